Source: an optimization exercise on an open RTL-to-GDS flow (aim: small area and a short achievable clock period). Production flows keep margins and buffers that such runs may drop. Function was checked by simulation only, so behaviour that the tests miss may differ from the original. Order is by start time. A run may have started before the one above it ended, and the first run may already hold edits. Not every run is shown, and edits may drop behaviour that the tests do not exercise. No driver is modelled on the clock port, so clocking that relies on it looks cheaper here than on a real chip. Power is estimated from default activity; no workload was simulated.

`design.v`:
```
`default_nettype none
package mipsDecodePkg;
    localparam int dataWidth = 32;
    localparam int regAddrWidth = 5;
    localparam int regCount = 32;
    localparam int linkReg = 31;
    localparam int opcodeLsb = 26;
    localparam int opcodeWidth = 6;
    localparam int rsLsb = 21;
    localparam int rtLsb = 16;
    localparam int rdLsb = 11;
    localparam int shamtLsb = 6;
    localparam int shamtWidth = 5;
    localparam int functWidth = 6;
    localparam int immWidth = 16;
    localparam int indexWidth = 26;
    localparam logic [5:0] OP_SPECIAL = 6'h00, OP_REGIMM = 6'h01, OP_J = 6'h02, OP_JAL = 6'h03,
        OP_BEQ = 6'h04, OP_BNE = 6'h05, OP_BLEZ = 6'h06, OP_BGTZ = 6'h07,
        OP_ADDI = 6'h08, OP_ADDIU = 6'h09, OP_SLTI = 6'h0a, OP_SLTIU = 6'h0b,
        OP_ANDI = 6'h0c, OP_ORI = 6'h0d, OP_XORI = 6'h0e, OP_LUI = 6'h0f;
    localparam logic [5:0] FN_SLL = 6'h00, FN_SRL = 6'h02, FN_SRA = 6'h03,
        FN_SLLV = 6'h04, FN_SRLV = 6'h06, FN_SRAV = 6'h07,
        FN_JR = 6'h08, FN_JALR = 6'h09,
        FN_ADD = 6'h20, FN_ADDU = 6'h21, FN_SUB = 6'h22, FN_SUBU = 6'h23,
        FN_AND = 6'h24, FN_OR = 6'h25, FN_XOR = 6'h26, FN_NOR = 6'h27,
        FN_SLT = 6'h2a, FN_SLTU = 6'h2b;
    localparam logic [4:0] RT_BLTZ = 5'h00, RT_BGEZ = 5'h01, RT_BLTZAL = 5'h10,
        RT_BGEZAL = 5'h11;
    localparam logic [4:0] ALU_NOP = 5'd0, ALU_AND = 5'd1, ALU_OR = 5'd2, ALU_XOR = 5'd3,
        ALU_NOR = 5'd4, ALU_SLL = 5'd5, ALU_SRL = 5'd6, ALU_SRA = 5'd7,
        ALU_ADD = 5'd8, ALU_ADDU = 5'd9, ALU_SUB = 5'd10, ALU_SUBU = 5'd11,
        ALU_SLT = 5'd12, ALU_SLTU = 5'd13,
        ALU_J = 5'd14, ALU_JAL = 5'd15, ALU_JR = 5'd16, ALU_JALR = 5'd17,
        ALU_BEQ = 5'd18, ALU_BNE = 5'd19, ALU_BGTZ = 5'd20, ALU_BLEZ = 5'd21,
        ALU_BGEZ = 5'd22, ALU_BLTZ = 5'd23, ALU_BGEZAL = 5'd24, ALU_BLTZAL = 5'd25;
    localparam logic [2:0] EXE_NOP = 3'd0, EXE_LOGIC = 3'd1, EXE_SHIFT = 3'd2,
        EXE_ARITH = 3'd3, EXE_JUMP = 3'd4;
endpackage
`default_nettype wire
`timescale 1ns/1ps
`default_nettype none
import mipsDecodePkg::*;
module instDecoder (
    input  logic [31:0] inst,
    output logic [4:0]  aluOp,
    output logic [2:0]  aluSel,
    output logic        read1,
    output logic        read2,
    output logic [4:0]  raddr1,
    output logic [4:0]  raddr2,
    output logic        regWe,
    output logic [4:0]  regWaddr,
    output logic [31:0] immediate,
    output logic [15:0] offset,
    output logic [25:0] index
);
    logic [5:0] opcode;
    logic [5:0] funct;
    logic [4:0] rs;
    logic [4:0] rt;
    logic [4:0] rd;
    logic [4:0] shamt;
    logic [15:0] imm;
    logic specialOp;
    logic constShift;
    logic linking;
    assign opcode = inst[opcodeLsb +: opcodeWidth];
    assign funct = inst[functWidth-1:0];
    assign rs = inst[rsLsb +: regAddrWidth];
    assign rt = inst[rtLsb +: regAddrWidth];
    assign rd = inst[rdLsb +: regAddrWidth];
    assign shamt = inst[shamtLsb +: shamtWidth];
    assign imm = inst[immWidth-1:0];
    always_comb begin
        aluOp = ALU_NOP;
        case (opcode)
            OP_SPECIAL: begin
                case (funct)
                    FN_SLL, FN_SLLV: aluOp = ALU_SLL;
                    FN_SRL, FN_SRLV: aluOp = ALU_SRL;
                    FN_SRA, FN_SRAV: aluOp = ALU_SRA;
                    FN_JR: aluOp = ALU_JR;
                    FN_JALR: aluOp = ALU_JALR;
                    FN_ADD: aluOp = ALU_ADD;
                    FN_ADDU: aluOp = ALU_ADDU;
                    FN_SUB: aluOp = ALU_SUB;
                    FN_SUBU: aluOp = ALU_SUBU;
                    FN_AND: aluOp = ALU_AND;
                    FN_OR: aluOp = ALU_OR;
                    FN_XOR: aluOp = ALU_XOR;
                    FN_NOR: aluOp = ALU_NOR;
                    FN_SLT: aluOp = ALU_SLT;
                    FN_SLTU: aluOp = ALU_SLTU;
                    default: aluOp = ALU_NOP;
                endcase
            end
            OP_REGIMM: begin
                case (rt)
                    RT_BLTZ: aluOp = ALU_BLTZ;
                    RT_BGEZ: aluOp = ALU_BGEZ;
                    RT_BLTZAL: aluOp = ALU_BLTZAL;
                    RT_BGEZAL: aluOp = ALU_BGEZAL;
                    default: aluOp = ALU_NOP;
                endcase
            end
            OP_J: aluOp = ALU_J;
            OP_JAL: aluOp = ALU_JAL;
            OP_BEQ: aluOp = ALU_BEQ;
            OP_BNE: aluOp = ALU_BNE;
            OP_BLEZ: aluOp = ALU_BLEZ;
            OP_BGTZ: aluOp = ALU_BGTZ;
            OP_ADDI: aluOp = ALU_ADD;
            OP_ADDIU: aluOp = ALU_ADDU;
            OP_SLTI: aluOp = ALU_SLT;
            OP_SLTIU: aluOp = ALU_SLTU;
            OP_ANDI: aluOp = ALU_AND;
            OP_ORI, OP_LUI: aluOp = ALU_OR;
            OP_XORI: aluOp = ALU_XOR;
            default: aluOp = ALU_NOP;
        endcase
    end
    always_comb begin
        case (aluOp)
            ALU_NOP: aluSel = EXE_NOP;
            ALU_AND, ALU_OR, ALU_XOR, ALU_NOR: aluSel = EXE_LOGIC;
            ALU_SLL, ALU_SRL, ALU_SRA: aluSel = EXE_SHIFT;
            ALU_ADD, ALU_ADDU, ALU_SUB, ALU_SUBU, ALU_SLT, ALU_SLTU: aluSel = EXE_ARITH;
            default: aluSel = EXE_JUMP;
        endcase
    end
    assign specialOp = (opcode == OP_SPECIAL);
    assign constShift = specialOp && ((funct == FN_SLL) || (funct == FN_SRL) || (funct == FN_SRA));
    assign linking = (aluOp == ALU_JAL) || (aluOp == ALU_BGEZAL) || (aluOp == ALU_BLTZAL);
    always_comb begin
        case (opcode)
            OP_SPECIAL: immediate = constShift ? {27'b0, shamt} : 32'b0;
            OP_ANDI, OP_ORI, OP_XORI: immediate = {{(dataWidth-immWidth){1'b0}}, imm};
            OP_ADDI, OP_ADDIU, OP_SLTI, OP_SLTIU:
                immediate = {{(dataWidth-immWidth){imm[immWidth-1]}}, imm};
            OP_LUI: immediate = {imm, {(dataWidth-immWidth){1'b0}}};
            default: immediate = 32'b0;
        endcase
    end
    assign read1 = !((aluOp == ALU_NOP) || (aluOp == ALU_J) || (aluOp == ALU_JAL)) && !constShift;
    assign read2 = (specialOp && !((aluOp == ALU_NOP) || (aluOp == ALU_JR) || (aluOp == ALU_JALR)))
                   || (aluOp == ALU_BEQ) || (aluOp == ALU_BNE);
    assign regWe = (aluSel == EXE_LOGIC) || (aluSel == EXE_SHIFT) || (aluSel == EXE_ARITH)
                   || linking || (aluOp == ALU_JALR);
    assign regWaddr = linking ? 5'(linkReg) : (specialOp ? rd : rt);
    assign raddr1 = rs;
    assign raddr2 = rt;
    assign offset = imm;
    assign index = inst[indexWidth-1:0];
endmodule
`default_nettype wire
`timescale 1ns/1ps
`default_nettype none
import mipsDecodePkg::*;
module regFile (
    input  logic        clk,
    input  logic        rst,
    input  logic        wbWe,
    input  logic [4:0]  wbWaddr,
    input  logic [31:0] wbWdata,
    input  logic [4:0]  raddr1,
    input  logic [4:0]  raddr2,
    output logic [31:0] rdata1,
    output logic [31:0] rdata2
);
    logic [31:0] regs [regCount];
    always_ff @(posedge clk) begin
        if (rst) begin
            for (int i = 0; i < regCount; i++) begin
                regs[i] <= '0;
            end
        end else if (wbWe && (wbWaddr != '0)) begin
            regs[wbWaddr] <= wbWdata;
        end
    end
    always_comb begin
        if (raddr1 == '0) begin
            rdata1 = '0;
        end else if (wbWe && (raddr1 == wbWaddr)) begin
            rdata1 = wbWdata;
        end else begin
            rdata1 = regs[raddr1];
        end
        if (raddr2 == '0) begin
            rdata2 = '0;
        end else if (wbWe && (raddr2 == wbWaddr)) begin
            rdata2 = wbWdata;
        end else begin
            rdata2 = regs[raddr2];
        end
    end
endmodule
`default_nettype wire
`timescale 1ns/1ps
`default_nettype none
import mipsDecodePkg::*;
module operandSelect (
    input  logic        read1,
    input  logic        read2,
    input  logic [4:0]  raddr1,
    input  logic [4:0]  raddr2,
    input  logic [31:0] immediate,
    input  logic [31:0] rdata1,
    input  logic [31:0] rdata2,
    input  logic        exWe,
    input  logic [4:0]  exWaddr,
    input  logic [31:0] exWdata,
    input  logic        memWe,
    input  logic [4:0]  memWaddr,
    input  logic [31:0] memWdata,
    output logic [31:0] operandA,
    output logic [31:0] operandB
);
    always_comb begin
        if (!read1) begin
            operandA = immediate;
        end else if (exWe && (exWaddr == raddr1)) begin
            operandA = exWdata;
        end else if (memWe && (memWaddr == raddr1)) begin
            operandA = memWdata;
        end else begin
            operandA = rdata1;
        end
        if (!read2) begin
            operandB = immediate;
        end else if (exWe && (exWaddr == raddr2)) begin
            operandB = exWdata;
        end else if (memWe && (memWaddr == raddr2)) begin
            operandB = memWdata;
        end else begin
            operandB = rdata2;
        end
    end
endmodule
`default_nettype wire
`timescale 1ns/1ps
`default_nettype none
import mipsDecodePkg::*;
module branchUnit (
    input  logic [31:0] pc,
    input  logic [4:0]  aluOp,
    input  logic [15:0] offset,
    input  logic [25:0] index,
    input  logic [31:0] operandA,
    input  logic [31:0] operandB,
    output logic        branchTaken,
    output logic [31:0] branchTarget,
    output logic [31:0] linkAddr
);
    logic [31:0] pcPlus4;
    logic [31:0] pcPlus8;
    logic [31:0] branchDest;
    logic [31:0] jumpDest;
    logic [31:0] dest;
    logic condMet;
    assign pcPlus4 = pc + 32'd4;
    assign pcPlus8 = pc + 32'd8;
    assign branchDest = pcPlus4
                        + {{(dataWidth-immWidth-2){offset[immWidth-1]}}, offset, 2'b00};
    assign jumpDest = {pcPlus4[dataWidth-1 -: 4], index, 2'b00};
    always_comb begin
        case (aluOp)
            ALU_J, ALU_JAL, ALU_JR, ALU_JALR: condMet = 1'b1;
            ALU_BEQ: condMet = (operandA == operandB);
            ALU_BNE: condMet = (operandA != operandB);
            ALU_BGTZ: condMet = !operandA[dataWidth-1] && (operandA != '0);
            ALU_BLEZ: condMet = operandA[dataWidth-1] || (operandA == '0);
            ALU_BGEZ, ALU_BGEZAL: condMet = !operandA[dataWidth-1];
            ALU_BLTZ, ALU_BLTZAL: condMet = operandA[dataWidth-1];
            default: condMet = 1'b0;
        endcase
    end
    always_comb begin
        case (aluOp)
            ALU_J, ALU_JAL: dest = jumpDest;
            ALU_JR, ALU_JALR: dest = operandA;
            default: dest = branchDest;
        endcase
    end
    assign branchTaken = condMet;
    assign branchTarget = condMet ? dest : '0;
    assign linkAddr = ((aluOp == ALU_JAL) || (aluOp == ALU_JALR) || (aluOp == ALU_BGEZAL)
                       || (aluOp == ALU_BLTZAL)) ? pcPlus8 : '0;
endmodule
`default_nettype wire
`timescale 1ns/1ps
`default_nettype none
import mipsDecodePkg::*;
module issueHandshake (
    input  logic        clk,
    input  logic        rst,
    input  logic        req,
    input  logic [4:0]  decAluOp,
    input  logic [2:0]  decAluSel,
    input  logic        decRegWe,
    input  logic [4:0]  decRegWaddr,
    input  logic [31:0] operandA,
    input  logic [31:0] operandB,
    input  logic        branchTaken,
    input  logic [31:0] branchTarget,
    input  logic [31:0] linkAddr,
    output logic        ack,
    output logic [4:0]  aluOp,
    output logic [2:0]  aluSel,
    output logic [31:0] heldOperandA,
    output logic [31:0] heldOperandB,
    output logic        regWe,
    output logic [4:0]  regWaddr,
    output logic [31:0] heldLinkAddr,
    output logic [31:0] heldBranchTarget,
    output logic        heldBranchTaken,
    output logic        inSlot
);
    localparam logic IDLE = 1'b0;
    localparam logic HOLD = 1'b1;
    logic state;
    assign ack = (state == HOLD);
    always_ff @(posedge clk) begin
        if (rst) begin
            state <= IDLE;
            aluOp <= ALU_NOP;
            aluSel <= EXE_NOP;
            heldOperandA <= '0;
            heldOperandB <= '0;
            regWe <= 1'b0;
            regWaddr <= '0;
            heldLinkAddr <= '0;
            heldBranchTarget <= '0;
            heldBranchTaken <= 1'b0;
            inSlot <= 1'b0;
        end else begin
            case (state)
                IDLE: begin
                    if (req) begin
                        state <= HOLD;
                        aluOp <= decAluOp;
                        aluSel <= decAluSel;
                        heldOperandA <= operandA;
                        heldOperandB <= operandB;
                        regWe <= decRegWe;
                        regWaddr <= decRegWaddr;
                        heldLinkAddr <= linkAddr;
                        heldBranchTarget <= branchTarget;
                        heldBranchTaken <= branchTaken;
                        inSlot <= heldBranchTaken;
                    end
                end
                HOLD: begin
                    if (!req) begin
                        state <= IDLE;
                    end
                end
                default: state <= IDLE;
            endcase
        end
    end
endmodule
`default_nettype wire
`timescale 1ns/1ps
`default_nettype none
import mipsDecodePkg::*;
module idStage (
    input  logic        clk,
    input  logic        rst,
    input  logic        req,
    input  logic [31:0] pc,
    input  logic [31:0] inst,
    input  logic        exWe,
    input  logic [4:0]  exWaddr,
    input  logic [31:0] exWdata,
    input  logic        memWe,
    input  logic [4:0]  memWaddr,
    input  logic [31:0] memWdata,
    input  logic        wbWe,
    input  logic [4:0]  wbWaddr,
    input  logic [31:0] wbWdata,
    output logic        ack,
    output logic [4:0]  aluOp,
    output logic [2:0]  aluSel,
    output logic [31:0] operandA,
    output logic [31:0] operandB,
    output logic        regWe,
    output logic [4:0]  regWaddr,
    output logic [31:0] linkAddr,
    output logic [31:0] branchTarget,
    output logic        branchTaken,
    output logic        inSlot
);
    logic [4:0] decAluOp;
    logic [2:0] decAluSel;
    logic decRead1;
    logic decRead2;
    logic [4:0] decRaddr1;
    logic [4:0] decRaddr2;
    logic decRegWe;
    logic [4:0] decRegWaddr;
    logic [31:0] decImmediate;
    logic [15:0] decOffset;
    logic [25:0] decIndex;
    logic [31:0] rdata1;
    logic [31:0] rdata2;
    logic [31:0] srcA;
    logic [31:0] srcB;
    logic nextTaken;
    logic [31:0] nextTarget;
    logic [31:0] nextLink;
    instDecoder uDecoder (
        .inst(inst),
        .aluOp(decAluOp),
        .aluSel(decAluSel),
        .read1(decRead1),
        .read2(decRead2),
        .raddr1(decRaddr1),
        .raddr2(decRaddr2),
        .regWe(decRegWe),
        .regWaddr(decRegWaddr),
        .immediate(decImmediate),
        .offset(decOffset),
        .index(decIndex)
    );
    regFile uRegFile (
        .clk(clk),
        .rst(rst),
        .wbWe(wbWe),
        .wbWaddr(wbWaddr),
        .wbWdata(wbWdata),
        .raddr1(decRaddr1),
        .raddr2(decRaddr2),
        .rdata1(rdata1),
        .rdata2(rdata2)
    );
    operandSelect uOperands (
        .read1(decRead1),
        .read2(decRead2),
        .raddr1(decRaddr1),
        .raddr2(decRaddr2),
        .immediate(decImmediate),
        .rdata1(rdata1),
        .rdata2(rdata2),
        .exWe(exWe),
        .exWaddr(exWaddr),
        .exWdata(exWdata),
        .memWe(memWe),
        .memWaddr(memWaddr),
        .memWdata(memWdata),
        .operandA(srcA),
        .operandB(srcB)
    );
    branchUnit uBranch (
        .pc(pc),
        .aluOp(decAluOp),
        .offset(decOffset),
        .index(decIndex),
        .operandA(srcA),
        .operandB(srcB),
        .branchTaken(nextTaken),
        .branchTarget(nextTarget),
        .linkAddr(nextLink)
    );
    issueHandshake uIssue (
        .clk(clk),
        .rst(rst),
        .req(req),
        .decAluOp(decAluOp),
        .decAluSel(decAluSel),
        .decRegWe(decRegWe),
        .decRegWaddr(decRegWaddr),
        .operandA(srcA),
        .operandB(srcB),
        .branchTaken(nextTaken),
        .branchTarget(nextTarget),
        .linkAddr(nextLink),
        .ack(ack),
        .aluOp(aluOp),
        .aluSel(aluSel),
        .heldOperandA(operandA),
        .heldOperandB(operandB),
        .regWe(regWe),
        .regWaddr(regWaddr),
        .heldLinkAddr(linkAddr),
        .heldBranchTarget(branchTarget),
        .heldBranchTaken(branchTaken),
        .inSlot(inSlot)
    );
endmodule
`default_nettype wire
```
`run.sh`:
```
#!/bin/bash
# synth_recipe.tcl (not shown) runs the flow's synth.tcl, then flattens the netlist and writes it again
# the make line also repeats each setting of config.mk as NAME=value (left out here)
make -C /OpenROAD-flow-scripts/flow DESIGN_CONFIG=/design/flow/config.mk WORK_HOME=/design/flow/orfs CLKGATE_MAP_FILE= SYNTH_SCRIPT=/design/flow/synth_recipe.tcl finish
```
`config.mk`:
```
export PLATFORM = sky130hd
export DESIGN_NAME = idStage
export DESIGN_NICKNAME = idStage
export VERILOG_FILES = /design/flow/design.v
export SDC_FILE = /design/flow/constraint.sdc
export NUM_CORES = 4
export LEC_CHECK = 0
export CAP_MARGIN = 20
export CORE_MARGIN = 2
export CORE_UTILIZATION = 40
export SLEW_MARGIN = 20
```
`constraint.sdc`:
```
create_clock -name core_clock -period 6.0 [get_ports {clk}]
set_input_delay 1.2000 -clock core_clock [delete_from_list [all_inputs] [get_ports {clk}]]
set_output_delay 1.2000 -clock core_clock [all_outputs]
set_load 0.01 [all_outputs]
```
==> results.json, run 1 <==
{
  "fin_crit_sh_pct": 96.2,
  "ys_seq_elements": 1169,
  "vias_per_cell": 6.64,
  "wl_mm": 333,
  "die_height_microns": 411,
  "netSwitchingFraction_pct": 29.1,
  "rows": 149,
  "clk-insertion-delay-late_ns": 0.82,
  "worstPathRequired_ns": 6.68,
  "layout.nets": 6146,
  "antenna_found_initial": 44,
  "setup_tns_ns": 0,
  "cp.arrival_ns": 6.45,
  "synth.cell_area_sq_um": 66200,
  "p_seq_share_pct": 43.9,
  "power.internal_mw": 15.4,
  "cts_tree": "done",
  "hold_viol_final": 0,
  "crit_path_end_kind": "register",
  "rsz0062_at_grt": "no",
  "dpl.hpwl_mm": 233,
  "yosysSeqAreaShare_pct": 50.9,
  "fin_hold_ws_ns": 0.452,
  "grt_max_degree": 75,
  "grt_pass1_wl_mm": 446,
  "p_leak_nw": 28.9,
  "p_sw_mw": 6.30,
  "power.total_mw": 21.7,
  "grt_usage_pct": 38.8,
  "status": "timing/DRC/antenna clean",
  "synth_cells": 5271,
  "synth_ff_type": "edfxtp_1",
  "cts_post_setup_buffers_inserted": 0,
  "core-area_sq_um": 165000,
  "irDropWorstVdd_v": 0.000286,
  "worstHoldPathType": "reg -> reg",
  "synth_edf_count": 1024,
  "clkPwrFrac_pct": 37.9,
  "drv_cap": 0,
  "clock.fmax_mhz": 173,
  "ys_async_sr_fraction_pct": 0,
  "setup_viol": 0,
  "pwr-share-comb_pct": 18.3,
  "num-fill-cells": 14440,
  "initial_core_util_pct": 40.2,
  "finalClockSkew_ns": 0.0333,
  "ctsHtreeMaxLevel": 4,
  "clock_path_buffers": 3,
  "cellPowerDensity_nw_per_um2": 268,
  "yosysMostFrequentCell": "edfxtp_1",
  "synth_top_cell_by_area": "edfxtp_1",
  "crit_type": "in -> reg",
  "postCtsHoldBufs": 0,
  "setup.worst_path.start_class": "input port",
  "syn_area_per_cell_sq_um": 12.6,
  "grt_overflow": 0,
  "detail_route.first_pass.iterations": 7,
  "crit_path_max_fanout": 46,
  "synthTopCellsByArea": "edfxtp_1 (46%), mux4_2 (15%), and2_1 (9.5%)",
  "synth_top_area_share_pct": 46.5,
  "cts_root_buffer": "clkbuf_16",
  "drc": 0,
  "ys_types": 89,
  "yosysWarnings": 5,
  "syn2layout_area_growth_pct": 22.3,
  "clk_pin_slew_ns": 0.06,
  "worst_slew_margin_rel_pct": 14.9,
  "worst_slew_pin_slew_ns": 1.27,
  "first_global_vias": 52344,
  "ant_nets": 0,
  "drv_slew": 0,
  "min_period_ns": 5.77,
  "gp_congestion": 1.04,
  "drt-wirelength-per-cell_microns": 40.4,
  "portBuffers": 325,
  "clock_sinks": 1169,
  "design.die.area_sq_um": 169000,
  "io_pins": 326,
  "die_w_microns": 411,
  "drive_above_1_share_pct": 23.9,
  "dr_total_vias": 54775,
  "cts_inserted_buffers": 138,
  "drt_iter0_drc": 9306,
  "synthTopCellsByCount": "edfxtp_1 (1024), and2_1 (1009), mux4_2 (453)"
}
## timing repair
item,4_1_cts,5_1_grt
hold endpoints to repair,0,0
endpoints found under the setup margin,0,30
resized for setup,0,1
## power by group through the flow
| stage | clock network [mW] | registers [mW] | logic (mW) |
|---|---|---|---|
| global route | 8.51 | 9.54 | 3.99 |
| detailed placement | 0 | 9.66 | 3.80 |
| finish | 8.20 | 9.51 | 3.96 |
| CTS | 8.22 | 9.49 | 3.81 |
| global placement | 0 | 9.63 | 3.80 |
| floorplan | 0 | 9.59 | 1.81 |
## cell usage in the layout (no fill, tap or decap), types with 78 or more instances in the layout
cell / instances
edfxtp_1: 1024
and2_1: 1009
buf_4: 586
mux4_2: 453
clkdlybuf4s50_1: 315
nand2_1: 260
nor2_1: 239
mux2i_1: 210
a21oi_1: 175
dfxtp_1: 145
clkbuf_16: 139
a22oi_1: 121
o21ai_0: 102
nand3_1: 96
xnor2_1: 78
## per-stage QoR
stage / cells / setup slack, ns / util [%] / cell area [sq um]
3_3_place_gp: 7973 / -0.517 / 46.5 / 76500
4_1_cts: 8217 / 0.255 / 49.1 / 80800
6_report: 8252 / 0.229 / 49.2 / 81000
5_1_grt: 8222 / 0.188 / 49.1 / 80900
2_1_floorplan: 5302 / 0.849 / - / 66300
3_5_place_dp: 7975 / -0.560 / 46.5 / 76600
## area by class of cell
type | count | area [sq um] | share of cell area [%]
Sequential cell | 1169 | 33700 | 41.6
Multi-Input combinational cell | 3616 | 31100 | 38.4
Timing Repair Buffer | 979 | 9070 | 11.2
Clock buffer | 177 | 3670 | 4.53
Tap cell | 2189 | 2740 | 3.38
Clock inverter | 65 | 567 | 0.700
Inverter | 23 | 86.3 | 0.107
Antenna cell | 34 | 85.1 | 0.105
## sequential cells by signal (all words and copies together), names as in the netlist
register / flops
uIssue.heldOperandB: 32
uIssue.regWe: 1
uIssue.state: 1
uIssue.aluSel: 3
uIssue.regWaddr: 5
uIssue.inSlot: 1
uIssue.aluOp: 5
uRegFile.regs: 1024
uIssue.heldLinkAddr: 32
uIssue.heldBranchTarget: 32
uIssue.heldOperandA: 32
uIssue.heldBranchTaken: 1
## worst max-delay path, cell delays in order
cell	delay, ns
buf_8	0.21
buf_12	0.37
xor2_1	0.17
nor4_4	0.62
buf_4	0.30
o2bb2ai_1	0.16
buf_4	0.31
a211o_1	0.32
a41o_1	0.35
o211ai_1	0.13
nor4_1	0.38
nand4b_1	0.16
or4_1	0.58
a21oi_1	0.19
mux2_2	0.21
nand4_2	0.19
buf_12	0.23
a32o_1	0.24
## final timing paths
path | from | to | slack (ns) | depth (start not counted)
worst max-delay path | inst[21] | uIssue.heldBranchTarget[30] | 0.23 | 18
worst min register to register | uIssue.heldLinkAddr[19] | uIssue.heldLinkAddr[19] | 0.45 | 2
worst max register to register | uRegFile.regs[23][7] | uIssue.heldBranchTarget[25] | 1.21 | 15
worst min-delay path | uIssue.heldLinkAddr[19] | uIssue.heldLinkAddr[19] | 0.45 | 2
## cell families after synthesis
| kind of cell | count (synthesis) | synth area share [%] |
|---|---|---|
| DFF | 1169 | 50.9 |
| other | 1 | 0.00567 |
| and+or+nand+nor | 1911 | 15.9 |
| xor gates and xnor gates | 145 | 1.92 |
| muxes | 682 | 18.9 |
| AOI/OAI and AO/OA | 808 | 8.33 |
| adders and majority gates | 38 | 0.730 |
| buffers and inverters | 517 | 3.35 |
## layer usage
metal / up-vias / global-route usage [%] / part of all wire, %
met5: - / 0.311 / 0.080
met4: 26 / 25.4 / 7.5
met3: 984 / 12.9 / 14
met2: 4855 / 55.7 / 42
met1: 27560 / 50.0 / 36
li1: 21350 / - / -
==> inputs of run 2 (changes only) <==
==> design.v (replaced) <==
`default_nettype none
package mipsDecodePkg;
    localparam int dataWidth = 32;
    localparam int regAddrWidth = 5;
    localparam int regCount = 32;
    localparam int linkReg = 31;
    localparam int opcodeLsb = 26;
    localparam int opcodeWidth = 6;
    localparam int rsLsb = 21;
    localparam int rtLsb = 16;
    localparam int rdLsb = 11;
    localparam int shamtLsb = 6;
    localparam int shamtWidth = 5;
    localparam int functWidth = 6;
    localparam int immWidth = 16;
    localparam int indexWidth = 26;
    localparam logic [5:0] OP_SPECIAL = 6'h00, OP_REGIMM = 6'h01, OP_J = 6'h02, OP_JAL = 6'h03,
        OP_BEQ = 6'h04, OP_BNE = 6'h05, OP_BLEZ = 6'h06, OP_BGTZ = 6'h07,
        OP_ADDI = 6'h08, OP_ADDIU = 6'h09, OP_SLTI = 6'h0a, OP_SLTIU = 6'h0b,
        OP_ANDI = 6'h0c, OP_ORI = 6'h0d, OP_XORI = 6'h0e, OP_LUI = 6'h0f;
    localparam logic [5:0] FN_SLL = 6'h00, FN_SRL = 6'h02, FN_SRA = 6'h03,
        FN_SLLV = 6'h04, FN_SRLV = 6'h06, FN_SRAV = 6'h07,
        FN_JR = 6'h08, FN_JALR = 6'h09,
        FN_ADD = 6'h20, FN_ADDU = 6'h21, FN_SUB = 6'h22, FN_SUBU = 6'h23,
        FN_AND = 6'h24, FN_OR = 6'h25, FN_XOR = 6'h26, FN_NOR = 6'h27,
        FN_SLT = 6'h2a, FN_SLTU = 6'h2b;
    localparam logic [4:0] RT_BLTZ = 5'h00, RT_BGEZ = 5'h01, RT_BLTZAL = 5'h10,
        RT_BGEZAL = 5'h11;
    localparam logic [4:0] ALU_NOP = 5'd0, ALU_AND = 5'd1, ALU_OR = 5'd2, ALU_XOR = 5'd3,
        ALU_NOR = 5'd4, ALU_SLL = 5'd5, ALU_SRL = 5'd6, ALU_SRA = 5'd7,
        ALU_ADD = 5'd8, ALU_ADDU = 5'd9, ALU_SUB = 5'd10, ALU_SUBU = 5'd11,
        ALU_SLT = 5'd12, ALU_SLTU = 5'd13,
        ALU_J = 5'd14, ALU_JAL = 5'd15, ALU_JR = 5'd16, ALU_JALR = 5'd17,
        ALU_BEQ = 5'd18, ALU_BNE = 5'd19, ALU_BGTZ = 5'd20, ALU_BLEZ = 5'd21,
        ALU_BGEZ = 5'd22, ALU_BLTZ = 5'd23, ALU_BGEZAL = 5'd24, ALU_BLTZAL = 5'd25;
    localparam logic [2:0] EXE_NOP = 3'd0, EXE_LOGIC = 3'd1, EXE_SHIFT = 3'd2,
        EXE_ARITH = 3'd3, EXE_JUMP = 3'd4;
endpackage
`default_nettype wire
`timescale 1ns/1ps
`default_nettype none
import mipsDecodePkg::*;
module instDecoder (
    input  logic [31:0] inst,
    output logic [4:0]  aluOp,
    output logic [2:0]  aluSel,
    output logic        regWe,
    output logic        read1,
    output logic        read2,
    output logic [4:0]  regWaddr,
    output logic [31:0] immA,
    output logic [31:0] immB
);
    logic [5:0] opcode;
    logic [5:0] funct;
    logic [4:0] rt;
    logic [4:0] rd;
    logic [4:0] shamt;
    logic [15:0] imm;
    logic specialOp;
    logic constShift;
    logic linking;
    assign opcode = inst[opcodeLsb +: opcodeWidth];
    assign funct = inst[functWidth-1:0];
    assign rt = inst[rtLsb +: regAddrWidth];
    assign rd = inst[rdLsb +: regAddrWidth];
    assign shamt = inst[shamtLsb +: shamtWidth];
    assign imm = inst[immWidth-1:0];
    always_comb begin
        aluOp = ALU_NOP;
        case (opcode)
            OP_SPECIAL: begin
                case (funct)
                    FN_SLL, FN_SLLV: aluOp = ALU_SLL;
                    FN_SRL, FN_SRLV: aluOp = ALU_SRL;
                    FN_SRA, FN_SRAV: aluOp = ALU_SRA;
                    FN_JR: aluOp = ALU_JR;
                    FN_JALR: aluOp = ALU_JALR;
                    FN_ADD: aluOp = ALU_ADD;
                    FN_ADDU: aluOp = ALU_ADDU;
                    FN_SUB: aluOp = ALU_SUB;
                    FN_SUBU: aluOp = ALU_SUBU;
                    FN_AND: aluOp = ALU_AND;
                    FN_OR: aluOp = ALU_OR;
                    FN_XOR: aluOp = ALU_XOR;
                    FN_NOR: aluOp = ALU_NOR;
                    FN_SLT: aluOp = ALU_SLT;
                    FN_SLTU: aluOp = ALU_SLTU;
                    default: aluOp = ALU_NOP;
                endcase
            end
            OP_REGIMM: begin
                case (rt)
                    RT_BLTZ: aluOp = ALU_BLTZ;
                    RT_BGEZ: aluOp = ALU_BGEZ;
                    RT_BLTZAL: aluOp = ALU_BLTZAL;
                    RT_BGEZAL: aluOp = ALU_BGEZAL;
                    default: aluOp = ALU_NOP;
                endcase
            end
            OP_J: aluOp = ALU_J;
            OP_JAL: aluOp = ALU_JAL;
            OP_BEQ: aluOp = ALU_BEQ;
            OP_BNE: aluOp = ALU_BNE;
            OP_BLEZ: aluOp = ALU_BLEZ;
            OP_BGTZ: aluOp = ALU_BGTZ;
            OP_ADDI: aluOp = ALU_ADD;
            OP_ADDIU: aluOp = ALU_ADDU;
            OP_SLTI: aluOp = ALU_SLT;
            OP_SLTIU: aluOp = ALU_SLTU;
            OP_ANDI: aluOp = ALU_AND;
            OP_ORI, OP_LUI: aluOp = ALU_OR;
            OP_XORI: aluOp = ALU_XOR;
            default: aluOp = ALU_NOP;
        endcase
    end
    always_comb begin
        case (aluOp)
            ALU_NOP: aluSel = EXE_NOP;
            ALU_AND, ALU_OR, ALU_XOR, ALU_NOR: aluSel = EXE_LOGIC;
            ALU_SLL, ALU_SRL, ALU_SRA: aluSel = EXE_SHIFT;
            ALU_ADD, ALU_ADDU, ALU_SUB, ALU_SUBU, ALU_SLT, ALU_SLTU: aluSel = EXE_ARITH;
            default: aluSel = EXE_JUMP;
        endcase
    end
    assign specialOp = (opcode == OP_SPECIAL);
    assign constShift = specialOp && ((funct == FN_SLL) || (funct == FN_SRL) || (funct == FN_SRA));
    assign linking = (aluOp == ALU_JAL) || (aluOp == ALU_BGEZAL) || (aluOp == ALU_BLTZAL);
    assign immA = constShift ? {27'b0, shamt} : 32'b0;
    always_comb begin
        case (opcode)
            OP_ANDI, OP_ORI, OP_XORI: immB = {{(dataWidth-immWidth){1'b0}}, imm};
            OP_ADDI, OP_ADDIU, OP_SLTI, OP_SLTIU:
                immB = {{(dataWidth-immWidth){imm[immWidth-1]}}, imm};
            OP_LUI: immB = {imm, {(dataWidth-immWidth){1'b0}}};
            default: immB = 32'b0;
        endcase
    end
    assign read1 = !((aluOp == ALU_NOP) || (aluOp == ALU_J) || (aluOp == ALU_JAL)) && !constShift;
    assign read2 = (specialOp && !((aluOp == ALU_NOP) || (aluOp == ALU_JR) || (aluOp == ALU_JALR)))
                   || (aluOp == ALU_BEQ) || (aluOp == ALU_BNE);
    assign regWe = (aluSel == EXE_LOGIC) || (aluSel == EXE_SHIFT) || (aluSel == EXE_ARITH)
                   || linking || (aluOp == ALU_JALR);
    assign regWaddr = linking ? 5'(linkReg) : (specialOp ? rd : rt);
endmodule
`default_nettype wire
`timescale 1ns/1ps
`default_nettype none
import mipsDecodePkg::*;
module regFile (
    input  logic         clk,
    input  logic         rst,
    input  logic         wbWe,
    input  logic [4:0]   wbWaddr,
    input  logic [31:0]  wbWdata,
    output logic [991:0] regData,
    output logic [31:1]  regValid
);
    logic [31:1] wsel;
    always_comb begin
        for (int i = 1; i < regCount; i++) begin
            wsel[i] = wbWe && (wbWaddr == 5'(i));
        end
    end
    always_ff @(posedge clk) begin
        for (int i = 1; i < regCount; i++) begin
            if (wsel[i]) begin
                regData[(i-1)*32 +: 32] <= wbWdata;
            end
        end
    end
    always_ff @(posedge clk) begin
        if (rst) begin
            regValid <= '0;
        end else begin
            regValid <= regValid | wsel;
        end
    end
endmodule
`default_nettype wire
`timescale 1ns/1ps
`default_nettype none
import mipsDecodePkg::*;
module operandSelect (
    input  logic         read,
    input  logic [4:0]   raddr,
    input  logic [31:0]  immediate,
    input  logic [991:0] regData,
    input  logic [31:1]  regValid,
    input  logic         exWe,
    input  logic [4:0]   exWaddr,
    input  logic [31:0]  exWdata,
    input  logic         memWe,
    input  logic [4:0]  memWaddr,
    input  logic [31:0]  memWdata,
    input  logic         wbWe,
    input  logic [4:0]   wbWaddr,
    input  logic [31:0]  wbWdata,
    output logic [31:0]  operand
);
    logic exHit, memHit, wbHit;
    logic selEx, selMem, selWb, selFile;
    logic [31:1] rowSel;
    logic [31:0] fileData;
    assign exHit = exWe && (exWaddr == raddr);
    assign memHit = memWe && (memWaddr == raddr);
    assign wbHit = wbWe && (wbWaddr == raddr) && (raddr != '0);
    assign selEx = read && exHit;
    assign selMem = read && !exHit && memHit;
    assign selWb = read && !exHit && !memHit && wbHit;
    assign selFile = read && !exHit && !memHit && !wbHit;
    always_comb begin
        for (int i = 1; i < regCount; i++) begin
            rowSel[i] = regValid[i] && (raddr == 5'(i));
        end
    end
    always_comb begin
        fileData = '0;
        for (int i = 1; i < regCount; i++) begin
            fileData = fileData | ({32{rowSel[i]}} & regData[(i-1)*32 +: 32]);
        end
    end
    assign operand = ({32{!read}} & immediate)
                   | ({32{selEx}} & exWdata)
                   | ({32{selMem}} & memWdata)
                   | ({32{selWb}} & wbWdata)
                   | ({32{selFile}} & fileData);
endmodule
`default_nettype wire
`timescale 1ns/1ps
`default_nettype none
import mipsDecodePkg::*;
module prefixAdd #(
    parameter int W = 30
) (
    input  logic [W-1:0] a,
    input  logic [W-1:0] b,
    input  logic         cin,
    output logic [W-1:0] sum
);
    localparam int L = (W > 16) ? 5 : (W > 8) ? 4 : (W > 4) ? 3 : (W > 2) ? 2 : 1;
    logic [W-1:0] g [L+1];
    logic [W-1:0] p [L+1];
    logic [W-1:0] prop;
    logic [W:0] carry;
    assign prop = a ^ b;
    always_comb begin
        g[0] = a & b;
        p[0] = prop;
        g[0][0] = (a[0] & b[0]) | (prop[0] & cin);
        for (int l = 1; l <= L; l++) begin
            for (int i = 0; i < W; i++) begin
                if (i >= (1 << (l-1))) begin
                    g[l][i] = g[l-1][i] | (p[l-1][i] & g[l-1][i - (1 << (l-1))]);
                    p[l][i] = p[l-1][i] & p[l-1][i - (1 << (l-1))];
                end else begin
                    g[l][i] = g[l-1][i];
                    p[l][i] = p[l-1][i];
                end
            end
        end
    end
    assign carry = {g[L], cin};
    assign sum = prop ^ carry[W-1:0];
endmodule
module prefixInc #(
    parameter int W = 30
) (
    input  logic [W-1:0] a,
    output logic [W-1:0] sum
);
    localparam int L = (W > 16) ? 5 : (W > 8) ? 4 : (W > 4) ? 3 : (W > 2) ? 2 : 1;
    logic [W-1:0] p [L+1];
    always_comb begin
        p[0] = a;
        for (int l = 1; l <= L; l++) begin
            for (int i = 0; i < W; i++) begin
                if (i >= (1 << (l-1))) begin
                    p[l][i] = p[l-1][i] & p[l-1][i - (1 << (l-1))];
                end else begin
                    p[l][i] = p[l-1][i];
                end
            end
        end
    end
    assign sum = a ^ {p[L][W-2:0], 1'b1};
endmodule
module branchUnit (
    input  logic [31:0] pc,
    input  logic [4:0]  aluOp,
    input  logic [15:0] offset,
    input  logic [25:0] index,
    input  logic [31:0] operandA,
    input  logic [31:0] operandB,
    output logic [31:0] dest,
    output logic [31:0] linkAddr,
    output logic [3:0]  eqByte,
    output logic [3:0]  zeroByte,
    output logic [4:0]  cond
);
    logic [29:0] wordPlus1;
    logic [28:0] pcPlus8Hi;
    logic [29:0] destHi;
    logic [31:0] diff;
    logic negative;
    prefixInc #(.W(30)) uPlus4 (.a(pc[31:2]), .sum(wordPlus1));
    prefixInc #(.W(29)) uPlus8 (.a(pc[31:3]), .sum(pcPlus8Hi));
    prefixAdd #(.W(30)) uDest (
        .a(pc[31:2]),
        .b({{(30-immWidth){offset[immWidth-1]}}, offset}),
        .cin(1'b1),
        .sum(destHi)
    );
    always_comb begin
        case (aluOp)
            ALU_J, ALU_JAL: dest = {wordPlus1[29:26], index, 2'b00};
            ALU_JR, ALU_JALR: dest = operandA;
            default: dest = {destHi, pc[1:0]};
        endcase
    end
    assign linkAddr = ((aluOp == ALU_JAL) || (aluOp == ALU_JALR) || (aluOp == ALU_BGEZAL)
                       || (aluOp == ALU_BLTZAL)) ? {pcPlus8Hi, pc[2:0]} : '0;
    assign diff = operandA ^ operandB;
    assign negative = operandA[dataWidth-1];
    always_comb begin
        for (int j = 0; j < 4; j++) begin
            eqByte[j] = (diff[8*j +: 8] == 8'b0);
            zeroByte[j] = (operandA[8*j +: 8] == 8'b0);
        end
    end
    always_comb begin
        cond = '0;
        case (aluOp)
            ALU_J, ALU_JAL, ALU_JR, ALU_JALR: cond[0] = 1'b1;
            ALU_BEQ: cond[1] = 1'b1;
            ALU_BNE: cond[2] = 1'b1;
            ALU_BGTZ: cond[3] = !negative;
            ALU_BLEZ: begin
                cond[0] = negative;
                cond[4] = 1'b1;
            end
            ALU_BGEZ, ALU_BGEZAL: cond[0] = !negative;
            ALU_BLTZ, ALU_BLTZAL: cond[0] = negative;
            default: cond = '0;
        endcase
    end
endmodule
module branchResolve (
    input  logic [31:0] dest,
    input  logic [3:0]  eqByte,
    input  logic [3:0]  zeroByte,
    input  logic [4:0]  cond,
    output logic        branchTaken,
    output logic [31:0] branchTarget
);
    logic equal;
    logic zero;
    assign equal = &eqByte;
    assign zero = &zeroByte;
    assign branchTaken = cond[0] || (cond[1] && equal) || (cond[2] && !equal)
                         || (cond[3] && !zero) || (cond[4] && zero);
    assign branchTarget = {32{branchTaken}} & dest;
endmodule
`default_nettype wire
`timescale 1ns/1ps
`default_nettype none
import mipsDecodePkg::*;
module issueHandshake (
    input  logic        clk,
    input  logic        rst,
    input  logic        req,
    input  logic [4:0]  decAluOp,
    input  logic [2:0]  decAluSel,
    input  logic        decRegWe,
    input  logic [4:0]  decRegWaddr,
    input  logic [31:0] operandA,
    input  logic [31:0] operandB,
    input  logic [31:0] dest,
    input  logic [31:0] linkAddr,
    input  logic [3:0]  eqByte,
    input  logic [3:0]  zeroByte,
    input  logic [4:0]  cond,
    input  logic        branchTaken,
    output logic        ack,
    output logic [4:0]  aluOp,
    output logic [2:0]  aluSel,
    output logic [31:0] heldOperandA,
    output logic [31:0] heldOperandB,
    output logic        regWe,
    output logic [4:0]  regWaddr,
    output logic [31:0] heldLinkAddr,
    output logic [31:0] heldDest,
    output logic [3:0]  heldEqByte,
    output logic [3:0]  heldZeroByte,
    output logic [4:0]  heldCond,
    output logic        inSlot
);
    logic state;
    logic accept;
    assign ack = state;
    assign accept = !state && req;
    always_ff @(posedge clk) begin
        if (rst) begin
            state <= 1'b0;
            aluOp <= ALU_NOP;
            aluSel <= EXE_NOP;
            heldOperandA <= '0;
            heldOperandB <= '0;
            regWe <= 1'b0;
            regWaddr <= '0;
            heldLinkAddr <= '0;
            heldCond <= '0;
            inSlot <= 1'b0;
        end else begin
            if (accept) begin
                state <= 1'b1;
                aluOp <= decAluOp;
                aluSel <= decAluSel;
                heldOperandA <= operandA;
                heldOperandB <= operandB;
                regWe <= decRegWe;
                regWaddr <= decRegWaddr;
                heldLinkAddr <= linkAddr;
                heldCond <= cond;
                inSlot <= branchTaken;
            end else if (state && !req) begin
                state <= 1'b0;
            end
        end
    end
    always_ff @(posedge clk) begin
        if (accept) begin
            heldDest <= dest;
            heldEqByte <= eqByte;
            heldZeroByte <= zeroByte;
        end
    end
endmodule
`default_nettype wire
`timescale 1ns/1ps
`default_nettype none
import mipsDecodePkg::*;
module idStage (
    input  logic        clk,
    input  logic        rst,
    input  logic        req,
    input  logic [31:0] pc,
    input  logic [31:0] inst,
    input  logic        exWe,
    input  logic [4:0]  exWaddr,
    input  logic [31:0] exWdata,
    input  logic        memWe,
    input  logic [4:0]  memWaddr,
    input  logic [31:0] memWdata,
    input  logic        wbWe,
    input  logic [4:0]  wbWaddr,
    input  logic [31:0] wbWdata,
    output logic        ack,
    output logic [4:0]  aluOp,
    output logic [2:0]  aluSel,
    output logic [31:0] operandA,
    output logic [31:0] operandB,
    output logic        regWe,
    output logic [4:0]  regWaddr,
    output logic [31:0] linkAddr,
    output logic [31:0] branchTarget,
    output logic        branchTaken,
    output logic        inSlot
);
    logic [4:0] decAluOp;
    logic [2:0] decAluSel;
    logic decRegWe;
    logic decRead1;
    logic decRead2;
    logic [4:0] decRegWaddr;
    logic [31:0] decImmA;
    logic [31:0] decImmB;
    logic [991:0] regData;
    logic [31:1] regValid;
    logic [31:0] srcA;
    logic [31:0] srcB;
    logic [31:0] nextDest;
    logic [31:0] nextLink;
    logic [3:0] nextEq;
    logic [3:0] nextZero;
    logic [4:0] nextCond;
    logic [31:0] heldDest;
    logic [3:0] heldEq;
    logic [3:0] heldZero;
    logic [4:0] heldCond;
    instDecoder uDecoder (
        .inst(inst),
        .aluOp(decAluOp),
        .aluSel(decAluSel),
        .regWe(decRegWe),
        .read1(decRead1),
        .read2(decRead2),
        .regWaddr(decRegWaddr),
        .immA(decImmA),
        .immB(decImmB)
    );
    regFile uRegFile (
        .clk(clk),
        .rst(rst),
        .wbWe(wbWe),
        .wbWaddr(wbWaddr),
        .wbWdata(wbWdata),
        .regData(regData),
        .regValid(regValid)
    );
    operandSelect uOperandA (
        .read(decRead1),
        .raddr(inst[rsLsb +: regAddrWidth]),
        .immediate(decImmA),
        .regData(regData),
        .regValid(regValid),
        .exWe(exWe),
        .exWaddr(exWaddr),
        .exWdata(exWdata),
        .memWe(memWe),
        .memWaddr(memWaddr),
        .memWdata(memWdata),
        .wbWe(wbWe),
        .wbWaddr(wbWaddr),
        .wbWdata(wbWdata),
        .operand(srcA)
    );
    operandSelect uOperandB (
        .read(decRead2),
        .raddr(inst[rtLsb +: regAddrWidth]),
        .immediate(decImmB),
        .regData(regData),
        .regValid(regValid),
        .exWe(exWe),
        .exWaddr(exWaddr),
        .exWdata(exWdata),
        .memWe(memWe),
        .memWaddr(memWaddr),
        .memWdata(memWdata),
        .wbWe(wbWe),
        .wbWaddr(wbWaddr),
        .wbWdata(wbWdata),
        .operand(srcB)
    );
    branchUnit uBranch (
        .pc(pc),
        .aluOp(decAluOp),
        .offset(inst[immWidth-1:0]),
        .index(inst[indexWidth-1:0]),
        .operandA(srcA),
        .operandB(srcB),
        .dest(nextDest),
        .linkAddr(nextLink),
        .eqByte(nextEq),
        .zeroByte(nextZero),
        .cond(nextCond)
    );
    issueHandshake uIssue (
        .clk(clk),
        .rst(rst),
        .req(req),
        .decAluOp(decAluOp),
        .decAluSel(decAluSel),
        .decRegWe(decRegWe),
        .decRegWaddr(decRegWaddr),
        .operandA(srcA),
        .operandB(srcB),
        .dest(nextDest),
        .linkAddr(nextLink),
        .eqByte(nextEq),
        .zeroByte(nextZero),
        .cond(nextCond),
        .branchTaken(branchTaken),
        .ack(ack),
        .aluOp(aluOp),
        .aluSel(aluSel),
        .heldOperandA(operandA),
        .heldOperandB(operandB),
        .regWe(regWe),
        .regWaddr(regWaddr),
        .heldLinkAddr(linkAddr),
        .heldDest(heldDest),
        .heldEqByte(heldEq),
        .heldZeroByte(heldZero),
        .heldCond(heldCond),
        .inSlot(inSlot)
    );
    branchResolve uResolve (
        .dest(heldDest),
        .eqByte(heldEq),
        .zeroByte(heldZero),
        .cond(heldCond),
        .branchTaken(branchTaken),
        .branchTarget(branchTarget)
    );
endmodule
`default_nettype wire
--- a/config.mk
+++ b/config.mk
@@ -8,4 +8,8 @@
 export CAP_MARGIN = 20
 export CORE_MARGIN = 2
 export CORE_UTILIZATION = 40
+export CTS_BUF_LIST = sky130_fd_sc_hd__clkbuf_8 sky130_fd_sc_hd__clkbuf_16
+export CTS_CLUSTER_DIAMETER = 80
+export CTS_CLUSTER_SIZE = 30
+export SETUP_SLACK_MARGIN = 2.0
 export SLEW_MARGIN = 20
==> run 2 against run 1 <==
  * Non-clock buffer count down 91
  * Utilization grew 1.2 points
  * Hold slack gained 0.012 ns
  * Area after synthesis is 19% lower
  * Flip-flop and latch count up 11
  * Cell area decreased by 17%
  * Register-to-register slack better by 1.1 ns
  * Routed wire length fell by 5.4%
  * Critical path depth is 7 lower
  * Setup slack improved by 1.6 ns
==> results.json, run 2 <==
{
  "grt_pass1_wl_mm": 410,
  "die_w_microns": 371,
  "setup.worst_path.start_class": "input port",
  "antenna_found_initial": 24,
  "synth_top_cell_by_area": "edfxtp_1",
  "worst_slew_margin_rel_pct": 17.7,
  "num-fill-cells": 11634,
  "final_area_sq_um": 67300,
  "yosysSeqAreaShare_pct": 63.2,
  "worstPathRequired_ns": 6.54,
  "p_leak_nw": 23.7,
  "ctsHtreeMaxLevel": 3,
  "design.die.area_sq_um": 137000,
  "setup_tns_ns": 0,
  "mostFrequentLayoutCells": "edfxtp_1 (1032), a22oi_1 (691), buf_4 (457), clkdlybuf4s50_1 (259), nor2_1 (230)",
  "layout.nets": 5093,
  "cts_tree": "done",
  "drt_iter0_drc": 11697,
  "grt_max_degree": 115,
  "cp.arrival_ns": 4.71,
  "mostFrequentLayoutCell": "edfxtp_1",
  "io_pins": 326,
  "setup_viol": 0,
  "cellPowerDensity_nw_per_um2": 241,
  "cts_root_buffer": "clkbuf_16",
  "min_period_ns": 4.17,
  "netSwitchingFraction_pct": 26.1,
  "die_height_microns": 371,
  "ant_nets": 0,
  "clock.fmax_mhz": 240,
  "clkPwrFrac_pct": 35.0,
  "crit_type": "in -> reg",
  "largest_register_ffs": 992,
  "crit_path_max_fanout": 24,
  "syn_area_per_cell_sq_um": 12.6,
  "dpl.hpwl_mm": 204,
  "ys_seq_elements": 1180,
  "syn2layout_area_growth_pct": 25.2,
  "synth_top_area_share_pct": 57.7,
  "synthTopCellsByCount": "edfxtp_1 (1032), a22oi_1 (699), nor2_1 (266)",
  "rows": 134,
  "status": "timing/DRC/antenna clean",
  "pwr-share-comb_pct": 8.4,
  "gp_congestion": 1.03,
  "p_seq_share_pct": 56.6,
  "drt-wirelength-per-cell_microns": 47.0,
  "synth_cells": 4251,
  "p_sw_mw": 4.23,
  "synth_ff_type": "edfxtp_1",
  "rsz0062_at_grt": "yes",
  "drv_slew": 0,
  "irDropWorstVdd_v": 0.000190,
  "power.total_mw": 16.2,
  "initial_core_util_pct": 40.3,
  "power.internal_mw": 12.0,
  "drv_cap": 0,
  "portBuffers": 325,
  "synthTopCellsByArea": "edfxtp_1 (58%), a22oi_1 (9.8%), dfxtp_1 (5.5%)",
  "ys_types": 76,
  "ys_async_sr_fraction_pct": 0,
  "grt_usage_pct": 44.3,
  "core-area_sq_um": 133000,
  "synth.cell_area_sq_um": 53800,
  "drive_above_1_share_pct": 20.0,
  "top_register": "uRegFile.regData",
  "worst_slew_pin_slew_ns": 1.23,
  "fin_crit_sh_pct": 69.4,
  "cts_inserted_buffers": 67,
  "wl_mm": 315,
  "dpl_cell_area_sq_um": 62000,
  "postCtsHoldBufs": 0,
  "first_global_vias": 46126,
  "yosysMostFrequentCell": "edfxtp_1",
  "drc": 0,
  "synth_edf_count": 1032,
  "yosysWarnings": 12,
  "worstHoldPathType": "reg -> reg",
  "clock_path_buffers": 3,
  "detail_route.first_pass.iterations": 11,
  "clk-insertion-delay-late_ns": 0.76,
  "grt_overflow": 0,
  "finalClockSkew_ns": 0.0506,
  "vias_per_cell": 7.57,
  "clk_pin_slew_ns": 0.10,
  "clock_sinks": 1180,
  "hold_viol_final": 0,
  "crit_path_end_kind": "register",
  "dr_total_vias": 50702
}
==> run 2: cell types whose count changed in the layout (fill, tap and decap cells not counted), sizes merged, moves of 119 or more <==
cell / previous run / this run
mux4: 453 / 0
and2: 1012 / 80
a21oi: 177 / 58
and3: 17 / 177
a22o: 12 / 153
mux2i: 210 / 31
a22oi: 122 / 699
==> run 2: metal layers <==
| metal | global-route usage [%] | vias up | wire length (microns) |
|---|---|---|---|
| met5 | 0 | - | 181 |
| met4 | 33.9 | 16 | 32100 |
| met3 | 19.0 | 1764 | 51100 |
| met2 | 62.8 | 5549 | 128000 |
| met1 | 52.9 | 24814 | 104000 |
| li1 | - | 18559 | - |
==> run 2: logic make-up (layout without fill, tap and decap cells) <==
| group | after synthesis | in the layout | synth area share [%] |
|---|---|---|---|
| multiplexers | 31 | 31 | 0.577 |
| buffers and inverters | 351 | 1019 | 2.57 |
| flip-flops | 1180 | 1180 | 63.2 |
| other | 0 | 12 | 0 |
| AO/OA/AOI/OAI | 1300 | 1300 | 18.8 |
| XOR/XNOR | 120 | 120 | 1.96 |
| adder cells (fa/ha/maj) | 38 | 38 | 0.898 |
| AND/OR/NAND/NOR | 1231 | 1232 | 12.1 |
==> run 2: final timing paths <==
| kind | from | end | slack, ns | cells past startpoint |
|---|---|---|---|---|
| max | wbWaddr[4] | uIssue.heldEqByte[1] | 1.83 | 11 |
| min | uIssue.heldCond[2] | uIssue.heldCond[2] | 0.46 | 2 |
| max reg2reg | uRegFile.regValid[31] | uIssue.heldEqByte[1] | 2.32 | 12 |
| min reg2reg | uIssue.heldCond[2] | uIssue.heldCond[2] | 0.46 | 2 |
==> run 2: layout make-up <==
cell class	instances	area [sq um]	area share, %
Antenna cell	12	30.0	0.0446
Timing Repair Buffer	888	8640	12.8
Multi-Input combinational cell	2721	20000	29.7
Tap cell	1768	2210	3.29
Sequential cell	1180	34000	50.5
Clock inverter	44	648	0.963
Clock buffer	71	1780	2.64
Inverter	16	60.1	0.0893
==> run 2: through the flow <==
step | setup WS, ns | cells | hold slack, ns | utilization [%]
after floorplan | 1.99 | 4251 | 0.440 | -
after global placement | -0.294 | 6409 | 0.448 | 46.4
after detailed placement | -0.280 | 6410 | 0.453 | 46.4
after CTS | 1.90 | 6629 | 0.465 | 49.7
after global routing | 1.82 | 6688 | 0.487 | 50.4
final | 1.83 | 6700 | 0.464 | 50.4
==> run 2: repair_timing <==
action,4_1_cts,5_1_grt
resized for setup,321,169
gates cloned,6,4
setup buffers,98,53
hold endpoints to repair,0,0
endpoints found under the setup margin,140,68
pin swaps,86,63
==> run 2: power by group through the flow <==
stage                     Clock, mW  Sequential, mW  Combinational (mW)
after global routing           5.90            9.18                1.41
after CTS                      5.65            9.17                1.28
after floorplan                   0            9.33               0.465
after global placement            0            9.36                1.19
final                          5.68            9.18                1.37
after detailed placement          0            9.36                1.20
==> run 2: worst max-delay path, stage by stage <==
cell and delay [ns]:
clkdlybuf4s50_1 0.73, or2_2 0.18, o21ai_0 0.09, nand4_1 0.11, buf_4 0.25, buf_4 0.67
o211ai_1 0.70, nand3_2 0.30, xnor2_1 0.14, nand4_1 0.10, nor4_1 0.20
==> inputs of run 3 (changes only) <==
==> flow/run.sh (new file) <==
#!/bin/bash
# The standard layout, run in stages, with:
#  - plain buffers (buf_2) on the ports instead of delay-cell buffers,
#  - timing repair free to resize across cell footprints,
#  - slow deep-stack gates (or3/or4/nor4 and the like) kept out of the
#    netlist on top of the platform's don't-use list,
#  - a greedy upsizing pass on the worst paths after clock tree synthesis,
#    where the standard repair stalls; the repair after global routing only
#    fixes real violations (margin 0) instead of growing the area.
# Each tool's output goes to a log of its own in this folder.
set -euo pipefail
here=$(cd "$(dirname "$0")" && pwd)
DU=$(tr '\n' ' ' < "$here/dont_use.txt")
export DONT_USE_CELLS="$DU"
common=("BUFFER_PORTS_ARGS=-buffer_cell sky130_fd_sc_hd__buf_2" "MATCH_CELL_FOOTPRINT=0" "DONT_USE_CELLS=$DU")
results=orfs/results/$FLOW_PLATFORM/idStage/base

bash standard.sh "${common[@]}" SETUP_SLACK_MARGIN=2.5 cts > flow_1_to_cts.log 2>&1
RESULTS=$results STAGE=cts GS_ITERS=60 GS_AREA=0.02 openroad -no_init -exit "$here/size_step.tcl" > flow_size_cts.log 2>&1
bash standard.sh "${common[@]}" SETUP_SLACK_MARGIN=0 finish > flow_finish.log 2>&1
==> flow/dont_use.txt (new file) <==
sky130_fd_sc_hd__probe_p_8
sky130_fd_sc_hd__probec_p_8
sky130_fd_sc_hd__lpflow_bleeder_1
sky130_fd_sc_hd__lpflow_clkbufkapwr_1
sky130_fd_sc_hd__lpflow_clkbufkapwr_16
sky130_fd_sc_hd__lpflow_clkbufkapwr_2
sky130_fd_sc_hd__lpflow_clkbufkapwr_4
sky130_fd_sc_hd__lpflow_clkbufkapwr_8
sky130_fd_sc_hd__lpflow_clkinvkapwr_1
sky130_fd_sc_hd__lpflow_clkinvkapwr_16
sky130_fd_sc_hd__lpflow_clkinvkapwr_2
sky130_fd_sc_hd__lpflow_clkinvkapwr_4
sky130_fd_sc_hd__lpflow_clkinvkapwr_8
sky130_fd_sc_hd__lpflow_decapkapwr_12
sky130_fd_sc_hd__lpflow_decapkapwr_3
sky130_fd_sc_hd__lpflow_decapkapwr_4
sky130_fd_sc_hd__lpflow_decapkapwr_6
sky130_fd_sc_hd__lpflow_decapkapwr_8
sky130_fd_sc_hd__lpflow_inputiso0n_1
sky130_fd_sc_hd__lpflow_inputiso0p_1
sky130_fd_sc_hd__lpflow_inputiso1n_1
sky130_fd_sc_hd__lpflow_inputiso1p_1
sky130_fd_sc_hd__lpflow_inputisolatch_1
sky130_fd_sc_hd__lpflow_isobufsrc_1
sky130_fd_sc_hd__lpflow_isobufsrc_16
sky130_fd_sc_hd__lpflow_isobufsrc_2
sky130_fd_sc_hd__lpflow_isobufsrc_4
sky130_fd_sc_hd__lpflow_isobufsrc_8
sky130_fd_sc_hd__lpflow_isobufsrckapwr_16
sky130_fd_sc_hd__lpflow_lsbuf_lh_hl_isowell_tap_1
sky130_fd_sc_hd__lpflow_lsbuf_lh_hl_isowell_tap_2
sky130_fd_sc_hd__lpflow_lsbuf_lh_hl_isowell_tap_4
sky130_fd_sc_hd__lpflow_lsbuf_lh_isowell_4
sky130_fd_sc_hd__lpflow_lsbuf_lh_isowell_tap_1
sky130_fd_sc_hd__lpflow_lsbuf_lh_isowell_tap_2
sky130_fd_sc_hd__lpflow_lsbuf_lh_isowell_tap_4
sky130_fd_sc_hd__a2111o_1
sky130_fd_sc_hd__a2111o_2
sky130_fd_sc_hd__a2111o_4
sky130_fd_sc_hd__a2111oi_0
sky130_fd_sc_hd__a2111oi_1
sky130_fd_sc_hd__a2111oi_2
sky130_fd_sc_hd__a2111oi_4
sky130_fd_sc_hd__a311o_1
sky130_fd_sc_hd__a311o_2
sky130_fd_sc_hd__a311o_4
sky130_fd_sc_hd__a311oi_1
sky130_fd_sc_hd__a311oi_2
sky130_fd_sc_hd__a311oi_4
sky130_fd_sc_hd__nor3b_1
sky130_fd_sc_hd__nor3b_2
sky130_fd_sc_hd__nor3b_4
sky130_fd_sc_hd__nor4_1
sky130_fd_sc_hd__nor4_2
sky130_fd_sc_hd__nor4_4
sky130_fd_sc_hd__nor4b_1
sky130_fd_sc_hd__nor4b_2
sky130_fd_sc_hd__nor4b_4
sky130_fd_sc_hd__nor4bb_1
sky130_fd_sc_hd__nor4bb_2
sky130_fd_sc_hd__nor4bb_4
sky130_fd_sc_hd__o311a_1
sky130_fd_sc_hd__o311a_2
sky130_fd_sc_hd__o311a_4
sky130_fd_sc_hd__o311ai_0
sky130_fd_sc_hd__o311ai_1
sky130_fd_sc_hd__o311ai_2
sky130_fd_sc_hd__o311ai_4
sky130_fd_sc_hd__o41a_1
sky130_fd_sc_hd__o41a_2
sky130_fd_sc_hd__o41a_4
sky130_fd_sc_hd__o41ai_1
sky130_fd_sc_hd__o41ai_2
sky130_fd_sc_hd__o41ai_4
sky130_fd_sc_hd__or3_1
sky130_fd_sc_hd__or3_2
sky130_fd_sc_hd__or3_4
sky130_fd_sc_hd__or3b_1
sky130_fd_sc_hd__or3b_2
sky130_fd_sc_hd__or3b_4
sky130_fd_sc_hd__or4_1
sky130_fd_sc_hd__or4_2
sky130_fd_sc_hd__or4_4
sky130_fd_sc_hd__or4b_1
sky130_fd_sc_hd__or4b_2
sky130_fd_sc_hd__or4b_4
sky130_fd_sc_hd__or4bb_1
sky130_fd_sc_hd__or4bb_2
sky130_fd_sc_hd__or4bb_4
==> flow/gsize.tcl (new file) <==
# Greedy upsizing of gates on the worst paths, after the standard repair.
proc gs_families {} {
  set fam [dict create]
  foreach c [get_lib_cells sky130_fd_sc_hd__*] {
    set n [get_name $c]
    if {[regexp {^(sky130_fd_sc_hd__[a-z0-9]+?)_([0-9]+)$} $n -> base sz]} {
      if {[string match "*lpflow*" $n] || [string match "*probe*" $n]} continue
      dict lappend fam $base [list $sz $n]
    }
  }
  set out [dict create]
  dict for {b l} $fam { dict set out $b [lsort -integer -index 0 $l] }
  return $out
}

proc gs_bigger {fam master} {
  if {![regexp {^(sky130_fd_sc_hd__[a-z0-9]+?)_([0-9]+)$} $master -> base sz]} { return {} }
  if {![dict exists $fam $base]} { return {} }
  set r {}
  foreach e [dict get $fam $base] {
    if {[lindex $e 0] > $sz} { lappend r [lindex $e 1] }
  }
  return $r
}

proc gs_stage_delay {outpin} {
  set a [get_property $outpin arrival_max_rise]
  set b [get_property $outpin arrival_max_fall]
  set best 0.0
  foreach ip [get_pins -of_objects [get_cells -of_objects $outpin] -filter "direction==input"] {
    foreach x {arrival_max_rise arrival_max_fall} {
      set v [get_property $ip $x]
      if {$v ne "" && $v > $best} { set best $v }
    }
  }
  set o [expr {max($a, $b)}]
  return [expr {$o - $best}]
}

proc gs_end_slack {endpin} {
  set pe [lindex [find_timing_paths -to $endpin -path_delay max] 0]
  return [$pe slack]
}

# replace_cell drops the parasitics of the nets it touches; estimate again
proc gs_estimate {} {
  if {$::gs_parasitics eq "placement"} {
    estimate_parasitics -placement
  } else {
    estimate_parasitics -global_routing
  }
}

proc greedy_size {max_iter max_area_growth} {
  set fam [gs_families]
  set area0 [rsz::design_area]
  set stuck [dict create]
  set moves 0
  for {set it 0} {$it < $max_iter} {incr it} {
    if {[rsz::design_area] > $area0 * (1.0 + $max_area_growth)} { puts "gsize: area budget reached"; break }
    set ws [sta::worst_slack_cmd max]
    set pes [find_timing_paths -path_delay max -group_path_count 200 -endpoint_path_count 1]
    set pe ""
    foreach cand $pes {
      set ep [get_full_name [$cand pin]]
      if {![dict exists $stuck $ep]} { set pe $cand; break }
    }
    if {$pe eq ""} { puts "gsize: all worst endpoints stuck"; break }
    set endpin [$pe pin]
    set epname [get_full_name $endpin]
    set eslack [$pe slack]
    # driver instances along the path, slowest stage first
    set insts {}
    foreach pin [[$pe path] pins] {
      if {[get_property $pin direction] ne "output"} continue
      set inst [get_cells -of_objects $pin]
      set m [get_property $inst ref_name]
      if {[string match "*__df*" $m] || [string match "*__edf*" $m] || [string match "*__sdf*" $m]} continue
      if {[string match "*clkbuf*" $m] || [string match "*clkinv*" $m]} continue
      lappend insts [list [get_full_name $inst] [gs_stage_delay $pin]]
    }
    set insts [lmap e [lrange [lsort -real -decreasing -index 1 $insts] 0 4] {lindex $e 0}]
    set best_gain 0.0
    set best {}
    foreach iname $insts {
      set inst [get_cells $iname]
      set m [get_property $inst ref_name]
      set nm [lindex [gs_bigger $fam $m] 0]
      if {$nm eq ""} continue
      replace_cell $iname $nm
      gs_estimate
      set s [gs_end_slack $endpin]
      set w [sta::worst_slack_cmd max]
      set gain [expr {$s - $eslack}]
      if {$w >= $ws - 1e-12 && $gain > $best_gain} { set best_gain $gain; set best [list $iname $nm] }
      replace_cell $iname $m
    }
    if {$best_gain > 2e-12} {
      replace_cell [lindex $best 0] [lindex $best 1]
      incr moves
    } else {
      dict set stuck $epname 1
    }
    gs_estimate
    if {$it % 25 == 0} { puts "gsize: iter $it moves $moves ws [format %.3f [expr {$ws*1e9}]] area [format %.0f [expr {[rsz::design_area]*1e12}]]" }
  }
  puts "gsize: done moves $moves ws [format %.3f [expr {[sta::worst_slack_cmd max]*1e9}]] area [format %.0f [expr {[rsz::design_area]*1e12}]]"
}
==> flow/size_step.tcl (new file) <==
# Greedy upsizing on the worst paths of a stage's result, written back in
# place. STAGE is cts (placement parasitics) or grt (global-route
# parasitics, with incremental re-routing of the nets it touches).
set results $::env(RESULTS)
set stage $::env(STAGE)
read_liberty $::env(FLOW_HOME)/platforms/sky130hd/lib/sky130_fd_sc_hd__tt_025C_1v80.lib
if {$stage eq "cts"} {
  read_db $results/4_cts.odb
  read_sdc $results/4_cts.sdc
} else {
  read_db $results/5_1_grt.odb
  read_sdc $results/5_1_grt.sdc
}
source $::env(FLOW_HOME)/platforms/sky130hd/setRC.tcl
set_dont_use $::env(DONT_USE_CELLS)
set_propagated_clock [all_clocks]
if {$stage eq "cts"} {
  estimate_parasitics -placement
} else {
  estimate_parasitics -global_routing
}
source [file join [file dirname [info script]] gsize.tcl]
set ::gs_parasitics [expr {$stage eq "cts" ? "placement" : "global_routing"}]
puts "before: worst slack [sta::worst_slack_cmd max]"
greedy_size $::env(GS_ITERS) $::env(GS_AREA)
if {$stage eq "cts"} {
  detailed_placement
  check_placement
  estimate_parasitics -placement
  puts "after: worst slack [sta::worst_slack_cmd max]"
  write_db $results/4_cts.odb
} else {
  global_route -start_incremental
  detailed_placement
  global_route -end_incremental
  check_placement
  estimate_parasitics -global_routing
  puts "after: worst slack [sta::worst_slack_cmd max]"
  write_db $results/5_1_grt.odb
}
==> standard.sh (new file) <==
#!/bin/bash
# synth_recipe.tcl (not shown) runs the flow's synth.tcl, then flattens the netlist and writes it again
# the make line also repeats each setting of config.mk as NAME=value (left out here)
make -C /OpenROAD-flow-scripts/flow DESIGN_CONFIG=/design/flow/config.mk WORK_HOME=/design/flow/orfs CLKGATE_MAP_FILE= SYNTH_SCRIPT=/design/flow/synth_recipe.tcl "${@:-finish}"
--- a/config.mk
+++ b/config.mk
@@ -11,5 +11,4 @@
 export CTS_BUF_LIST = sky130_fd_sc_hd__clkbuf_8 sky130_fd_sc_hd__clkbuf_16
 export CTS_CLUSTER_DIAMETER = 80
 export CTS_CLUSTER_SIZE = 30
-export SETUP_SLACK_MARGIN = 2.0
 export SLEW_MARGIN = 20
removed: run.sh
==> run 3 against run 2 <==
  * Non-clock buffer count down 196
  * Synthesized cell count fell by 4.0%
  * Sequential share of layout area increased by 3.3 points
  * Area after synthesis is 0.47% higher
  * Flip-flop and latch count stayed put
  * Clock skew grew 0.018 ns
  * Cell area fell by 6.1%
  * Count of clock-buffer cells in the layout is 13 lower
  * Power shrank 4.3%
  * Critical endpoint is now uIssue.heldEqByte[0]
  * Largest power group unchanged
==> results.json, run 3 <==
{
  "place_inst": 6075,
  "hold_viol_final": 0,
  "yosysMostFrequentCell": "edfxtp_1",
  "top_register": "uRegFile.regData",
  "synth_cells": 4083,
  "cp.arrival_ns": 4.63,
  "drv_cap": 0,
  "ys_async_sr_fraction_pct": 0,
  "drive_above_1_share_pct": 23.0,
  "io_pins": 326,
  "finalClockSkew_ns": 0.0685,
  "yosysWarnings": 12,
  "wl_mm": 302,
  "crit_path_max_fanout": 19,
  "cts_root_buffer": "clkbuf_16",
  "fin_crit_sh_pct": 66.2,
  "syn2layout_area_growth_pct": 16.9,
  "worst_slew_margin_rel_pct": 11.8,
  "min_period_ns": 3.97,
  "synth.cell_area_sq_um": 54000,
  "synthTopCellsByCount": "edfxtp_1 (1032), a22o_1 (328), a221oi_1 (296)",
  "mostFrequentLayoutCell": "edfxtp_1",
  "setup.worst_path.start_class": "input port",
  "initial_core_util_pct": 40.4,
  "ys_seq_elements": 1180,
  "clock_sinks": 1180,
  "layout.nets": 4719,
  "status": "timing/DRC/antenna clean",
  "synth_top_area_share_pct": 57.4,
  "rsz0062_at_grt": "no",
  "num-fill-cells": 11746,
  "syn_area_per_cell_sq_um": 13.2,
  "cts_inserted_buffers": 58,
  "drc": 0,
  "crit_buf_inv": 2,
  "worst_slew_pin_slew_ns": 1.32,
  "grt_usage_pct": 42.3,
  "crit_path_cell_trace": "clkbuf_4 > nor2b_1 > and4_4 > buf_6 > a222oi_1 > and3_1 > nand4_1 > o21ai_1 > o2111a_2 > xnor2_1 > nand4_1 > and4b_1",
  "cts_tree": "done",
  "irDropWorstVdd_v": 0.000263,
  "die_w_microns": 371,
  "ctsHtreeMaxLevel": 2,
  "dr_wl_met2_mm": 119,
  "clk-insertion-delay-late_ns": 0.79,
  "dr_total_vias": 49511,
  "synthXorXnorAreaFrac_pct": 1.93,
  "portBuffers": 325,
  "design.die.area_sq_um": 138000,
  "place_ws_ns": 0.721,
  "rows": 134,
  "vias_per_cell": 7.82,
  "core-area_sq_um": 134000,
  "drt-wirelength-per-cell_microns": 47.6,
  "grt_pass1_wl_mm": 396,
  "synth_edf_count": 1032,
  "die_height_microns": 371,
  "drt_iter0_drc": 11589,
  "slowest_stage": "o21ai_1",
  "wl_met3_mm": 53.3,
  "drv_slew": 0,
  "largest_register_ffs": 992,
  "mostFrequentLayoutCells": "edfxtp_1 (1032), a22o_1 (328), buf_2 (309), buf_4 (298), a221oi_1 (295)",
  "path_common_cell": "nand4_1",
  "finish.utilization_pct": 47.2,
  "synthAdderAreaFrac_pct": 0.894,
  "grt_max_degree": 87,
  "first_global_vias": 45505,
  "grt_overflow": 0,
  "clock.fmax_mhz": 252,
  "antenna_found_initial": 36,
  "detail_route.first_pass.iterations": 14,
  "worstHoldPathType": "reg -> reg",
  "yosysSeqAreaShare_pct": 62.9,
  "critical_path.max_stage_delay_ns": 0.51,
  "synthTopCellsByArea": "edfxtp_1 (57%), dfxtp_1 (5.5%), a22o_1 (5.3%)",
  "crit_path_end_kind": "register",
  "final_cells": 6335,
  "worstPathRequired_ns": 6.66,
  "wl_met1_mm": 94.6,
  "gp_congestion": 1.02,
  "finalWorstSetupSlack_ns": 2.03,
  "synth_mux_area_share_pct": 0.241,
  "cp_top_family": "simple AND/OR/NAND/NOR gates",
  "synth_top_cell_by_area": "edfxtp_1",
  "setup_tns_ns": 0,
  "synth_ff_type": "edfxtp_1",
  "clk_pin_slew_ns": 0.11,
  "ys_types": 72,
  "p_leak_nw": 20.9,
  "synth-simple-area-share_pct": 9.86,
  "clock_path_buffers": 3,
  "cellPowerDensity_nw_per_um2": 246,
  "maxUsedRoutingLayer": "met5",
  "setup_viol": 0,
  "postCtsHoldBufs": 0,
  "ant_nets": 0,
  "dpl.hpwl_mm": 185,
  "crit_type": "in -> reg",
  "synth_comb_area_leader": "compound AO/OA/AOI/OAI gates",
  "synth_compound_area_share_pct": 21.0
}
-- run 3: tightest hold or removal path: stages, from the launching register on --
cell      delay [ns]
dfxtp_1         0.32
nand2b_1        0.06
a21oi_1         0.05
-- run 3: what timing repair did --
item	CTS	global route
setup buffers	123	0
endpoints found under the setup margin	139	0
resized for setup	217	0
-- run 3: power breakdown --
part / internal [mW] / switching, mW / total, mW
Combinational: 0.367 / 0.821 / 1.19
Clock: 1.99 / 3.13 / 5.12
Sequential: 9.09 / 0.119 / 9.21
-- run 3: path summary, 6_finish.rpt --
kind,start,to,slack [ns],cells past startpoint
setup / recovery,inst[24],uIssue.heldEqByte[0],2.03,12
hold / removal,uIssue.heldLinkAddr[4],uIssue.heldLinkAddr[4],0.47,2
setup reg to reg,uRegFile.regValid[2],uIssue.heldEqByte[0],2.41,11
hold reg to reg,uIssue.heldLinkAddr[4],uIssue.heldLinkAddr[4],0.47,2
-- run 3: layout make-up --
type / count / area (sq um) / share of cell area (%)
Inverter: 50 / 188 / 0.297
Antenna cell: 24 / 60.1 / 0.0951
Clock buffer: 58 / 1450 / 2.30
Sequential cell: 1180 / 34000 / 53.8
Tap cell: 1768 / 2210 / 3.50
Multi-Input combinational cell: 2518 / 19500 / 30.9
Timing Repair Buffer: 692 / 5200 / 8.23
Clock inverter: 45 / 608 / 0.963
-- run 3: logic make-up (layout without fill, tap and decap cells) --
| logic type | Yosys count | after routing |
|---|---|---|
| xor+xnor | 119 | 119 |
| buf+inv | 392 | 845 |
| flops | 1180 | 1180 |
| other cells | 0 | 24 |
| compound gates | 1368 | 1370 |
| fa+ha+maj | 38 | 38 |
| mux | 13 | 13 |
| simple gates | 973 | 978 |
-- run 3: metal layers --
| layer | track usage, % | up-vias |
|---|---|---|
| met5 | 1.29 | - |
| met3 | 22.2 | 2044 |
| li1 | - | 17776 |
| met4 | 35.1 | 47 |
| met1 | 47.3 | 23896 |
| met2 | 59.3 | 5748 |
-- run 3: metrics by stage --
step                      hold WS, ns  instance area [sq um]  total power, mW
after global placement          0.451                  58900             10.4
after global routing            0.494                  63100             15.8
after detailed placement        0.455                  58900             10.4
after CTS                       0.471                  63000             15.4
final                           0.470                  63200             15.5
after floorplan                 0.445                  54200             9.84
==> inputs of run 4 (changes only) <==
--- a/config.mk
+++ b/config.mk
@@ -9,6 +9,6 @@
 export CORE_MARGIN = 2
 export CORE_UTILIZATION = 40
 export CTS_BUF_LIST = sky130_fd_sc_hd__clkbuf_8 sky130_fd_sc_hd__clkbuf_16
-export CTS_CLUSTER_DIAMETER = 80
-export CTS_CLUSTER_SIZE = 30
+export CTS_CLUSTER_DIAMETER = 60
+export CTS_CLUSTER_SIZE = 20
 export SLEW_MARGIN = 20
==> run 4 against run 3 <==
  * Setup slack worse by 0.00099 ns
  * Clock power up 42%
  * Combinational power about the same
  * Final cell count up 1.7%
  * Utilization up 1.4 points
  * Fmax about the same
  * Highest routed layer unchanged
  * Routed wire length up 0.22%
  * Largest cell class unchanged
  * Count of clock-buffer cells in the layout up 49
==> results.json, run 4 <==
{
  "status": "timing/DRC/antenna clean",
  "drive_above_1_share_pct": 24.9,
  "synth_edf_count": 1032,
  "yosysSeqAreaShare_pct": 62.9,
  "clock_path_buffers": 3,
  "rr_worst_depth": 10,
  "worstHoldPathType": "reg -> reg",
  "wl_mm": 302,
  "layout.nets": 4783,
  "largest_register_ffs": 992,
  "synth_cells": 4083,
  "cp_top_family": "simple AND/OR/NAND/NOR gates",
  "top_register": "uRegFile.regData",
  "busiest_layer": "met2",
  "drv_cap": 0,
  "gp_congestion": 1.02,
  "hold_end": "uIssue.heldLinkAddr[4]",
  "hold_viol_final": 0,
  "grt_overflow": 0,
  "ys_async_sr_fraction_pct": 0,
  "worst_slew_margin_rel_pct": 11.6,
  "drt_iter0_drc": 11793,
  "grtUsageMet2_pct": 59.2,
  "critical_path.max_stage_delay_ns": 0.66,
  "min_period_ns": 3.97,
  "cellPowerDensity_nw_per_um2": 272,
  "crit_path_cell_trace": "clkbuf_4 > and3_1 > and4_4 > buf_4 > a22oi_1 > and4_1 > nand4_1 > o21ai_1 > and3_1 > xor2_1 > nor2_1 > and4b_1",
  "cts_inserted_buffers": 105,
  "die_w_microns": 371,
  "use_met1_pct": 47.9,
  "synthTopCellsByArea": "edfxtp_1 (57%), dfxtp_1 (5.5%), a22o_1 (5.3%)",
  "finalClockSkew_ns": 0.0313,
  "portBuffers": 325,
  "synthTopCellsByCount": "edfxtp_1 (1032), a22o_1 (328), a221oi_1 (296)",
  "mostFrequentLayoutCell": "edfxtp_1",
  "grt_usage_pct": 42.6,
  "syn2layout_area_growth_pct": 20.4,
  "dpl.hpwl_mm": 185,
  "cts_root_buffer": "clkbuf_16",
  "rsz0062_at_grt": "no",
  "setup_viol": 0,
  "vias_per_cell": 7.70,
  "drt-wirelength-per-cell_microns": 46.9,
  "worst_slew_pin_slew_ns": 1.32,
  "rr_endpoint": "uIssue.heldEqByte[0]",
  "drv_slew": 0,
  "io_pins": 326,
  "ant_nets": 0,
  "synth_ff_type": "edfxtp_1",
  "antenna_found_initial": 34,
  "syn_area_per_cell_sq_um": 13.2,
  "setup.worst_path.start_class": "input port",
  "core-area_sq_um": 134000,
  "rows": 134,
  "fin_hold_ws_ns": 0.464,
  "cts_tree": "done",
  "yosysMostFrequentCell": "edfxtp_1",
  "drc": 0,
  "min-delay-start": "uIssue.heldLinkAddr[4]",
  "final_cells": 6444,
  "crit_path_end_kind": "register",
  "num-fill-cells": 11614,
  "p_leak_nw": 21.8,
  "mostFrequentLayoutCells": "edfxtp_1 (1032), a22o_1 (328), buf_2 (308), buf_4 (304), a221oi_1 (294)",
  "setup_tns_ns": 0,
  "path_common_cell": "and3_1",
  "synth.cell_area_sq_um": 54000,
  "first_global_vias": 46323,
  "postCtsHoldBufs": 0,
  "grt_max_degree": 87,
  "design.die.area_sq_um": 138000,
  "worstHoldPathCells": 2,
  "yosysWarnings": 12,
  "crit_type": "in -> reg",
  "r2r_slack_ns": 2.36,
  "r2r-start": "uRegFile.regValid[2]",
  "die_height_microns": 371,
  "ys_types": 72,
  "slowest_stage": "o21ai_1",
  "dr_total_vias": 49627,
  "clk_pin_slew_ns": 0.07,
  "ctsHtreeMaxLevel": 3,
  "ys_seq_elements": 1180,
  "crit_path_max_fanout": 18,
  "detail_route.first_pass.iterations": 12,
  "place_inst": 6075,
  "clock_sinks": 1180,
  "crit_buf_inv": 2,
  "grt_pass1_wl_mm": 399,
  "cp.arrival_ns": 4.49,
  "initial_core_util_pct": 40.4,
  "synth_top_area_share_pct": 57.4,
  "met3_usage_pct": 22.4,
  "clk-insertion-delay-late_ns": 0.77,
  "worstPathRequired_ns": 6.51,
  "synth_top_cell_by_area": "edfxtp_1",
  "clock.fmax_mhz": 252,
  "irDropWorstVdd_v": 0.000224,
  "fin_crit_sh_pct": 66.2
}
-- run 4: cell counts after synthesis --
No cell type changed its count.
-- run 4: what timing repair did --
action / in CTS / in global routing
setup buffers: 141 / 0
endpoints found under the setup margin: 139 / 0
resized for setup: 235 / 0
-- run 4: how the worst max path moves through the flow --
stage                                     from                    end  slack [ns]  depth (start not counted)
final                                 inst[23]   uIssue.heldEqByte[0]        2.03                         12
after global routing                  inst[21]   uIssue.heldEqByte[0]        2.10                         13
after CTS                 uIssue.heldEqByte[0]       branchTarget[31]        2.08                          6
after detailed placement              inst[24]   uIssue.heldEqByte[0]        0.72                         12
after global placement                inst[24]   uIssue.heldEqByte[0]        0.69                         12
after floorplan                     wbWaddr[1]  uRegFile.regData[672]        2.38                          4
-- run 4: cells by family after synthesis --
group	Yosys count	synth area share, %
compound gates	1368	21.0
flops	1180	62.9
buf+inv	392	3.20
fa+ha+maj	38	0.894
mux	13	0.241
xor+xnor	119	1.93
simple gates	973	9.86
-- run 4: final cells by class --
type                       count  area (sq um)  area share [%]
antenna                       25          62.6          0.0962
clock buffer                 107          2680            4.12
clock inverter                87           962            1.48
inverter                      50           188           0.289
multi-input combinational   2518         19500            30.1
sequential                  1180         34000            52.2
tap                         1768          2210            3.40
timing repair buffer         709          5410            8.33
-- run 4: worst register-to-register path, cell delays in order, from the launching register on --
cell and delay, ns:
dfxtp_1 0.45, and3b_1 0.30, and2_4 0.34, a22o_1 0.31
a221oi_1 0.22, nand4_1 0.12, o21ai_1 0.68, and3_1 0.45
xor2_1 0.23, nor2_1 0.09, and4b_1 0.20
-- run 4: layer usage --
metal | share of wire [%] | wire length, microns
met1 | 32 | 95700
met2 | 39 | 118000
met3 | 18 | 53300
met4 | 12 | 34800
met5 | 0.15 | 463
-- run 4: power breakdown --
| part | switching [mW] | total [mW] | internal [mW] |
|---|---|---|---|
| combinational | 0.817 | 1.19 | 0.370 |
| clock | 3.64 | 7.27 | 3.62 |
| sequential | 0.120 | 9.21 | 9.09 |
| total | 4.58 | 17.7 | 13.1 |
-- run 4: stage by stage --
stage	utilization, %	cell area, sq um	power [mW]	setup WS, ns
after floorplan	-	54200	9.84	2.38
after global placement	44.1	58900	10.4	0.685
after detailed placement	44.1	58900	10.4	0.721
after CTS	48.4	64800	17.6	2.08
after global routing	48.5	65000	18.0	2.10
final	48.6	65000	17.7	2.03
==> inputs of run 5 (changes only) <==
==> config.mk (replaced) <==
export PLATFORM = sky130hd
export DESIGN_NAME = idStage
export DESIGN_NICKNAME = idStage
export VERILOG_FILES = /design/flow/design.v
export SDC_FILE = /design/flow/constraint.sdc
export NUM_CORES = 4
export LEC_CHECK = 0
export CAP_MARGIN = 10
export CORE_MARGIN = 2
export CORE_UTILIZATION = 40
export CTS_BUF_LIST = sky130_fd_sc_hd__clkbuf_8 sky130_fd_sc_hd__clkbuf_16
export CTS_CLUSTER_DIAMETER = 70
export CTS_CLUSTER_SIZE = 25
export SLEW_MARGIN = 10
==> run 5 against run 4 <==
  * First-iteration DRC count down 2.2%
  * Highest routed layer unchanged
  * Still clean on timing, DRC and antenna
  * Die area is the same
  * Utilization decreased by 0.37 points
  * Critical path type unchanged
  * Sequential power about the same
  * Cell area down 0.76%
  * Hold slack better by 0.0051 ns
==> results.json, run 5 <==
{
  "vias_per_cell": 7.78,
  "critical_path.max_stage_delay_ns": 0.48,
  "dpl_cell_area_sq_um": 58900,
  "drv_cap": 0,
  "ant_nets": 0,
  "final_area_sq_um": 64500,
  "place_inst": 6075,
  "place_ws_ns": 0.721,
  "drv_slew": 0,
  "clk-insertion-delay-late_ns": 0.73,
  "fin_hold_ws_ns": 0.469,
  "drt_iter0_drc": 11539,
  "synthTopCellsByArea": "edfxtp_1 (57%), dfxtp_1 (5.5%), a22o_1 (5.3%)",
  "gp_congestion": 1.02,
  "worst_slew_margin_rel_pct": 9.43,
  "setup.worst_path.start_class": "input port",
  "detail_route.first_pass.iterations": 20,
  "p_leak_nw": 21.5,
  "crit_path_end_kind": "register",
  "irDropWorstVdd_v": 0.000195,
  "setup_viol": 0,
  "clock_sinks": 1180,
  "yosysSeqAreaShare_pct": 62.9,
  "r2r-start": "uRegFile.regValid[2]",
  "synth_ff_type": "edfxtp_1",
  "worstPathRequired_ns": 6.58,
  "cts_root_buffer": "clkbuf_16",
  "design.die.area_sq_um": 138000,
  "first_global_vias": 46031,
  "finalClockSkew_ns": 0.0465,
  "p_seq_share_pct": 54.8,
  "crit_path_cell_trace": "clkbuf_4 > nor2b_2 > and3_4 > buf_4 > buf_4 > a22oi_1 > nand4_1 > o21ai_1 > o2111a_2 > xnor2_1 > nand4_1 > nor2_1",
  "initial_core_util_pct": 40.4,
  "cts_tree": "done",
  "num-fill-cells": 11617,
  "ys_seq_elements": 1180,
  "ys_async_sr_fraction_pct": 0,
  "yosysWarnings": 12,
  "finalWorstSetupSlack_ns": 2.17,
  "antenna_found_initial": 38,
  "portBuffers": 325,
  "layout.nets": 4770,
  "worstHoldPathType": "reg -> reg",
  "crit_path_max_fanout": 17,
  "postCtsHoldBufs": 0,
  "syn_area_per_cell_sq_um": 13.2,
  "synth_top_cell_by_area": "edfxtp_1",
  "ys_types": 72,
  "rr_endpoint": "uIssue.heldEqByte[0]",
  "clkPwrFrac_pct": 38.0,
  "final_cells": 6405,
  "rsz0062_at_grt": "no",
  "r2r_slack_ns": 2.52,
  "synth_top_area_share_pct": 57.4,
  "mostFrequentLayoutCells": "edfxtp_1 (1032), a22o_1 (328), buf_4 (325), buf_2 (307), a221oi_1 (294)",
  "synth_edf_count": 1032,
  "ctsHtreeMaxLevel": 3,
  "cts_inserted_buffers": 81,
  "yosysMostFrequentCell": "edfxtp_1",
  "cellPowerDensity_nw_per_um2": 260,
  "worstHoldPathCells": 2,
  "core-area_sq_um": 134000,
  "cp_top_family": "simple AND/OR/NAND/NOR gates",
  "syn2layout_area_growth_pct": 19.5,
  "dr_total_vias": 49811,
  "power.internal_mw": 12.5,
  "fin_crit_sh_pct": 63.9,
  "grt_usage_pct": 42.7,
  "rows": 134,
  "finish.utilization_pct": 48.2,
  "grt_max_degree": 87,
  "status": "timing/DRC/antenna clean",
  "hold_end": "uIssue.heldLinkAddr[20]",
  "synth.cell_area_sq_um": 54000,
  "clock.fmax_mhz": 261,
  "mostFrequentLayoutCell": "edfxtp_1",
  "largest_register_ffs": 992,
  "power.total_mw": 16.8,
  "synthTopCellsByCount": "edfxtp_1 (1032), a22o_1 (328), a221oi_1 (296)",
  "setup_tns_ns": 0,
  "slowest_stage": "nor2b_2",
  "worst_slew_pin_slew_ns": 1.36,
  "grt_pass1_wl_mm": 399,
  "die_height_microns": 371,
  "min-delay-start": "uIssue.heldLinkAddr[20]",
  "crit_type": "in -> reg",
  "synth_cells": 4083,
  "min_period_ns": 3.83,
  "drive_above_1_share_pct": 24.6,
  "clk_pin_slew_ns": 0.08,
  "drc": 0,
  "drt-wirelength-per-cell_microns": 47.4,
  "io_pins": 326,
  "cp.arrival_ns": 4.42,
  "clock_path_buffers": 3,
  "top_register": "uRegFile.regData",
  "rr_worst_depth": 11,
  "crit_buf_inv": 3,
  "die_w_microns": 371,
  "p_sw_mw": 4.34,
  "wl_mm": 303,
  "grt_overflow": 0,
  "netSwitchingFraction_pct": 25.8,
  "dpl.hpwl_mm": 185,
  "pwr-share-comb_pct": 7.2,
  "hold_viol_final": 0
}
-- run 5: worst max-delay path by stage --
stage,startpoint,endpoint,slack (ns),cells after the start
6_report,inst[25],uIssue.heldEqByte[1],2.17,12
5_1_grt,inst[20],uIssue.heldEqByte[3],2.25,11
4_1_cts,uIssue.heldEqByte[0],branchTarget[31],2.10,6
3_5_place_dp,inst[24],uIssue.heldEqByte[0],0.72,12
3_3_place_gp,inst[24],uIssue.heldEqByte[0],0.69,12
2_1_floorplan,wbWaddr[1],uRegFile.regData[672],2.38,4
-- run 5: worst min-delay path: cells and delay by family, from the launching register on --
| family | cells | cell delay, ns |
|---|---|---|
| AOI/OAI and AO/OA | 1 | 0.05 |
| DFF | 1 | 0.31 |
| and+or+nand+nor | 1 | 0.06 |
-- run 5: area by class of cell --
cell class | instances | area, sq um | share of cell area, %
diodes | 26 | 65.1 | 0.101
clock inverters | 59 | 847 | 1.31
inverters | 50 | 188 | 0.291
multi-input cells | 2518 | 19600 | 30.4
well taps | 1768 | 2210 | 3.43
repair buffers | 720 | 5520 | 8.56
flip-flops and latches | 1180 | 34000 | 52.6
clock buffers | 84 | 2090 | 3.24
-- run 5: power by group through the flow --
stage          clock (mW)  sequential, mW  combinational, mW
2_1_floorplan           0            9.35              0.488
4_1_cts              6.34            9.20               1.14
5_1_grt              6.64            9.22               1.24
3_3_place_gp            0            9.39               1.05
3_5_place_dp            0            9.39               1.05
6_report             6.39            9.21               1.20
-- run 5: timing repair --
action | in CTS | in global routing
endpoints found under the hold margin | 0 | 0
setup endpoints to repair | 141 | 0
setup buffers | 153 | 0
resized for setup | 265 | 0
-- run 5: layer usage --
layer / global-route usage (%) / vias to the layer above / wire length, microns
li1: - / 17896 / -
met5: 1.85 / - / 753
met4: 35.5 / 46 / 34800
met1: 47.9 / 23943 / 95400
met3: 22.4 / 2051 / 52900
met2: 59.6 / 5875 / 120000
-- run 5: cell families (layout without fill, tap and decap cells) --
group	after synthesis	in the layout	synth area share, %
AO/OA/AOI/OAI	1368	1370	21.0
flip-flops	1180	1180	62.9
AND/OR/NAND/NOR	973	978	9.86
buffers and inverters	392	913	3.20
XOR/XNOR	119	119	1.93
adder cells (fa/ha/maj)	38	38	0.894
multiplexers	13	13	0.241
other	0	26	0

==> what the ideal ports hide <==
The flow's constraints put no driver on any port. The routed layouts listed below were extracted and timed again, unchanged, in two steps.
Step 1 (the two cells are an assumption about what drives the block):
set clk [get_ports {clk}]
set_driving_cell -lib_cell sky130_fd_sc_hd__clkbuf_16 $clk
set_driving_cell -lib_cell sky130_fd_sc_hd__buf_2 [delete_from_list [all_inputs] $clk]
Step 2 times the ports against the registers' clock, not the clock port: input delays grow and output delays shrink by t, the midpoint of the rising clock arrivals with the driver on.
Three values: no drivers, after step 1, after step 2; two values: the first two.
| run | shift t [ns] | setup WS [ns] | pins driven straight from the clock port |
|---|---|---|---|
| run 1 | 0.895 | 0.229 / 0.274 / -0.621 | 1 |
| run 2 | 0.815 | 1.834 / 1.870 / 1.056 | 1 |
| run 3 | 0.845 | 2.028 / 2.080 / 1.239 | 1 |
| run 4 | 0.842 | 2.027 / 2.081 / 1.239 | 1 |
| run 5 | 0.798 | 2.166 / 2.197 / 1.422 | 1 |
Met with ideal ports but missed after step 2: setup timing in run 1. The setup slack of run 1, which loses most, moves by +0.045 ns with the drivers and by -0.850 ns with both steps.
